This design comes from an exercise in tuning for small area on the open sky130 flow, not from production work. At most, simulation tests tie the RTL to the original design; equivalence was not proved. The runs stand in the order in which they began. Some may have run side by side, so a run need not build on the results above it, and the first need not be the original design. Not every run is shown, and edits may drop behaviour that the tests do not exercise. No functional check of the RTL was part of run 2. Power and IR drop assume default switching activity. No driver is modelled on the clock port, so clocking that relies on it looks cheaper here than on a real chip.

==> design.v <==
module text_console #(
  parameter int COLS   = 20,
  parameter int ROWS   = 15,
  parameter int CHAR_W = 32,
  parameter int CHAR_H = 32
) (
  input  logic                      clk,
  input  logic                      rst_n,
  input  logic                      in_valid,
  input  logic [7:0]                in_char,
  output logic                      in_ready,
  input  logic                      clear,
  input  logic [9:0]                currentX,
  input  logic [9:0]                currentY,
  output logic [7:0]                char,
  output logic [9:0]                initialX,
  output logic [9:0]                initialY,
  output logic [$clog2(COLS)-1:0]   cursor_col,
  output logic [$clog2(ROWS)-1:0]   cursor_row,
  output logic                      busy
);
  localparam int CW    = $clog2(COLS);
  localparam int RW    = $clog2(ROWS);
  localparam int CELLS = COLS * ROWS;
  localparam int AW    = $clog2(CELLS);
  localparam int XSH   = $clog2(CHAR_W);
  localparam int YSH   = $clog2(CHAR_H);
  typedef enum logic [1:0] {IDLE, CLEAR, CLRROW} state_t;
  state_t          state, state_next;
  logic [AW-1:0]   fill_idx, fill_next;
  logic [CW-1:0]   col_next;
  logic [RW-1:0]   row_next;
  logic            adv_row;
  logic            mem_we;
  logic [AW-1:0]   mem_waddr;
  logic [7:0]      mem_wdata;
  logic [AW-1:0]   cur_addr;
  logic [7:0]      mem [CELLS];
  logic [9:0]      col_r, row_r;
  logic            in_range;
  logic [AW-1:0]   rd_addr;
  assign cur_addr = AW'(cursor_row) * AW'(COLS) + AW'(cursor_col);
  assign busy     = (state != IDLE);
  always_ff @(posedge clk or negedge rst_n) begin
    if (!rst_n) begin
      state      <= CLEAR;
      fill_idx   <= '0;
      cursor_col <= '0;
      cursor_row <= '0;
    end else begin
      state      <= state_next;
      fill_idx   <= fill_next;
      cursor_col <= col_next;
      cursor_row <= row_next;
    end
  end
  always_comb begin
    state_next = state;
    fill_next  = fill_idx;
    col_next   = cursor_col;
    row_next   = cursor_row;
    adv_row    = 1'b0;
    mem_we     = 1'b0;
    mem_waddr  = cur_addr;
    mem_wdata  = 8'h20;
    in_ready   = 1'b0;
    case (state)
      IDLE: begin
        in_ready = !clear;
        if (clear) begin
          state_next = CLEAR;
          fill_next  = '0;
          col_next   = '0;
          row_next   = '0;
        end else if (in_valid) begin
          if (in_char >= 8'h20 && in_char <= 8'h7E) begin
            mem_we    = 1'b1;
            mem_wdata = in_char;
            if (cursor_col < CW'(COLS - 1)) begin
              col_next = cursor_col + CW'(1);
            end else begin
              col_next = '0;
              adv_row  = 1'b1;
            end
          end else if (in_char == 8'h0A) begin
            col_next = '0;
            adv_row  = 1'b1;
          end else if (in_char == 8'h0D) begin
            col_next = '0;
          end else if (in_char == 8'h08 && cursor_col != '0) begin
            col_next  = cursor_col - CW'(1);
            mem_we    = 1'b1;
            mem_waddr = cur_addr - AW'(1);
          end
          if (adv_row) begin
            if (cursor_row < RW'(ROWS - 1)) begin
              row_next = cursor_row + RW'(1);
            end else begin
              row_next   = '0;
              state_next = CLRROW;
              fill_next  = '0;
            end
          end
        end
      end
      CLEAR: begin
        mem_we    = 1'b1;
        mem_waddr = fill_idx;
        if (fill_idx == AW'(CELLS - 1)) state_next = IDLE;
        else                             fill_next  = fill_idx + AW'(1);
      end
      CLRROW: begin
        mem_we    = 1'b1;
        mem_waddr = fill_idx;
        if (fill_idx == AW'(COLS - 1)) state_next = IDLE;
        else                            fill_next  = fill_idx + AW'(1);
      end
      default: ;
    endcase
  end
  always_ff @(posedge clk) begin
    if (mem_we) mem[mem_waddr] <= mem_wdata;
  end
  assign col_r    = currentX >> XSH;
  assign row_r    = currentY >> YSH;
  assign in_range = (col_r < 10'(COLS)) && (row_r < 10'(ROWS));
  assign rd_addr  = AW'(row_r) * AW'(COLS) + AW'(col_r);
  always_ff @(posedge clk or negedge rst_n) begin
    if (!rst_n) begin
      char     <= 8'h20;
      initialX <= '0;
      initialY <= '0;
    end else if (in_range) begin
      char     <= mem[rd_addr];
      initialX <= currentX & ~(10'(CHAR_W - 1));
      initialY <= currentY & ~(10'(CHAR_H - 1));
    end else begin
      char     <= 8'h20;
      initialX <= '0;
      initialY <= '0;
    end
  end
endmodule
==> run.sh <==
#!/bin/bash
# synth_recipe.tcl (not shown) runs the flow's synth.tcl, then flattens the netlist and writes it again
# the make line also repeats each setting of config.mk as NAME=value (left out here)
make -C /OpenROAD-flow-scripts/flow DESIGN_CONFIG=/design/flow/config.mk WORK_HOME=/design/flow/orfs CLKGATE_MAP_FILE= SYNTH_SCRIPT=/design/flow/synth_recipe.tcl finish
==> config.mk <==
export PLATFORM = sky130hd
export DESIGN_NAME = text_console
export DESIGN_NICKNAME = text_console
export VERILOG_FILES = /design/flow/design.v
export SDC_FILE = /design/flow/constraint.sdc
export NUM_CORES = 4
export LEC_CHECK = 0
export CAP_MARGIN = 20
export CORE_MARGIN = 2
export CORE_UTILIZATION = 40
export SLEW_MARGIN = 20
==> constraint.sdc <==
create_clock -name core_clock -period 8.0 [get_ports {clk}]
set_input_delay 1.6000 -clock core_clock [delete_from_list [all_inputs] [get_ports {clk}]]
set_output_delay 1.6000 -clock core_clock [all_outputs]
set_load 0.01 [all_outputs]
==> results of run 1 <==
[per-layer routing]
layer	part of all wire [%]	up-vias	wire length, um
li1	-	21139	-
met1	40	26740	107000
met2	46	2267	123000
met3	9.0	471	23800
met4	4.1	12	10700
met5	0.031	-	82
[metrics by stage]
stage | worst slack (ns) | hold slack (ns)
floorplan | -0.211 | 0.477
global placement | 1.30 | 0.497
detailed placement | 1.21 | 0.507
CTS | 2.14 | 0.516
global route | 1.73 | 0.547
finish | 1.88 | 0.510
[path summary, 6_finish.rpt]
path / cells past startpoint / endpoint / startpoint
hold / removal: 2 / state[0] / state[0]
setup / recovery: 9 / mem[281][6] / in_char[7]
min in group asynchronous: 2 / fill_idx[5] / rst_n
hold reg to reg: 2 / state[0] / state[0]
setup reg to reg: 11 / mem[258][1] / cursor_row[2]
max in group asynchronous: 2 / initialX[5] / rst_n
[sequential cells by signal, summed over array words and instances (netlist names)]
register / cells
cursor_row: 4
initialY: 5
fill_idx: 9
char: 8
initialX: 5
cursor_col: 5
state: 2
mem: 2400
[placed cells by master (no fill, tap or decap), types with 63 or more instances in the layout]
master and instances:
sky130_fd_sc_hd__a21oi_1 82, sky130_fd_sc_hd__a221oi_1 137, sky130_fd_sc_hd__buf_4 103, sky130_fd_sc_hd__clkbuf_1 63, sky130_fd_sc_hd__clkbuf_16 240, sky130_fd_sc_hd__conb_1 311, sky130_fd_sc_hd__edfxtp_1 2400, sky130_fd_sc_hd__mux2i_1 397
sky130_fd_sc_hd__mux4_2 449, sky130_fd_sc_hd__nand2_1 139, sky130_fd_sc_hd__nor2_1 368, sky130_fd_sc_hd__o21ai_0 109
[worst register-to-register path, cell delays in order (launching register included)]
cell,delay [ns]
sky130_fd_sc_hd__dfrtp_1,0.57
sky130_fd_sc_hd__ha_1,0.32
sky130_fd_sc_hd__ha_1,0.34
sky130_fd_sc_hd__xor2_1,0.24
sky130_fd_sc_hd__nor3_1,0.34
sky130_fd_sc_hd__nand4_1,0.23
sky130_fd_sc_hd__nor3_1,0.27
sky130_fd_sc_hd__mux2_1,0.34
sky130_fd_sc_hd__a222oi_1,0.78
sky130_fd_sc_hd__nand3b_1,0.67
sky130_fd_sc_hd__buf_4,0.51
sky130_fd_sc_hd__nor2_1,0.85
[area by class of cell]
type                    count  area [sq um]
diodes                      4          10.0
clock buffers             316          6420
clock inverters           111          1020
fillers                 20403        131000
inverters                  15          63.8
multi-input cells        2527         23600
flip-flops and latches   2438         73000
well taps                3185          3990
repair buffers            185          1920
[power groups by stage]
| stage | registers [W] | clock network (W) | logic, W |
|---|---|---|---|
| 6_report | 0.0142 | 0.0108 | 0.00321 |
| 5_1_grt | 0.0142 | 0.0114 | 0.00335 |
| 4_1_cts | 0.0142 | 0.0110 | 0.00316 |
| 3_5_place_dp | 0.0145 | 0 | 0.00315 |
| 3_3_place_gp | 0.0145 | 0 | 0.00313 |
| 2_1_floorplan | 0.0145 | 0 | 0.00175 |
[kinds of logic (layout without fill, tap and decap cells)]
group | count (synthesis) | in the layout | share of synthesized area [%]
XOR/XNOR | 16 | 16 | 0.145
multiplexers | 855 | 855 | 14.7
flip-flops | 2438 | 2438 | 75.5
adder cells (fa/ha/maj) | 29 | 29 | 0.406
AO/OA/AOI/OAI | 573 | 573 | 4.30
other | 1 | 315 | 0.00387
buffers and inverters | 329 | 627 | 1.54
AND/OR/NAND/NOR | 743 | 743 | 3.49
==> impl_metrics.sql, run 1 <==
INSERT INTO impl_metrics (metric_group, metric, value, unit) VALUES
('synth', 'share_of_async_settable_or_async_resettable_flops_after_synthesis', '1.56', '%'),
('synth', 'postSynthCellCount', '4984', ''),
('global_route', 'global_route.overflow_total', '0', ''),
('outcome', 'status', 'no timing/DRC/antenna violations', ''),
('clocking', 'clk_root_buffer_cell', 'sky130_fd_sc_hd__clkbuf_16', ''),
('sta', 'skew', '0.0588', 'ns'),
('global_route', 'gr-usage-met3', '4.86', '%'),
('floorplanning', 'top_level_ports', '71', ''),
('detailed_routing', 'firstDrtPassIters', '5', ''),
('synth', 'yosys.cell_count.top_type', 'sky130_fd_sc_hd__edfxtp_1', ''),
('layout', 'design_area', '110000', 'sq um'),
('power', 'ir_worst_vdd', '0.232', 'mV'),
('global_route', 'grtUsageMet1', '29.2', '%'),
('synth', 'ys_warn_count', '1', ''),
('global_route', 'grtUsageMet2', '33.1', '%'),
('worst_setup_path', 'cpLargestDelayFamily', 'simple AND/OR/NAND/NOR gates', ''),
('floorplanning', 'die_area', '246000', 'sq um'),
('synth', 'ys_types', '73', ''),
('clocking', 'postCtsHoldBufs', '0', ''),
('detailed_routing', 'via_count', '50629', ''),
('clocking', 'cts.sink_count', '2438', ''),
('global_route', 'vias_in_the_first_global_route', '49959', ''),
('power', 'power_per_cell_area', '257', 'nW/um^2'),
('synth', 'netlist_top_cells_area', 'sky130_fd_sc_hd__edfxtp_1 (74%), sky130_fd_sc_hd__mux4_2 (10%), sky130_fd_sc_hd__mux2i_1 (4.1%)', ''),
('layout', 'area_delta_synth_final', '13.7', '%'),
('clocking', 'ctsHtreeMaxLevel', '4', ''),
('placed_design', 'placed_area', '103000', 'sq um'),
('synth', 'postSynth.topFlopCell', 'sky130_fd_sc_hd__edfxtp_1', ''),
('worst_setup_path', 'timing.critical_path.fanout_max', '16', ''),
('synth', 'yosys_register_bits', '2438', ''),
('worst_setup_path', 'regToRegSetupSlack', '2.15', 'ns'),
('floorplanning', 'placement_rows', '180', ''),
('sta', 'slew-limit-headroom', '22.3', '%'),
('clocking', 'clock_tree.buffer_depth', '3', ''),
('min_path', 'holdCritPathClass', 'flop to flop', ''),
('layout', 'post_route_cells_drive_above_1_share', '16.9', '%'),
('global_route', 'grt_max_degree', '220', ''),
('clocking', 'cts-buffers-inserted', '234', ''),
('sta', 'max_slew.worst_pin.slew', '1.16', 'ns'),
('worst_setup_path', 'path_buf_inv', '1', ''),
('job', 'max-cap-violations', '0', ''),
('sta', 'max_freq', '0.163', 'GHz'),
('floorplanning', 'floorplan.initialDensity', '40.2', '%'),
('power', 'power.share.clock', '38.3', '%'),
('clocking', 'path_clk_slew', '0.07', 'ns'),
('synth', 'post_synth_instance_area', '96800', 'sq um'),
('layout', 'utilization', '45.7', '%'),
('global_route', 'grt_antenna_before_repair', '18', ''),
('worst_setup_path', 'path_cells', 'clkdlybuf4s50_1, nor4_2, and3_1, nand4_1, mux2_2, a221o_1, nor4_1, nand2_1, nor2_1', ''),
('detailed_routing', 'post-route-drc-count', '0', ''),
('worst_setup_path', 'cp.arrival', '6.59', 'ns'),
('power', 'p_comb_share', '11.4', '%'),
('detailed_routing', 'vias_per_cell', '5.77', ''),
('clocking', 'worst_skew_pair.late_latency', '0.91', 'ns'),
('power', 'power_switching_share', '25.0', '%'),
('sta', 'timing_max_transition_violations_final', '0', ''),
('sta', 'timing.final.crit_share', '76.5', '%'),
('detailed_routing', 'ant_nets', '0', ''),
('clocking', 'post_cts.resized_instances', '0', ''),
('synth', 'seq_area_frac_synth', '75.5', '%'),
('global_route', 'grt_util_all_layers', '21.3', '%'),
('global_route', 'grt_busiest_layer', 'met2', ''),
('power', 'power.share.sequential', '50.3', '%'),
('placed_design', 'hpwl', '163', 'mm'),
('layout', 'finalNonFillerCells', '8781', ''),
('power', 'totalPowerFinal', '0.0283', 'W'),
('synth', 'yosysTopAreaCellShare', '74.5', '%'),
('power', 'p_leak', '35.9', 'nW'),
('sta', 'final-hold-violation-count', '0', ''),
('worst_setup_path', 'master_of_the_slowest_instance_on_the_critical_path', 'sky130_fd_sc_hd__nor4_1', ''),
('detailed_routing', 'initialDrtViolationCount', '5546', '');
==> run 2: changes to the inputs <==
==> design.v (replaced) <==
module text_console #(
  parameter int COLS   = 20,
  parameter int ROWS   = 15,
  parameter int CHAR_W = 32,
  parameter int CHAR_H = 32
) (
  input  logic                      clk,
  input  logic                      rst_n,
  input  logic                      in_valid,
  input  logic [7:0]                in_char,
  output logic                      in_ready,
  input  logic                      clear,
  input  logic [9:0]                currentX,
  input  logic [9:0]                currentY,
  output logic [7:0]                char,
  output logic [9:0]                initialX,
  output logic [9:0]                initialY,
  output logic [$clog2(COLS)-1:0]   cursor_col,
  output logic [$clog2(ROWS)-1:0]   cursor_row,
  output logic                      busy
);
  localparam int CW  = $clog2(COLS);
  localparam int RW  = $clog2(ROWS);
  localparam int XSH = $clog2(CHAR_W);
  localparam int YSH = $clog2(CHAR_H);
  logic          busy_r, rowclr_r;
  logic [CW-1:0] col_q, col_next;
  logic [RW-1:0] row_q, row_next;
  logic          busy_next, rowclr_next;
  logic          adv_row;
  logic          we;
  logic          w_space;
  logic          w_back;
  assign busy       = busy_r;
  assign in_ready   = !busy_r && !clear;
  assign cursor_col = busy_r ? '0 : col_q;
  assign cursor_row = busy_r ? '0 : row_q;
  always_ff @(posedge clk or negedge rst_n) begin
    if (!rst_n) begin
      busy_r   <= 1'b1;
      rowclr_r <= 1'b0;
      col_q    <= '0;
      row_q    <= '0;
    end else begin
      busy_r   <= busy_next;
      rowclr_r <= rowclr_next;
      col_q    <= col_next;
      row_q    <= row_next;
    end
  end
  always_comb begin
    busy_next   = busy_r;
    rowclr_next = rowclr_r;
    col_next    = col_q;
    row_next    = row_q;
    adv_row     = 1'b0;
    we          = 1'b0;
    w_space     = 1'b1;
    w_back      = 1'b0;
    if (busy_r) begin
      we = 1'b1;
      if (col_q < CW'(COLS - 1)) begin
        col_next = col_q + CW'(1);
      end else begin
        col_next = '0;
        if (rowclr_r || row_q == RW'(ROWS - 1)) begin
          row_next    = '0;
          busy_next   = 1'b0;
          rowclr_next = 1'b0;
        end else begin
          row_next = row_q + RW'(1);
        end
      end
    end else if (clear) begin
      busy_next   = 1'b1;
      rowclr_next = 1'b0;
      col_next    = '0;
      row_next    = '0;
    end else if (in_valid) begin
      if (in_char >= 8'h20 && in_char <= 8'h7E) begin
        we      = 1'b1;
        w_space = 1'b0;
        if (col_q < CW'(COLS - 1)) begin
          col_next = col_q + CW'(1);
        end else begin
          col_next = '0;
          adv_row  = 1'b1;
        end
      end else if (in_char == 8'h0A) begin
        col_next = '0;
        adv_row  = 1'b1;
      end else if (in_char == 8'h0D) begin
        col_next = '0;
      end else if (in_char == 8'h08 && col_q != '0) begin
        col_next = col_q - CW'(1);
        we       = 1'b1;
        w_back   = 1'b1;
      end
      if (adv_row) begin
        if (row_q < RW'(ROWS - 1)) begin
          row_next = row_q + RW'(1);
        end else begin
          row_next    = '0;
          busy_next   = 1'b1;
          rowclr_next = 1'b1;
        end
      end
    end
  end
  logic [6:0]      wdata;
  logic [CW-1:0]   wcol;
  logic [ROWS-1:0] row_en;
  logic [COLS-1:0] col_en;
  assign wdata = w_space ? 7'h20 : in_char[6:0];
  assign wcol  = w_back ? col_q - CW'(1) : col_q;
  always_comb begin
    for (int r = 0; r < ROWS; r++) row_en[r] = we && (row_q == RW'(r));
    for (int c = 0; c < COLS; c++) col_en[c] = (wcol == CW'(c));
  end
  logic [6:0] cbuf [ROWS][COLS];
  for (genvar r = 0; r < ROWS; r++) begin : g_row
    for (genvar c = 0; c < COLS; c++) begin : g_col
      always_ff @(posedge clk) begin
        if (row_en[r] && col_en[c]) cbuf[r][c] <= wdata;
      end
    end
  end
  logic [9:0]      col_r, row_r;
  logic            in_range;
  logic [COLS-1:0] col_sel;
  logic [ROWS-1:0] row_sel;
  logic [6:0]      row_val [ROWS];
  logic [6:0]      rd;
  assign col_r    = currentX >> XSH;
  assign row_r    = currentY >> YSH;
  assign in_range = (col_r < 10'(COLS)) && (row_r < 10'(ROWS));
  always_comb begin
    for (int c = 0; c < COLS; c++) col_sel[c] = (col_r == 10'(c));
    for (int r = 0; r < ROWS; r++) row_sel[r] = (row_r == 10'(r));
    for (int r = 0; r < ROWS; r++) begin
      row_val[r] = '0;
      for (int c = 0; c < COLS; c++) row_val[r] = row_val[r] | (cbuf[r][c] & {7{col_sel[c]}});
    end
    rd = '0;
    for (int r = 0; r < ROWS; r++) rd = rd | (row_val[r] & {7{row_sel[r]}});
  end
  logic [6:0] char_q;
  logic [4:0] ix_q, iy_q;
  always_ff @(posedge clk or negedge rst_n) begin
    if (!rst_n) begin
      char_q <= 7'h20;
      ix_q   <= '0;
      iy_q   <= '0;
    end else begin
      char_q <= rd | {1'b0, !in_range, 5'b0};
      ix_q   <= in_range ? currentX[9:5] : '0;
      iy_q   <= in_range ? currentY[9:5] : '0;
    end
  end
  assign char     = {1'b0, char_q};
  assign initialX = {ix_q, 5'b0};
  assign initialY = {iy_q, 5'b0};
endmodule
==> run 2 against run 1 <==
Sequential power fell by 13%. Register-to-register slack better by 0.33 ns. Maximum frequency increased by 2.9%. Worst hold slack better by 0.0088 ns. Clock power down 12%. Flip-flop and latch count fell by 310. Critical endpoint is now cbuf[267][1]. Global-route usage up 7.1 points. Setup slack better by 0.17 ns. Clock-buffer cell count fell by 25. Largest power group unchanged. Via count up 0.25%.
==> impl_metrics.sql, run 2 <==
INSERT INTO impl_metrics (metric_group, metric, value, unit) VALUES
('outcome', 'status', 'no timing/DRC/antenna violations', ''),
('worst_setup_path', 'critical_path.endpoint_type', 'flop', ''),
('synth', 'seq_area_frac_synth', '79.0', '%'),
('synth', 'yosysTopAreaCellShare', '78.1', '%'),
('placed_design', 'place.port_buffers', '49', ''),
('job', 'max-cap-violations', '0', ''),
('clocking', 'worst_skew_pair.late_latency', '0.89', 'ns'),
('worst_setup_path', 'worstReg2RegEnd', 'cbuf[267][1]', ''),
('global_route', 'grt_antenna_before_repair', '26', ''),
('floorplanning', 'floorplan.initialDensity', '40.3', '%'),
('worst_setup_path', 'cp_data_required_time', '8.45', 'ns'),
('synth', 'ys_types', '77', ''),
('clocking', 'ctsHtreeMaxLevel', '4', ''),
('worst_setup_path', 'setup.worst_path.class', 'input port to flop', ''),
('global_route', 'global_route.overflow_total', '0', ''),
('worst_setup_path', 'timing.critical_path.fanout_max', '17', ''),
('detailed_routing', 'initialDrtViolationCount', '9282', ''),
('floorplanning', 'placement_rows', '164', ''),
('clocking', 'postCtsSetupBuffers', '0', ''),
('synth', 'synth_top_cell_by_area', 'sky130_fd_sc_hd__edfxtp_1', ''),
('clocking', 'clock_tree.buffer_depth', '3', ''),
('synth', 'netlist_top_cells_count', 'sky130_fd_sc_hd__edfxtp_1 (2100), sky130_fd_sc_hd__a22oi_1 (500), sky130_fd_sc_hd__nor2_1 (448)', ''),
('synth', 'share_of_async_settable_or_async_resettable_flops_after_synthesis', '1.32', '%'),
('floorplanning', 'die_width', '453', 'um'),
('sta', 'skew', '0.0633', 'ns'),
('sta', 'timing.final.crit_share', '74.3', '%'),
('layout', 'post_route_cells_drive_above_1_share', '10.6', '%'),
('synth', 'yosys_register_bits', '2128', ''),
('floorplanning', 'die-height', '453', 'um'),
('detailed_routing', 'firstDrtPassIters', '8', ''),
('layout', 'largest_register_ff_count', '2100', ''),
('layout', 'final_cell_mix', 'sky130_fd_sc_hd__edfxtp_1 (2100), sky130_fd_sc_hd__a22oi_1 (500), sky130_fd_sc_hd__nor2_1 (429), sky130_fd_sc_hd__clkbuf_16 (211), sky130_fd_sc_hd__mux2i_1 (207)', ''),
('placed_design', 'hpwl', '178', 'mm'),
('worst_setup_path', 'r2r_start', 'col_q[0]', ''),
('synth', 'post_synth_instance_area', '80700', 'sq um'),
('floorplanning', 'top_level_ports', '71', ''),
('power', 'ir_worst_vdd', '0.258', 'mV'),
('worst_setup_path', 'r2r_cells', '8', ''),
('detailed_routing', 'via_count', '50756', ''),
('sta', 'report.final.setup_viol', '0', ''),
('layout', 'utilization', '45.7', '%'),
('min_path', 'min-delay-start', 'rowclr_r', ''),
('layout', 'registers.top_by_ff_count', 'cbuf', ''),
('worst_setup_path', 'kind_of_start_point_of_the_critical_path', 'input port', ''),
('sta', 'fin_hold_ws', '0.519', 'ns'),
('power', 'power_per_cell_area', '256', 'nW/um^2'),
('layout', 'multi_input_area', '15700', 'sq um'),
('sta', 'rsz0062_at_grt', 'false', ''),
('clocking', 'postCtsHoldBufs', '0', ''),
('layout', 'commonest_non_fill_non_tap_cell_in_the_layout', 'sky130_fd_sc_hd__edfxtp_1', ''),
('power', 'p_leak', '32.0', 'nW'),
('clocking', 'cts.sink_count', '2128', ''),
('sta', 'max_freq', '0.168', 'GHz'),
('detailed_routing', 'ant_nets', '0', ''),
('min_path', 'holdCritPathClass', 'flop to flop', ''),
('worst_setup_path', 'cpLargestDelayFamily', 'simple AND/OR/NAND/NOR gates', ''),
('worst_setup_path', 'master_of_the_slowest_instance_on_the_critical_path', 'sky130_fd_sc_hd__nor2_1', ''),
('global_route', 'grt_pass1_wl', '400', 'mm'),
('min_path', 'hold_path_end', 'rowclr_r', ''),
('synth', 'postSynth.topFlopCell', 'sky130_fd_sc_hd__edfxtp_1', ''),
('synth', 'netlist_top_cells_area', 'sky130_fd_sc_hd__edfxtp_1 (78%), sky130_fd_sc_hd__a22oi_1 (4.7%), sky130_fd_sc_hd__mux2i_1 (2.6%)', ''),
('detailed_routing', 'vias_per_cell', '6.53', ''),
('sta', 'post_route_setup_tns', '0', 'ns'),
('worst_setup_path', 'cp_slowest_stage_delay', '1.15', 'ns'),
('worst_setup_path', 'cp.arrival', '6.39', 'ns'),
('placed_design', 'place.gp.congestion', '0.970', ''),
('layout', 'fin_nets', '4959', ''),
('floorplanning', 'core-area', '200000', 'sq um'),
('worst_setup_path', 'path_buf_inv', '1', ''),
('clocking', 'tritoncts', 'built', ''),
('layout', 'layout.filler_cells', '17131', ''),
('sta', 'period_minus_slack', '5.95', 'ns'),
('worst_setup_path', 'cp.depth', '8', ''),
('sta', 'max_slew.worst_pin.slew', '1.27', 'ns'),
('global_route', 'grt_util_all_layers', '28.4', '%'),
('sta', 'timing_max_transition_violations_final', '0', ''),
('global_route', 'vias_in_the_first_global_route', '47419', ''),
('clocking', 'post_cts.resized_instances', '0', ''),
('layout', 'layout_top_registers', 'cbuf x2100, char_q x7', ''),
('layout', 'area_delta_synth_final', '13.3', '%'),
('floorplanning', 'die_area', '205000', 'sq um'),
('synth', 'yosys.cell_count.top_type', 'sky130_fd_sc_hd__edfxtp_1', ''),
('global_route', 'grt_max_degree', '192', ''),
('sta', 'final-hold-violation-count', '0', ''),
('sta', 'slew-limit-headroom', '15.0', '%'),
('clocking', 'cts-buffers-inserted', '209', ''),
('clocking', 'path_clk_slew', '0.06', 'ns'),
('worst_setup_path', 'regToRegSetupSlack', '2.48', 'ns'),
('detailed_routing', 'detail_route.wl_per_cell', '38.2', 'um'),
('layout', 'ff_latch_area', '63800', 'sq um'),
('detailed_routing', 'finalWirelength', '297', 'mm'),
('synth', 'synth_edf_count', '2100', ''),
('clocking', 'clk_root_buffer_cell', 'sky130_fd_sc_hd__clkbuf_16', ''),
('synth', 'postSynthCellCount', '4789', ''),
('synth', 'post_synth.cell_area_avg', '16.9', 'sq um'),
('worst_setup_path', 'path_cells', 'clkdlybuf4s50_1, nor4_1, nand3_1, nor3_1, nand2_1, o32ai_1, nand2_2, nor2_1', ''),
('synth', 'ys_warn_count', '3', ''),
('detailed_routing', 'post-route-drc-count', '0', ''),
('min_path', 'whs_path_depth', '1', '');
==> run 2: changes by cell type after synthesis, moves of 25 or more <==
| cell | previous run | this run |
|---|---|---|
| sky130_fd_sc_hd__nand4_1 | 13 | 98 |
| sky130_fd_sc_hd__a221o_1 | 43 | 7 |
| sky130_fd_sc_hd__mux4_2 | 449 | 3 |
| sky130_fd_sc_hd__a22o_1 | 8 | 89 |
| sky130_fd_sc_hd__o21ai_0 | 109 | 66 |
| sky130_fd_sc_hd__nor2_1 | 373 | 448 |
| sky130_fd_sc_hd__mux2i_1 | 397 | 207 |
| sky130_fd_sc_hd__a22oi_1 | 43 | 500 |
| sky130_fd_sc_hd__a221oi_1 | 137 | 86 |
| sky130_fd_sc_hd__and3_1 | 15 | 40 |
| sky130_fd_sc_hd__a21oi_1 | 82 | 127 |
| sky130_fd_sc_hd__edfxtp_1 | 2400 | 2100 |
==> run 2: worst max-delay path by stage <==
stage,end,from,slack (ns)
2_1_floorplan,cbuf[0][0],in_char[6],0.75
3_3_place_gp,cbuf[267][1],in_char[5],1.67
3_5_place_dp,cbuf[227][3],in_char[4],1.52
4_1_cts,cbuf[227][1],in_char[4],2.39
5_1_grt,cbuf[267][1],in_char[4],2.00
6_report,cbuf[267][1],in_char[4],2.05
==> run 2: per-stage QoR <==
step	area [sq um]	setup slack (ns)	std cells	total power (W)
final	91500	2.05	7767	0.0234
after global routing	91400	2.00	7754	0.0238
after CTS	91400	2.39	7753	0.0233
after detailed placement	84900	1.52	7365	0.0141
after global placement	84900	1.67	7365	0.0141
after floorplan	80800	0.746	4800	0.0132
==> run 2: power breakdown <==
part / switching [W] / internal [W]
Combinational: 0.00131 / 0.000291
Sequential: 0.0000962 / 0.0123
Clock: 0.00428 / 0.00521
Total: 0.00568 / 0.0178
==> run 2: per-layer routing <==
layer | wire (um) | vias up | part of all wire, % | GRT usage (%)
met5 | 196 | - | 0.066 | 0
met4 | 19600 | 26 | 6.6 | 16.1
met3 | 43800 | 841 | 15 | 9.43
met2 | 126000 | 4242 | 43 | 41.0
met1 | 107000 | 25915 | 36 | 37.7
li1 | - | 19732 | - | -
==> run 2: final cells by class <==
| cell class | count | share of cell area [%] |
|---|---|---|
| diodes | 14 | 0.0383 |
| clock inverters | 97 | 0.901 |
| clock buffers | 291 | 6.20 |
| inverters | 18 | 0.0739 |
| flip-flops and latches | 2128 | 69.7 |
| multi-input cells | 2344 | 17.2 |
| repair buffers | 219 | 2.29 |
| well taps | 2656 | 3.63 |
==> run 2: kinds of logic after synthesis <==
logic type | share of synthesized area [%]
buffers and inverters | 1.93
AOI/OAI and AO/OA | 10.3
and+or+nand+nor | 5.75
DFF | 79.0
muxes | 2.89
xor gates and xnor gates | 0.0109
other | 0.00465
adders and majority gates | 0.109
==> run 2: worst reg2reg max path, cell delays in order (launching register included) <==
cell and delay, ns:
sky130_fd_sc_hd__dfrtp_1 0.64, sky130_fd_sc_hd__inv_1 0.29, sky130_fd_sc_hd__ha_1 0.27, sky130_fd_sc_hd__a31o_2 0.25
sky130_fd_sc_hd__nor3_1 0.41, sky130_fd_sc_hd__nand2_1 0.22, sky130_fd_sc_hd__o32ai_1 0.83, sky130_fd_sc_hd__nand2_2 0.98
sky130_fd_sc_hd__nor2_1 1.18
==> run 3: changes to the inputs <==
--- a/design.v
+++ b/design.v
@@ -110,17 +110,19 @@
   logic [6:0]      wdata;
   logic [CW-1:0]   wcol;
-  logic [ROWS-1:0] row_en;
-  logic [COLS-1:0] col_en;
   assign wdata = w_space ? 7'h20 : in_char[6:0];
   assign wcol  = w_back ? col_q - CW'(1) : col_q;
+  logic [ROWS-1:0] row_en_n;
+  logic [COLS-1:0] col_en_n;
   always_comb begin
-    for (int r = 0; r < ROWS; r++) row_en[r] = we && (row_q == RW'(r));
-    for (int c = 0; c < COLS; c++) col_en[c] = (wcol == CW'(c));
+    for (int r = 0; r < ROWS; r++) row_en_n[r] = !(we && (row_q == RW'(r)));
+    for (int c = 0; c < COLS; c++) col_en_n[c] = (wcol != CW'(c));
   end
   logic [6:0] cbuf [ROWS][COLS];
   for (genvar r = 0; r < ROWS; r++) begin : g_row
     for (genvar c = 0; c < COLS; c++) begin : g_col
+      logic en;
+      text_console_nor2 u_en (.a(row_en_n[r]), .b(col_en_n[c]), .y(en));
       always_ff @(posedge clk) begin
-        if (row_en[r] && col_en[c]) cbuf[r][c] <= wdata;
+        if (en) cbuf[r][c] <= wdata;
       end
     end
@@ -135,11 +137,31 @@
   assign row_r    = currentY >> YSH;
   assign in_range = (col_r < 10'(COLS)) && (row_r < 10'(ROWS));
+  localparam int NG = (COLS + 2) / 3;    
+  logic [3*NG-1:0] col_sel3;
+  logic [NG-1:0]   grp_n [ROWS][7];
   always_comb begin
     for (int c = 0; c < COLS; c++) col_sel[c] = (col_r == 10'(c));
     for (int r = 0; r < ROWS; r++) row_sel[r] = (row_r == 10'(r));
-    for (int r = 0; r < ROWS; r++) begin
-      row_val[r] = '0;
-      for (int c = 0; c < COLS; c++) row_val[r] = row_val[r] | (cbuf[r][c] & {7{col_sel[c]}});
+    col_sel3 = '0;
+    col_sel3[COLS-1:0] = col_sel;
+  end
+  for (genvar r = 0; r < ROWS; r++) begin : g_rd_row
+    for (genvar b = 0; b < 7; b++) begin : g_rd_bit
+      for (genvar g = 0; g < NG; g++) begin : g_rd_grp
+        logic [2:0] d3;
+        for (genvar k = 0; k < 3; k++) begin : g_k
+          if (3*g + k < COLS) begin : g_d
+            assign d3[k] = cbuf[r][3*g+k][b];
+          end else begin : g_z
+            assign d3[k] = 1'b0;
+          end
+        end
+        text_console_aoi3 u_aoi (.d(d3), .s(col_sel3[3*g+2:3*g]), .y_n(grp_n[r][b][g]));
+      end
     end
+  end
+  always_comb begin
+    for (int r = 0; r < ROWS; r++)
+      for (int b = 0; b < 7; b++) row_val[r][b] = !(&grp_n[r][b]);
     rd = '0;
     for (int r = 0; r < ROWS; r++) rd = rd | (row_val[r] & {7{row_sel[r]}});
@@ -162,2 +184,16 @@
   assign initialY = {iy_q, 5'b0};
 endmodule
+module text_console_aoi3 (
+  input  logic [2:0] d,
+  input  logic [2:0] s,
+  output logic       y_n
+);
+  assign y_n = !(|(d & s));
+endmodule
+module text_console_nor2 (
+  input  logic a,
+  input  logic b,
+  output logic y
+);
+  assign y = !(a || b);
+endmodule
--- a/config.mk
+++ b/config.mk
@@ -8,4 +8,8 @@
 export CAP_MARGIN = 20
 export CORE_MARGIN = 2
-export CORE_UTILIZATION = 40
+export CORE_UTILIZATION = 70
+export CTS_BUF_LIST = sky130_fd_sc_hd__clkbuf_16
+export CTS_CLUSTER_DIAMETER = 80
+export CTS_CLUSTER_SIZE = 30
 export SLEW_MARGIN = 20
+export SYNTH_HIERARCHICAL = 1
==> run 3 against run 2 <==
Sequential power barely moved. Die area shrank 46%. Via count shrank 15%. Worst hold slack better by 0.029 ns. Combinational power shrank 11%. Register-to-register slack better by 0.67 ns. Flip-flop and latch count unchanged. Routed wire length decreased by 33%. Global-route usage is 7.4 points higher. Synthesized area fell by 5.9%. Setup slack better by 0.48 ns. Critical path type unchanged. Critical endpoint is now char_q[1].
==> impl_metrics.sql, run 3 <==
INSERT INTO impl_metrics (metric_group, metric, value, unit) VALUES
('outcome', 'status', 'no timing/DRC/antenna violations', ''),
('synth', 'yosys.cell_count.top_type', 'sky130_fd_sc_hd__edfxtp_1', ''),
('layout', 'design_area', '82400', 'sq um'),
('power', 'p_leak', '26.9', 'nW'),
('synth', 'ys_warn_count', '12', ''),
('clocking', 'postCtsSetupBuffers', '0', ''),
('power', 'p_comb_share', '7.6', '%'),
('min_path', 'min-delay-start', 'rowclr_r', ''),
('layout', 'layout_top_registers', 'cbuf x2100, char_q x7', ''),
('power', 'power_switching_share', '23.1', '%'),
('worst_setup_path', 'kind_of_start_point_of_the_critical_path', 'input port', ''),
('clocking', 'clk_root_buffer_cell', 'sky130_fd_sc_hd__clkbuf_16', ''),
('placed_design', 'hpwl', '117', 'mm'),
('detailed_routing', 'firstDrtPassIters', '14', ''),
('layout', 'area_delta_synth_final', '8.44', '%'),
('sta', 'report.final.setup_viol', '0', ''),
('global_route', 'grt_pass1_wl', '282', 'mm'),
('global_route', 'vias_in_the_first_global_route', '40976', ''),
('global_route', 'grt_max_degree', '233', ''),
('global_route', 'grtUsageMet2', '54.1', '%'),
('clocking', 'postCtsHoldBufs', '0', ''),
('global_route', 'grt_antenna_before_repair', '8', ''),
('sta', 'max_freq', '0.183', 'GHz'),
('synth', 'postSynth.topFlopCell', 'sky130_fd_sc_hd__edfxtp_1', ''),
('global_route', 'grt_busiest_layer', 'met2', ''),
('global_route', 'global_route.overflow_total', '0', ''),
('power', 'totalPowerFinal', '0.0188', 'W'),
('min_path', 'whs_path_depth', '1', ''),
('sta', 'rsz0062_at_grt', 'false', ''),
('global_route', 'gr-usage-met3', '7.13', '%'),
('clocking', 'tritoncts', 'built', ''),
('global_route', 'grt_util_all_layers', '35.8', '%'),
('synth', 'netlist_top_cells_area', 'sky130_fd_sc_hd__edfxtp_1 (83%), sky130_fd_sc_hd__a222oi_1 (9.7%), sky130_fd_sc_hd__nor2_1 (1.8%)', ''),
('clocking', 'cts-buffers-inserted', '81', ''),
('synth', 'yosysTopAreaCellShare', '83.0', '%'),
('clocking', 'worst_skew_pair.late_latency', '0.72', 'ns'),
('detailed_routing', 'initialDrtViolationCount', '9968', ''),
('power', 'p_int', '0.0145', 'W'),
('detailed_routing', 'via_count', '43330', ''),
('power', 'power_per_cell_area', '229', 'nW/um^2'),
('sta', 'fin_hold_ws', '0.547', 'ns'),
('placed_design', 'placed_area', '80000', 'sq um'),
('worst_setup_path', 'r2r_cells', '8', ''),
('sta', 'setup_slack', '2.53', 'ns'),
('power', 'power.share.sequential', '65.6', '%'),
('sta', 'post_route_setup_tns', '0', 'ns'),
('worst_setup_path', 'cp.arrival', '6.07', 'ns'),
('layout', 'registers.top_by_ff_count', 'cbuf', ''),
('detailed_routing', 'post-route-drc-count', '0', ''),
('sta', 'slew-limit-headroom', '19.6', '%'),
('clocking', 'post_cts.resized_instances', '0', ''),
('sta', 'final-hold-violation-count', '0', ''),
('worst_setup_path', 'timing.critical_path.fanout_max', '23', ''),
('job', 'max-cap-violations', '0', ''),
('clocking', 'cts.sink_count', '2128', ''),
('worst_setup_path', 'critical_path.endpoint_type', 'flop', ''),
('layout', 'multi_input_area', '13100', 'sq um'),
('min_path', 'holdCritPathClass', 'flop to flop', ''),
('floorplanning', 'die-height', '333', 'um'),
('layout', 'layout.filler_cells', '5922', ''),
('synth', 'seq_area_frac_synth', '84.0', '%'),
('synth', 'post_synth.cell_area_avg', '19.9', 'sq um'),
('clocking', 'ctsHtreeMaxLevel', '3', ''),
('worst_setup_path', 'cp_data_required_time', '8.61', 'ns'),
('sta', 'max_slew.worst_pin.slew', '1.20', 'ns'),
('detailed_routing', 'detail_route.wl_per_cell', '35.1', 'um'),
('floorplanning', 'core-area', '107000', 'sq um'),
('synth', 'synth_edf_count', '2100', ''),
('worst_setup_path', 'regToRegSetupSlack', '3.15', 'ns'),
('min_path', 'hold_path_end', 'rowclr_r', ''),
('clocking', 'path_clk_slew', '0.11', 'ns'),
('sta', 'skew', '0.0317', 'ns'),
('power', 'ir_worst_vdd', '0.206', 'mV'),
('floorplanning', 'die_area', '111000', 'sq um'),
('layout', 'largest_register_ff_count', '2100', ''),
('floorplanning', 'floorplan.initialDensity', '70.7', '%'),
('sta', 'timing_max_transition_violations_final', '0', ''),
('synth', 'share_of_async_settable_or_async_resettable_flops_after_synthesis', '1.32', '%'),
('floorplanning', 'placement_rows', '120', ''),
('sta', 'timing.final.crit_share', '68.4', '%'),
('layout', 'commonest_non_fill_non_tap_cell_in_the_layout', 'sky130_fd_sc_hd__edfxtp_1', ''),
('placed_design', 'place.gp.congestion', '0.873', ''),
('floorplanning', 'top_level_ports', '71', ''),
('layout', 'final_cell_mix', 'sky130_fd_sc_hd__edfxtp_1 (2100), sky130_fd_sc_hd__a222oi_1 (735), sky130_fd_sc_hd__nor2_1 (339), sky130_fd_sc_hd__conb_1 (222), sky130_fd_sc_hd__nand4_1 (129)', ''),
('layout', 'post_route_cells_drive_above_1_share', '5.57', '%'),
('synth', 'netlist_top_cells_count', 'sky130_fd_sc_hd__edfxtp_1 (2100), sky130_fd_sc_hd__a222oi_1 (735), sky130_fd_sc_hd__nor2_1 (355)', ''),
('worst_setup_path', 'worstReg2RegEnd', 'cbuf[208][4]', ''),
('worst_setup_path', 'r2r_start', 'col_q[0]', ''),
('sta', 'period_minus_slack', '5.47', 'ns'),
('synth', 'yosys_register_bits', '2128', ''),
('worst_setup_path', 'setup.worst_path.class', 'input port to flop', ''),
('detailed_routing', 'finalWirelength', '199', 'mm'),
('placed_design', 'place.port_buffers', '49', ''),
('layout', 'fin_nets', '4269', ''),
('synth', 'synth_top_cell_by_area', 'sky130_fd_sc_hd__edfxtp_1', ''),
('synth', 'post_synth_instance_area', '76000', 'sq um'),
('synth', 'postSynthCellCount', '3815', ''),
('power', 'power_spent_charging_and_discharging_nets', '0.00436', 'W'),
('floorplanning', 'die_width', '333', 'um'),
('global_route', 'grtUsageMet1', '52.7', '%'),
('placed_design', 'post-place-ws', '2.02', 'ns'),
('power', 'power.share.clock', '26.8', '%'),
('layout', 'ff_latch_area', '63800', 'sq um'),
('detailed_routing', 'vias_per_cell', '7.63', ''),
('synth', 'ys_types', '64', ''),
('detailed_routing', 'ant_nets', '0', ''),
('clocking', 'clock_tree.buffer_depth', '3', '');
## run 3: cell count changes after synthesis, sizes merged, moves of 86 or more
cell and change:
a222oi +715, a22oi -499, mux2i -204, buf -156, clkbuf -129, a21oi -119, nand2 -97, nor2 -97
a22o -88, a221oi -86
## run 3: Yosys stat by module (local to each module, per instance)
module / times used / cells / cell area, sq um / flops+latches
text_console: 1 / 2780 / 67500 / 2128
text_console_aoi3: 735 / 1 / 10.0 / 0
text_console_nor2: 300 / 1 / 3.75 / 0
## run 3: layout make-up
type,instances,area share [%]
diodes,3,0.00911
flip-flops and latches,2128,77.4
multi-input cells,1871,15.9
clock inverters,46,0.258
repair buffers,136,1.72
well taps,1403,2.13
clock buffers,83,2.52
inverters,12,0.0547
## run 3: power groups by stage
stage	clock network (W)	logic [W]	registers, W
after floorplan	0	0.000710	0.0126
after global placement	0	0.00136	0.0126
after detailed placement	0	0.00137	0.0126
after CTS	0.00506	0.00137	0.0124
after global routing	0.00540	0.00147	0.0124
final	0.00504	0.00143	0.0124
## run 3: per-layer routing
metal  up-vias  wire, um
met5         -       107
met4        16      9420
met3       435     27700
met2      3336     91600
met1     21657     70600
li1      17886         -
## run 3: worst max path at each step
stage	from	to	slack [ns]	cells after the start
after floorplan	currentX[5]	char_q[6]	0.06	7
after global placement	currentX[9]	char_q[1]	2.03	10
after detailed placement	currentX[5]	char_q[0]	2.02	10
after CTS	currentX[5]	char_q[0]	2.75	10
after global routing	currentX[5]	char_q[0]	2.64	10
final	currentX[9]	char_q[1]	2.53	10
## run 3: cells by family (layout without fill, tap and decap cells)
family	Yosys count	in the layout	synth area share, %
fa+ha+maj	7	7	0.115
buf+inv	37	277	0.245
simple gates	730	730	4.57
xor+xnor	1	1	0.0115
flops	2128	2128	84.0
compound gates	907	907	11.0
mux	4	4	0.0544
other cells	1	225	0.00494
## run 3: critical path, stage by stage
cell	delay (ns)
sky130_fd_sc_hd__clkdlybuf4s50_1	0.58
sky130_fd_sc_hd__nand2b_1	0.50
sky130_fd_sc_hd__nor3_2	0.27
sky130_fd_sc_hd__buf_4	0.31
sky130_fd_sc_hd__buf_4	0.28
sky130_fd_sc_hd__a222oi_1	0.57
sky130_fd_sc_hd__nand4_1	0.30
sky130_fd_sc_hd__o21ai_0	0.70
sky130_fd_sc_hd__nand4_1	0.43
sky130_fd_sc_hd__or4_1	0.51
## run 3: per-stage QoR
stage          instances  util (%)
3_3_place_gp        5547      74.5
4_1_cts             5676      76.7
2_1_floorplan       4036         -
5_1_grt             5680      76.7
6_report            5682      76.7
3_5_place_dp        5547      74.5
==> run 4: changes to the inputs <==
--- a/design.v
+++ b/design.v
@@ -132,38 +132,29 @@
   logic [COLS-1:0] col_sel;
   logic [ROWS-1:0] row_sel;
-  logic [6:0]      row_val [ROWS];
   logic [6:0]      rd;
   assign col_r    = currentX >> XSH;
   assign row_r    = currentY >> YSH;
   assign in_range = (col_r < 10'(COLS)) && (row_r < 10'(ROWS));
-  localparam int NG = (COLS + 2) / 3;    
-  logic [3*NG-1:0] col_sel3;
-  logic [NG-1:0]   grp_n [ROWS][7];
+  localparam int NG = ROWS / 3;
+  logic [NG-1:0] grp_n [COLS][7];
+  logic [6:0]    col_val [COLS];
   always_comb begin
     for (int c = 0; c < COLS; c++) col_sel[c] = (col_r == 10'(c));
     for (int r = 0; r < ROWS; r++) row_sel[r] = (row_r == 10'(r));
-    col_sel3 = '0;
-    col_sel3[COLS-1:0] = col_sel;
   end
-  for (genvar r = 0; r < ROWS; r++) begin : g_rd_row
+  for (genvar c = 0; c < COLS; c++) begin : g_rd_col
     for (genvar b = 0; b < 7; b++) begin : g_rd_bit
       for (genvar g = 0; g < NG; g++) begin : g_rd_grp
-        logic [2:0] d3;
-        for (genvar k = 0; k < 3; k++) begin : g_k
-          if (3*g + k < COLS) begin : g_d
-            assign d3[k] = cbuf[r][3*g+k][b];
-          end else begin : g_z
-            assign d3[k] = 1'b0;
-          end
-        end
-        text_console_aoi3 u_aoi (.d(d3), .s(col_sel3[3*g+2:3*g]), .y_n(grp_n[r][b][g]));
+        text_console_aoi3 u_aoi (
+          .d({cbuf[3*g+2][c][b], cbuf[3*g+1][c][b], cbuf[3*g][c][b]}),
+          .s(row_sel[3*g+2:3*g]), .y_n(grp_n[c][b][g]));
       end
     end
   end
   always_comb begin
-    for (int r = 0; r < ROWS; r++)
-      for (int b = 0; b < 7; b++) row_val[r][b] = !(&grp_n[r][b]);
+    for (int c = 0; c < COLS; c++)
+      for (int b = 0; b < 7; b++) col_val[c][b] = !(&grp_n[c][b]);
     rd = '0;
-    for (int r = 0; r < ROWS; r++) rd = rd | (row_val[r] & {7{row_sel[r]}});
+    for (int c = 0; c < COLS; c++) rd = rd | (col_val[c] & {7{col_sel[c]}});
   end
   logic [6:0] char_q;
==> run 4 against run 3 <==
Maximum frequency rose by 3.3%. Synthesized cell count rose by 0.52%. Core utilization fell by 0.87 points. Clock skew fell by 0.0080 ns. Sequential share of layout area rose by 0.89 points. Critical path depth rose by 1. Setup slack improved by 0.17 ns. Sequential power barely moved. Clock-buffer cell count rose by 2. Power rose by 0.53%. Die area barely moved. Critical path type unchanged.
==> impl_metrics.sql, run 4 <==
INSERT INTO impl_metrics (metric_group, metric, value, unit) VALUES
('outcome', 'status', 'no timing/DRC/antenna violations', ''),
('synth', 'ys_warn_count', '12', ''),
('detailed_routing', 'initialDrtViolationCount', '8820', ''),
('floorplanning', 'top_level_ports', '71', ''),
('clocking', 'postCtsHoldBufs', '0', ''),
('min_path', 'whs_path_depth', '1', ''),
('layout', 'post_route_cells_drive_above_1_share', '5.60', '%'),
('power', 'ir_worst_vdd', '0.219', 'mV'),
('worst_setup_path', 'cp_data_required_time', '8.64', 'ns'),
('layout', 'registers.top_by_ff_count', 'cbuf', ''),
('synth', 'netlist_top_cells_count', 'sky130_fd_sc_hd__edfxtp_1 (2100), sky130_fd_sc_hd__a222oi_1 (701), sky130_fd_sc_hd__nor2_1 (350)', ''),
('clocking', 'clock_tree.buffer_depth', '3', ''),
('global_route', 'grt_pass1_wl', '274', 'mm'),
('global_route', 'vias_in_the_first_global_route', '40374', ''),
('sta', 'rsz0062_at_grt', 'false', ''),
('synth', 'netlist_top_cells_area', 'sky130_fd_sc_hd__edfxtp_1 (83%), sky130_fd_sc_hd__a222oi_1 (9.2%), sky130_fd_sc_hd__nor2_1 (1.7%)', ''),
('floorplanning', 'floorplan.initialDensity', '70.7', '%'),
('synth', 'post_synth.cell_area_avg', '19.8', 'sq um'),
('power', 'power_per_cell_area', '233', 'nW/um^2'),
('floorplanning', 'die-height', '333', 'um'),
('sta', 'max_slew.worst_pin.slew', '1.19', 'ns'),
('clocking', 'worst_skew_pair.late_latency', '0.71', 'ns'),
('layout', 'layout_top_registers', 'cbuf x2100, char_q x7', ''),
('clocking', 'clk_root_buffer_cell', 'sky130_fd_sc_hd__clkbuf_16', ''),
('worst_setup_path', 'critical_path.endpoint_type', 'flop', ''),
('sta', 'max_freq', '0.189', 'GHz'),
('sta', 'timing_max_transition_violations_final', '0', ''),
('worst_setup_path', 'timing.critical_path.fanout_max', '102', ''),
('worst_setup_path', 'cp.arrival', '5.93', 'ns'),
('detailed_routing', 'via_count', '42487', ''),
('synth', 'synth_comb_area_leader', 'compound AO/OA/AOI/OAI gates', ''),
('synth', 'yosys_register_bits', '2128', ''),
('synth', 'synth.mux.area_fraction', '0.0560', '%'),
('synth', 'postSynth.topFlopCell', 'sky130_fd_sc_hd__edfxtp_1', ''),
('detailed_routing', 'finalWirelength', '192', 'mm'),
('global_route', 'grt_antenna_before_repair', '5', ''),
('worst_setup_path', 'r2r_cells', '8', ''),
('floorplanning', 'die_area', '111000', 'sq um'),
('synth', 'yosys.cell_count.top_type', 'sky130_fd_sc_hd__edfxtp_1', ''),
('placed_design', 'numPlacedInstances', '5354', ''),
('detailed_routing', 'post-route-drc-count', '0', ''),
('detailed_routing', 'ant_nets', '0', ''),
('clocking', 'ctsHtreeMaxLevel', '3', ''),
('placed_design', 'post-place-ws', '2.09', 'ns'),
('placed_design', 'placed_area', '79100', 'sq um'),
('power', 'totalPowerFinal', '0.0189', 'W'),
('layout', 'design_area', '81400', 'sq um'),
('sta', 'report.final.setup_viol', '0', ''),
('placed_design', 'place.port_buffers', '49', ''),
('detailed_routing', 'detail_route.wl_per_cell', '35.0', 'um'),
('synth', 'synth_top_cell_by_area', 'sky130_fd_sc_hd__edfxtp_1', ''),
('synth', 'seq_area_frac_synth', '84.0', '%'),
('detailed_routing', 'firstDrtPassIters', '14', ''),
('global_route', 'grt_max_degree', '193', ''),
('sta', 'period_minus_slack', '5.29', 'ns'),
('synth', 'yosysTopAreaCellShare', '83.1', '%'),
('layout', 'area_delta_synth_final', '7.24', '%'),
('global_route', 'grt_util_all_layers', '34.3', '%'),
('synth', 'synth_edf_count', '2100', ''),
('clocking', 'cts-buffers-inserted', '81', ''),
('clocking', 'post_cts.resized_instances', '0', ''),
('synth', 'synth_simple_gate_area_share', '4.89', '%'),
('layout', 'commonest_non_fill_non_tap_cell_in_the_layout', 'sky130_fd_sc_hd__edfxtp_1', ''),
('layout', 'final_cell_mix', 'sky130_fd_sc_hd__edfxtp_1 (2100), sky130_fd_sc_hd__a222oi_1 (701), sky130_fd_sc_hd__nor2_1 (339), sky130_fd_sc_hd__nand3_1 (150), sky130_fd_sc_hd__nand2_1 (94)', ''),
('layout', 'finalNonFillerCells', '5477', ''),
('detailed_routing', 'vias_per_cell', '7.76', ''),
('sta', 'skew', '0.0237', 'ns'),
('min_path', 'holdCritPathClass', 'flop to flop', ''),
('floorplanning', 'die_width', '333', 'um'),
('worst_setup_path', 'setup.worst_path.class', 'input port to flop', ''),
('synth', 'synth_xor_xnor_area_share', '0.0461', '%'),
('power', 'p_leak', '24.8', 'nW'),
('synth', 'synth-compound-area-share', '10.7', '%'),
('floorplanning', 'core-area', '107000', 'sq um'),
('layout', 'fin_nets', '4074', ''),
('floorplanning', 'placement_rows', '120', ''),
('clocking', 'tritoncts', 'built', ''),
('placed_design', 'place.gp.congestion', '0.922', ''),
('worst_setup_path', 'kind_of_start_point_of_the_critical_path', 'input port', ''),
('sta', 'setup_slack', '2.71', 'ns'),
('sta', 'final-hold-violation-count', '0', ''),
('synth', 'post_synth_instance_area', '75900', 'sq um'),
('layout', 'largest_register_ff_count', '2100', ''),
('sta', 'timing.final.crit_share', '66.2', '%'),
('synth', 'synth_fa_ha_area_share', '0.115', '%'),
('global_route', 'global_route.overflow_total', '0', ''),
('clocking', 'path_clk_slew', '0.12', 'ns'),
('placed_design', 'hpwl', '113', 'mm'),
('synth', 'share_of_async_settable_or_async_resettable_flops_after_synthesis', '1.32', '%'),
('synth', 'ys_types', '66', ''),
('clocking', 'cts.sink_count', '2128', ''),
('job', 'max-cap-violations', '0', ''),
('clocking', 'postCtsSetupBuffers', '0', ''),
('sta', 'post_route_setup_tns', '0', 'ns'),
('synth', 'postSynthCellCount', '3835', ''),
('sta', 'slew-limit-headroom', '20.7', '%');
## run 4: changes by cell type after synthesis, moves of 5 or more
cell,previous run,this run
sky130_fd_sc_hd__nand4_1,129,25
sky130_fd_sc_hd__and3_1,2,92
sky130_fd_sc_hd__nand2_1,49,103
sky130_fd_sc_hd__o21ai_0,123,73
sky130_fd_sc_hd__a22oi_1,1,43
sky130_fd_sc_hd__a222oi_1,735,701
sky130_fd_sc_hd__nand3_1,129,150
sky130_fd_sc_hd__o22ai_1,0,8
sky130_fd_sc_hd__and2_1,15,10
sky130_fd_sc_hd__buf_2,2,7
sky130_fd_sc_hd__clkbuf_1,11,6
sky130_fd_sc_hd__nor2_1,355,350
## run 4: area by class of cell
| type | instances | area [sq um] |
|---|---|---|
| flip-flops and latches | 2128 | 63800 |
| well taps | 1403 | 1760 |
| inverters | 12 | 45.0 |
| clock buffers | 85 | 2130 |
| clock inverters | 34 | 159 |
| multi-input cells | 1682 | 12200 |
| repair buffers | 130 | 1360 |
| fillers | 5867 | 25900 |
| diodes | 3 | 7.51 |
## run 4: cells by family after synthesis
kind of cell | Yosys count
other cells | 1
buf+inv | 36
mux | 4
fa+ha+maj | 7
compound gates | 866
xor+xnor | 4
flops | 2128
simple gates | 789
## run 4: through the flow
step	util, %	hold WS [ns]
after CTS	75.8	0.555
after detailed placement	73.7	0.532
after global routing	75.8	0.571
final	75.9	0.566
after floorplan	-	0.481
after global placement	73.7	0.502
## run 4: layer usage
layer	GRT usage, %	up-vias	share of wire, %
met5	0	-	0.019
met4	12.5	6	4.1
met3	5.82	363	12
met2	55.5	2993	49
met1	48.2	21597	35
li1	-	17528	-
## run 4: report_power, final
| group | internal, W | switching [W] | total, W | leakage, nW |
|---|---|---|---|---|
| registers | 0.0124 | 0.000134 | 0.0125 | 19.4 |
| clock network | 0.00195 | 0.00306 | 0.00500 | 1.22 |
| logic | 0.000309 | 0.00113 | 0.00144 | 4.19 |
## run 4: worst max-delay path, stage by stage
cell,delay (ns)
sky130_fd_sc_hd__clkdlybuf4s50_1,0.80
sky130_fd_sc_hd__nand2b_1,0.43
sky130_fd_sc_hd__nor2_4,0.06
sky130_fd_sc_hd__buf_12,0.26
sky130_fd_sc_hd__buf_4,0.35
sky130_fd_sc_hd__a222oi_1,0.48
sky130_fd_sc_hd__and3_1,0.24
sky130_fd_sc_hd__nand3_1,0.24
sky130_fd_sc_hd__a222oi_1,0.92
sky130_fd_sc_hd__nand4_1,0.15
sky130_fd_sc_hd__or3_1,0.34
## run 4: worst paths after layout
path	startpoint	endpoint	slack, ns
max reg2reg	col_q[0]	cbuf[186][2]	3.39
max in group asynchronous	rst_n	col_q[1]	6.22
min reg2reg	rowclr_r	rowclr_r	0.57
min in group asynchronous	rst_n	char_q[0]	1.10
min	rowclr_r	rowclr_r	0.57
max	currentY[7]	char_q[5]	2.71
## run 4: per-module statistics from Yosys (local to each module, per instance)
module             times used  area, sq um  flops+latches
text_console                1        67800           2128
text_console_aoi3         700         10.0              0
text_console_nor2         300         3.75              0
==> run 5: changes to the inputs <==
--- a/config.mk
+++ b/config.mk
@@ -6,5 +6,5 @@
 export NUM_CORES = 4
 export LEC_CHECK = 0
-export CAP_MARGIN = 20
+export CAP_MARGIN = 0
 export CORE_MARGIN = 2
 export CORE_UTILIZATION = 70
@@ -12,4 +12,4 @@
 export CTS_CLUSTER_DIAMETER = 80
 export CTS_CLUSTER_SIZE = 30
-export SLEW_MARGIN = 20
+export SLEW_MARGIN = 0
 export SYNTH_HIERARCHICAL = 1
==> run 5 against run 4 <==
Still clean on timing, DRC and antenna. Non-clock buffer count down 1. Combinational power about the same. Sequential power about the same. First-iteration DRC count up 1.6%. Setup slack better by 0.039 ns. Sequential share of layout area about the same. Clock power about the same. Global-route usage unchanged. Via count down 0.12%. Synthesized cell count unchanged. Power about the same. Critical endpoint unchanged. Largest cell class unchanged.
==> impl_metrics.sql, run 5 <==
INSERT INTO impl_metrics (metric_group, metric, value, unit) VALUES
('floorplanning', 'top_level_ports', '71', ''),
('synth', 'synth_comb_area_leader', 'compound AO/OA/AOI/OAI gates', ''),
('layout', 'post_route_cells_drive_above_1_share', '5.58', '%'),
('synth', 'post_synth_instance_area', '75900', 'sq um'),
('synth', 'synth_fa_ha_area_share', '0.115', '%'),
('power', 'power.share.clock', '26.4', '%'),
('sta', 'max_slew.worst_pin.slew', '1.23', 'ns'),
('clocking', 'path_clk_slew', '0.12', 'ns'),
('detailed_routing', 'detail_route.wl_per_cell', '35.0', 'um'),
('detailed_routing', 'post-route-drc-count', '0', ''),
('layout', 'final_cell_mix', 'sky130_fd_sc_hd__edfxtp_1 (2100), sky130_fd_sc_hd__a222oi_1 (701), sky130_fd_sc_hd__nor2_1 (339), sky130_fd_sc_hd__nand3_1 (150), sky130_fd_sc_hd__nand2_1 (94)', ''),
('worst_setup_path', 'timing.critical_path.fanout_max', '102', ''),
('sta', 'final-hold-violation-count', '0', ''),
('synth', 'synth-compound-area-share', '10.7', '%'),
('clocking', 'cts.sink_count', '2128', ''),
('worst_setup_path', 'master_of_the_slowest_instance_on_the_critical_path', 'sky130_fd_sc_hd__a222oi_1', ''),
('sta', 'timing.final.crit_share', '65.7', '%'),
('clocking', 'tritoncts', 'built', ''),
('global_route', 'vias_in_the_first_global_route', '40374', ''),
('detailed_routing', 'via_count', '42434', ''),
('clocking', 'postCtsSetupBuffers', '0', ''),
('global_route', 'grt_antenna_before_repair', '5', ''),
('layout', 'design_area', '81400', 'sq um'),
('floorplanning', 'floorplan.initialDensity', '70.7', '%'),
('placed_design', 'place.gp.congestion', '0.922', ''),
('layout', 'commonest_non_fill_non_tap_cell_in_the_layout', 'sky130_fd_sc_hd__edfxtp_1', ''),
('floorplanning', 'placement_rows', '120', ''),
('min_path', 'holdCritPathClass', 'flop to flop', ''),
('power', 'p_int', '0.0146', 'W'),
('power', 'power_spent_charging_and_discharging_nets', '0.00433', 'W'),
('sta', 'fin_hold_ws', '0.571', 'ns'),
('layout', 'fin_nets', '4073', ''),
('global_route', 'global_route.overflow_total', '0', ''),
('power', 'p_leak', '24.8', 'nW'),
('synth', 'yosys_register_bits', '2128', ''),
('power', 'ir_worst_vdd', '0.218', 'mV'),
('placed_design', 'place.port_buffers', '49', ''),
('synth', 'seq_area_frac_synth', '84.0', '%'),
('synth', 'ys_types', '66', ''),
('layout', 'largest_register_ff_count', '2100', ''),
('floorplanning', 'core-area', '107000', 'sq um'),
('worst_setup_path', 'cp.arrival', '5.90', 'ns'),
('synth', 'synth.mux.area_fraction', '0.0560', '%'),
('clocking', 'clk_root_buffer_cell', 'sky130_fd_sc_hd__clkbuf_16', ''),
('clocking', 'worst_skew_pair.late_latency', '0.71', 'ns'),
('detailed_routing', 'vias_per_cell', '7.75', ''),
('sta', 'max_freq', '0.190', 'GHz'),
('global_route', 'grt_max_degree', '193', ''),
('synth', 'yosys.cell_count.top_type', 'sky130_fd_sc_hd__edfxtp_1', ''),
('synth', 'synth_simple_gate_area_share', '4.89', '%'),
('synth', 'ys_warn_count', '12', ''),
('floorplanning', 'die_area', '111000', 'sq um'),
('synth', 'share_of_async_settable_or_async_resettable_flops_after_synthesis', '1.32', '%'),
('layout', 'area_delta_synth_final', '7.20', '%'),
('worst_setup_path', 'cp_slowest_stage_delay', '0.85', 'ns'),
('clocking', 'cts-buffers-inserted', '81', ''),
('sta', 'timing_max_transition_violations_final', '0', ''),
('job', 'max-cap-violations', '0', ''),
('synth', 'synth_top_cell_by_area', 'sky130_fd_sc_hd__edfxtp_1', ''),
('floorplanning', 'die_width', '333', 'um'),
('detailed_routing', 'initialDrtViolationCount', '8960', ''),
('worst_setup_path', 'setup.worst_path.class', 'input port to flop', ''),
('layout', 'registers.top_by_ff_count', 'cbuf', ''),
('worst_setup_path', 'path_cells', 'clkdlybuf4s50_1, nand2b_1, nor2_4, buf_12, buf_4, a222oi_1, and3_1, nand3_1, a222oi_1, nand4_1, or3_1', ''),
('detailed_routing', 'ant_nets', '0', ''),
('worst_setup_path', 'regToRegSetupSlack', '3.35', 'ns'),
('placed_design', 'hpwl', '113', 'mm'),
('worst_setup_path', 'critPathLaunch', 'currentY[7]', ''),
('global_route', 'grt_util_all_layers', '34.3', '%'),
('worst_setup_path', 'endpoint', 'char_q[5]', ''),
('worst_setup_path', 'r2r_start', 'col_q[0]', ''),
('worst_setup_path', 'cp_data_required_time', '8.65', 'ns'),
('global_route', 'grt_pass1_wl', '274', 'mm'),
('synth', 'yosysTopAreaCellShare', '83.1', '%'),
('synth', 'post_synth.cell_area_avg', '19.8', 'sq um'),
('detailed_routing', 'finalWirelength', '192', 'mm'),
('power', 'power_switching_share', '22.8', '%'),
('worst_setup_path', 'worstReg2RegEnd', 'cbuf[186][2]', ''),
('clocking', 'clock_tree.buffer_depth', '3', ''),
('power', 'power.share.sequential', '65.9', '%'),
('synth', 'synth_edf_count', '2100', ''),
('placed_design', 'placed_area', '79100', 'sq um'),
('clocking', 'ctsHtreeMaxLevel', '3', ''),
('outcome', 'status', 'no timing/DRC/antenna violations', ''),
('synth', 'netlist_top_cells_area', 'sky130_fd_sc_hd__edfxtp_1 (83%), sky130_fd_sc_hd__a222oi_1 (9.2%), sky130_fd_sc_hd__nor2_1 (1.7%)', ''),
('floorplanning', 'die-height', '333', 'um'),
('power', 'p_comb_share', '7.6', '%'),
('synth', 'postSynthCellCount', '3835', ''),
('worst_setup_path', 'r2r_cells', '8', ''),
('power', 'power_per_cell_area', '233', 'nW/um^2'),
('worst_setup_path', 'critical_path.endpoint_type', 'flop', ''),
('worst_setup_path', 'cp_common_cell', 'sky130_fd_sc_hd__a222oi_1', ''),
('sta', 'slew-limit-headroom', '18.0', '%'),
('synth', 'synth_xor_xnor_area_share', '0.0461', '%'),
('sta', 'period_minus_slack', '5.25', 'ns'),
('sta', 'report.final.setup_viol', '0', ''),
('sta', 'skew', '0.0261', 'ns'),
('synth', 'postSynth.topFlopCell', 'sky130_fd_sc_hd__edfxtp_1', ''),
('clocking', 'postCtsHoldBufs', '0', ''),
('worst_setup_path', 'kind_of_start_point_of_the_critical_path', 'input port', ''),
('sta', 'rsz0062_at_grt', 'false', ''),
('layout', 'layout_top_registers', 'cbuf x2100, char_q x7', ''),
('sta', 'post_route_setup_tns', '0', 'ns'),
('detailed_routing', 'firstDrtPassIters', '14', ''),
('clocking', 'post_cts.resized_instances', '0', ''),
('synth', 'netlist_top_cells_count', 'sky130_fd_sc_hd__edfxtp_1 (2100), sky130_fd_sc_hd__a222oi_1 (701), sky130_fd_sc_hd__nor2_1 (350)', '');
## run 5: cell types whose count changed in the layout (fill, tap and decap cells not counted), sizes merged
cell   before  now
diode       3    1
buf        82   81
## run 5: modules after synthesis, one instance, submodules excluded
module             flip-flops and latches  copies in the design
text_console_nor2                       0                   300
text_console_aoi3                       0                   700
text_console                         2128                     1
## run 5: worst min-delay path by stage
| stage | start | endpoint | cells past startpoint |
|---|---|---|---|
| 6_report | rowclr_r | rowclr_r | 1 |
| 5_1_grt | rowclr_r | rowclr_r | 1 |
| 4_1_cts | rowclr_r | rowclr_r | 1 |
| 3_5_place_dp | rowclr_r | rowclr_r | 1 |
| 3_3_place_gp | rowclr_r | rowclr_r | 1 |
| 2_1_floorplan | rowclr_r | rowclr_r | 1 |
## run 5: metrics by stage
| stage | std cells | util (%) | total power, W | setup WS (ns) |
|---|---|---|---|---|
| floorplan | 3846 | - | 0.0134 | 0.719 |
| global placement | 5354 | 73.7 | 0.0141 | 2.20 |
| detailed placement | 5354 | 73.7 | 0.0141 | 2.09 |
| CTS | 5473 | 75.8 | 0.0189 | 2.84 |
| global route | 5473 | 75.8 | 0.0194 | 2.68 |
| finish | 5474 | 75.8 | 0.0189 | 2.75 |
## run 5: cell type report
| type | instances | area [sq um] |
|---|---|---|
| Inverter | 12 | 45.0 |
| Clock buffer | 85 | 2130 |
| Fill cell | 5871 | 26000 |
| Multi-Input combinational cell | 1682 | 12200 |
| Clock inverter | 34 | 159 |
| Antenna cell | 1 | 2.50 |
| Sequential cell | 2128 | 63800 |
| Tap cell | 1403 | 1760 |
| Timing Repair Buffer | 129 | 1340 |
## run 5: cells by family after synthesis
kind of cell             after synthesis
multiplexers                           4
flip-flops                          2128
other                                  1
adder cells (fa/ha/maj)                7
AND/OR/NAND/NOR                      789
XOR/XNOR                               4
buffers and inverters                 36
AO/OA/AOI/OAI                        866
## run 5: critical path: cells and delay by family
kind,cells,cell delay [ns]
AND/OR/NAND/NOR,6,1.47
buffers and inverters,3,1.40
AO/OA/AOI/OAI,2,1.37
## run 5: power by group through the flow
stage | clock (W) | sequential [W] | combinational, W
after global placement | 0 | 0.0127 | 0.00135
after floorplan | 0 | 0.0127 | 0.000721
after detailed placement | 0 | 0.0127 | 0.00140
after CTS | 0.00503 | 0.0125 | 0.00140
after global routing | 0.00536 | 0.0125 | 0.00148
final | 0.00501 | 0.0125 | 0.00144
## run 5: layer usage
layer | GRT usage [%] | wire length (um) | vias up
met1 | 48.2 | 66300 | 21411
met4 | 12.5 | 8130 | 6
li1 | - | - | 17528
met5 | 0 | 37 | -
met2 | 55.5 | 93400 | 3110
met3 | 5.82 | 23600 | 379
==> run 6: changes to the inputs <==
--- a/config.mk
+++ b/config.mk
@@ -11,5 +11,5 @@
 export CTS_BUF_LIST = sky130_fd_sc_hd__clkbuf_16
 export CTS_CLUSTER_DIAMETER = 80
-export CTS_CLUSTER_SIZE = 30
+export CTS_CLUSTER_SIZE = 33
 export SLEW_MARGIN = 0
 export SYNTH_HIERARCHICAL = 1
==> run 6 against run 5 <==
Still clean on timing, DRC and antenna. Core utilization shrank 0.069 points. Cell count shrank 0.20%. Flip-flop and latch count is the same. Synthesized cell count is the same. Setup slack gained 0.033 ns. Clock-buffer cell count shrank 4. Die area is the same. Routed wire length is essentially flat. Clock power shrank 1%. Final area is essentially flat. Critical endpoint unchanged. Largest power group unchanged.
==> impl_metrics.sql, run 6 <==
INSERT INTO impl_metrics (metric_group, metric, value, unit) VALUES
('placed_design', 'place.gp.congestion', '0.922', ''),
('worst_setup_path', 'timing.critical_path.fanout_max', '102', ''),
('min_path', 'holdCritPathClass', 'flop to flop', ''),
('layout', 'largest_register_ff_count', '2100', ''),
('layout', 'commonest_non_fill_non_tap_cell_in_the_layout', 'sky130_fd_sc_hd__edfxtp_1', ''),
('synth', 'yosys.cell_count.top_type', 'sky130_fd_sc_hd__edfxtp_1', ''),
('clocking', 'ctsHtreeMaxLevel', '3', ''),
('floorplanning', 'die_width', '333', 'um'),
('synth', 'share_of_async_settable_or_async_resettable_flops_after_synthesis', '1.32', '%'),
('clocking', 'path_clk_slew', '0.12', 'ns'),
('layout', 'finalNonFillerCells', '5463', ''),
('clocking', 'cts.sink_count', '2128', ''),
('worst_setup_path', 'cp.arrival', '5.87', 'ns'),
('floorplanning', 'die-height', '333', 'um'),
('worst_setup_path', 'cp_common_cell', 'sky130_fd_sc_hd__a222oi_1', ''),
('clocking', 'cts-buffers-inserted', '75', ''),
('sta', 'post_route_setup_tns', '0', 'ns'),
('sta', 'slew-limit-headroom', '16.6', '%'),
('detailed_routing', 'via_count', '42473', ''),
('power', 'power_spent_charging_and_discharging_nets', '0.00431', 'W'),
('synth', 'postSynthCellCount', '3835', ''),
('layout', 'registers.top_by_ff_count', 'cbuf', ''),
('floorplanning', 'die_area', '111000', 'sq um'),
('worst_setup_path', 'critical_path.endpoint_type', 'flop', ''),
('synth', 'synth_edf_count', '2100', ''),
('sta', 'period_minus_slack', '5.22', 'ns'),
('synth', 'yosysTopAreaCellShare', '83.1', '%'),
('worst_setup_path', 'cp_data_required_time', '8.65', 'ns'),
('floorplanning', 'floorplan.initialDensity', '70.7', '%'),
('placed_design', 'numPlacedInstances', '5354', ''),
('global_route', 'grt_util_all_layers', '34.3', '%'),
('power', 'ir_worst_vdd', '0.209', 'mV'),
('outcome', 'status', 'no timing/DRC/antenna violations', ''),
('global_route', 'grt_pass1_wl', '273', 'mm'),
('detailed_routing', 'vias_per_cell', '7.77', ''),
('detailed_routing', 'finalWirelength', '191', 'mm'),
('detailed_routing', 'post-route-drc-count', '0', ''),
('clocking', 'postCtsHoldBufs', '0', ''),
('sta', 'skew', '0.0273', 'ns'),
('min_path', 'whs_path_depth', '1', ''),
('worst_setup_path', 'kind_of_start_point_of_the_critical_path', 'input port', ''),
('power', 'totalPowerFinal', '0.0189', 'W'),
('power', 'p_comb_share', '7.6', '%'),
('synth', 'seq_area_frac_synth', '84.0', '%'),
('detailed_routing', 'detail_route.wl_per_cell', '35.0', 'um'),
('worst_setup_path', 'master_of_the_slowest_instance_on_the_critical_path', 'sky130_fd_sc_hd__clkdlybuf4s50_1', ''),
('clocking', 'worst_skew_pair.late_latency', '0.71', 'ns'),
('floorplanning', 'core-area', '107000', 'sq um'),
('synth', 'post_synth.cell_area_avg', '19.8', 'sq um'),
('synth', 'yosys_register_bits', '2128', ''),
('synth', 'ys_warn_count', '12', ''),
('clocking', 'clock_tree.buffer_depth', '3', ''),
('sta', 'max_slew.worst_pin.slew', '1.25', 'ns'),
('layout', 'area_delta_synth_final', '7.11', '%'),
('layout', 'layout.filler_cells', '5850', ''),
('power', 'power.share.sequential', '66.1', '%'),
('sta', 'report.final.setup_viol', '0', ''),
('power', 'p_leak', '24.7', 'nW'),
('placed_design', 'hpwl', '113', 'mm'),
('sta', 'timing.final.crit_share', '65.3', '%'),
('power', 'p_int', '0.0146', 'W'),
('power', 'power_switching_share', '22.8', '%'),
('detailed_routing', 'ant_nets', '0', ''),
('clocking', 'tritoncts', 'built', ''),
('global_route', 'grt_max_degree', '193', ''),
('sta', 'final-hold-violation-count', '0', ''),
('synth', 'synth_top_cell_by_area', 'sky130_fd_sc_hd__edfxtp_1', ''),
('job', 'max-cap-violations', '0', ''),
('sta', 'rsz0062_at_grt', 'false', ''),
('floorplanning', 'top_level_ports', '71', ''),
('sta', 'max_freq', '0.192', 'GHz'),
('synth', 'postSynth.topFlopCell', 'sky130_fd_sc_hd__edfxtp_1', ''),
('floorplanning', 'placement_rows', '120', ''),
('sta', 'timing_max_transition_violations_final', '0', ''),
('synth', 'netlist_top_cells_area', 'sky130_fd_sc_hd__edfxtp_1 (83%), sky130_fd_sc_hd__a222oi_1 (9.2%), sky130_fd_sc_hd__nor2_1 (1.7%)', ''),
('clocking', 'clk_root_buffer_cell', 'sky130_fd_sc_hd__clkbuf_16', ''),
('placed_design', 'place.port_buffers', '49', ''),
('layout', 'post_route_cells_drive_above_1_share', '5.50', '%'),
('worst_setup_path', 'cp_slowest_stage_delay', '0.81', 'ns'),
('clocking', 'post_cts.resized_instances', '0', ''),
('global_route', 'vias_in_the_first_global_route', '40341', ''),
('synth', 'ys_types', '66', ''),
('worst_setup_path', 'setup.worst_path.class', 'input port to flop', ''),
('synth', 'netlist_top_cells_count', 'sky130_fd_sc_hd__edfxtp_1 (2100), sky130_fd_sc_hd__a222oi_1 (701), sky130_fd_sc_hd__nor2_1 (350)', ''),
('power', 'power.share.clock', '26.3', '%'),
('worst_setup_path', 'path_cells', 'clkdlybuf4s50_1, nand2b_1, nor2_4, buf_12, buf_4, a222oi_1, and3_1, nand3_1, a222oi_1, nand4_1, or3_1', ''),
('synth', 'post_synth_instance_area', '75900', 'sq um'),
('global_route', 'global_route.overflow_total', '0', ''),
('layout', 'final_cell_mix', 'sky130_fd_sc_hd__edfxtp_1 (2100), sky130_fd_sc_hd__a222oi_1 (701), sky130_fd_sc_hd__nor2_1 (339), sky130_fd_sc_hd__nand3_1 (150), sky130_fd_sc_hd__nand2_1 (94)', ''),
('sta', 'fin_hold_ws', '0.568', 'ns'),
('power', 'power_per_cell_area', '232', 'nW/um^2'),
('clocking', 'postCtsSetupBuffers', '0', ''),
('detailed_routing', 'initialDrtViolationCount', '9300', ''),
('global_route', 'grt_antenna_before_repair', '5', ''),
('layout', 'fin_nets', '4067', ''),
('detailed_routing', 'firstDrtPassIters', '12', ''),
('worst_setup_path', 'r2r_cells', '8', ''),
('layout', 'layout_top_registers', 'cbuf x2100, char_q x7', '');
[run 6: cell types whose count changed in the layout (fill, tap and decap cells not counted), sizes merged]
cell	delta
clkinvlp	-1
clkinv	+1
bufinv	+2
clkbuf	-4
diode	+4
inv	-13
[run 6: critical path: cells and delay by family]
kind	cells	cell delay, ns
and+or+nand+nor	6	1.47
AOI/OAI and AO/OA	2	1.35
buffers and inverters	3	1.40
[run 6: power by group through the flow]
stage | clock (W) | sequential, W | combinational (W)
floorplan | 0 | 0.0127 | 0.000721
global placement | 0 | 0.0127 | 0.00135
detailed placement | 0 | 0.0127 | 0.00140
CTS | 0.00499 | 0.0125 | 0.00140
global route | 0.00533 | 0.0125 | 0.00148
finish | 0.00496 | 0.0125 | 0.00144
[run 6: cell type report]
| type | count | area [sq um] | share of cell area [%] |
|---|---|---|---|
| Sequential cell | 2128 | 63800 | 78.4 |
| Multi-Input combinational cell | 1682 | 12200 | 15.0 |
| Clock buffer | 81 | 2030 | 2.49 |
| Tap cell | 1403 | 1760 | 2.16 |
| Timing Repair Buffer | 129 | 1340 | 1.64 |
| Clock inverter | 23 | 175 | 0.215 |
| Inverter | 12 | 45.0 | 0.0554 |
| Antenna cell | 5 | 12.5 | 0.0154 |
[run 6: kinds of logic (layout without fill, tap and decap cells)]
family | count (synthesis) | count (layout) | share of synthesized area (%)
buffers and inverters | 36 | 245 | 0.244
adders and majority gates | 7 | 7 | 0.115
other | 1 | 17 | 0.00494
DFF | 2128 | 2128 | 84.0
and+or+nand+nor | 789 | 789 | 4.89
AOI/OAI and AO/OA | 866 | 866 | 10.7
muxes | 4 | 4 | 0.0560
xor gates and xnor gates | 4 | 4 | 0.0461
[run 6: layer usage]
layer	up-vias	track usage, %	wire length (um)
li1	17518	-	-
met3	354	5.78	23800
met4	6	12.5	7570
met1	21462	48.2	66600
met2	3133	55.6	93400
met5	-	0	38
[run 6: path summary, 6_finish.rpt]
kind                              from           end  slack (ns)
max                        currentY[7]     char_q[5]        2.78
min reg2reg                   rowclr_r      rowclr_r        0.57
min                           rowclr_r      rowclr_r        0.57
max reg2reg                   col_q[0]  cbuf[186][2]        3.27
min in group asynchronous        rst_n     char_q[0]        1.10
max in group asynchronous        rst_n       iy_q[2]        6.23
[run 6: modules after synthesis, one instance, submodules excluded]
module	flops+latches	cells inside	times used	area (sq um)
text_console	2128	2835	1	67800
text_console_aoi3	0	1	700	10.0
text_console_nor2	0	1	300	3.75
[run 6: metrics by stage]
stage                     instance area [sq um]  util, %  setup WS [ns]
final                                     81300     75.8           2.78
after floorplan                           76000        -          0.719
after global routing                      81300     75.7           2.66
after global placement                    79100     73.7           2.20
after CTS                                 81300     75.7           2.84
after detailed placement                  79100     73.7           2.09
==> run 7: changes to the inputs <==
==> flow/run.sh (new file) <==
#!/bin/bash
# The standard layout (standard.sh, all steps), with the clock tree built
# without dummy loads. The CTS arguments repeat what ORFS derives from config.mk
# (sink clustering 30 / 80 um, clkbuf_16, repair of clock nets) and add
# -dont_use_dummy_load. make's output goes to standard_flow.log; each ORFS step
# keeps its own log under orfs/logs/.
set -euo pipefail
bash standard.sh \
  "CTS_ARGS=-sink_clustering_enable -repair_clock_nets -sink_clustering_size 30 -sink_clustering_max_diameter 80 -buf_list sky130_fd_sc_hd__clkbuf_16 -dont_use_dummy_load" \
  finish > standard_flow.log 2>&1
==> standard.sh (new file) <==
#!/bin/bash
# synth_recipe.tcl (not shown) runs the flow's synth.tcl, then flattens the netlist and writes it again
# the make line also repeats each setting of config.mk as NAME=value (left out here)
make -C /OpenROAD-flow-scripts/flow DESIGN_CONFIG=/design/flow/config.mk WORK_HOME=/design/flow/orfs CLKGATE_MAP_FILE= SYNTH_SCRIPT=/design/flow/synth_recipe.tcl "${@:-finish}"
--- a/config.mk
+++ b/config.mk
@@ -11,5 +11,5 @@
 export CTS_BUF_LIST = sky130_fd_sc_hd__clkbuf_16
 export CTS_CLUSTER_DIAMETER = 80
-export CTS_CLUSTER_SIZE = 33
+export CTS_CLUSTER_SIZE = 30
 export SLEW_MARGIN = 0
 export SYNTH_HIERARCHICAL = 1
removed: run.sh
==> run 7 against run 6 <==
Sequential share of layout area up 0.18 points. Clock skew is 0.031 ns higher. Final area fell by 0.22%. Clock power decreased by 3%. Worst hold slack got worse by 0.0050 ns. Core utilization down 0.17 points. First-iteration DRC count is 2.9% lower. Still clean. Critical path depth did not move. Combinational power about the same. Critical path type unchanged. Power shrank 0.80%. Largest cell class unchanged. Flip-flop and latch count unchanged. Register-to-register slack improved by 0.05 ns. Largest power group unchanged.
==> impl_metrics.sql, run 7 <==
INSERT INTO impl_metrics (metric_group, metric, value, unit) VALUES
('outcome', 'status', 'no timing/DRC/antenna violations', ''),
('layout', 'layout.filler_cells', '5892', ''),
('detailed_routing', 'finalWirelength', '192', 'mm'),
('clocking', 'postCtsSetupBuffers', '0', ''),
('layout', 'area_delta_synth_final', '6.87', '%'),
('sta', 'setup_slack', '2.73', 'ns'),
('synth', 'synth_edf_count', '2100', ''),
('worst_setup_path', 'r2r_start', 'col_q[0]', ''),
('power', 'power.share.sequential', '66.6', '%'),
('layout', 'design_area', '81100', 'sq um'),
('synth', 'postSynthCellCount', '3835', ''),
('worst_setup_path', 'critical_path.endpoint_type', 'flop', ''),
('clocking', 'cts-buffers-inserted', '81', ''),
('layout', 'commonest_non_fill_non_tap_cell_in_the_layout', 'sky130_fd_sc_hd__edfxtp_1', ''),
('detailed_routing', 'via_count', '42363', ''),
('floorplanning', 'die-height', '333', 'um'),
('global_route', 'global_route.overflow_total', '0', ''),
('clocking', 'cts.sink_count', '2128', ''),
('placed_design', 'place.gp.congestion', '0.922', ''),
('floorplanning', 'placement_rows', '120', ''),
('clocking', 'worst_skew_pair.late_latency', '0.70', 'ns'),
('placed_design', 'post-place-ws', '2.09', 'ns'),
('sta', 'max_freq', '0.190', 'GHz'),
('synth', 'share_of_async_settable_or_async_resettable_flops_after_synthesis', '1.32', '%'),
('sta', 'timing_max_transition_violations_final', '0', ''),
('worst_setup_path', 'setup.worst_path.class', 'input port to flop', ''),
('global_route', 'grt_antenna_before_repair', '5', ''),
('synth', 'netlist_top_cells_count', 'sky130_fd_sc_hd__edfxtp_1 (2100), sky130_fd_sc_hd__a222oi_1 (701), sky130_fd_sc_hd__nor2_1 (350)', ''),
('sta', 'final-hold-violation-count', '0', ''),
('worst_setup_path', 'cp_common_cell', 'sky130_fd_sc_hd__a222oi_1', ''),
('worst_setup_path', 'endpoint', 'char_q[5]', ''),
('worst_setup_path', 'r2r_cells', '8', ''),
('power', 'p_comb_share', '7.7', '%'),
('sta', 'timing.final.crit_share', '65.9', '%'),
('floorplanning', 'die_area', '111000', 'sq um'),
('worst_setup_path', 'path_cells', 'clkdlybuf4s50_1, nand2b_1, nor2_4, buf_12, buf_4, a222oi_1, and3_1, nand3_1, a222oi_1, nand4_1, or3_1', ''),
('worst_setup_path', 'worstReg2RegEnd', 'cbuf[186][2]', ''),
('sta', 'fin_hold_ws', '0.563', 'ns'),
('global_route', 'grt_max_degree', '193', ''),
('worst_setup_path', 'master_of_the_slowest_instance_on_the_critical_path', 'sky130_fd_sc_hd__a222oi_1', ''),
('detailed_routing', 'firstDrtPassIters', '17', ''),
('placed_design', 'place.port_buffers', '49', ''),
('worst_setup_path', 'timing.critical_path.fanout_max', '102', ''),
('synth', 'yosysTopAreaCellShare', '83.1', '%'),
('synth', 'seq_area_frac_synth', '84.0', '%'),
('floorplanning', 'die_width', '333', 'um'),
('power', 'ir_worst_vdd', '0.219', 'mV'),
('sta', 'period_minus_slack', '5.27', 'ns'),
('synth', 'netlist_top_cells_area', 'sky130_fd_sc_hd__edfxtp_1 (83%), sky130_fd_sc_hd__a222oi_1 (9.2%), sky130_fd_sc_hd__nor2_1 (1.7%)', ''),
('worst_setup_path', 'cp_slowest_stage_delay', '0.90', 'ns'),
('clocking', 'postCtsHoldBufs', '0', ''),
('placed_design', 'hpwl', '113', 'mm'),
('sta', 'slew-limit-headroom', '17.1', '%'),
('synth', 'synth_top_cell_by_area', 'sky130_fd_sc_hd__edfxtp_1', ''),
('global_route', 'grt_pass1_wl', '274', 'mm'),
('clocking', 'clock_tree.buffer_depth', '3', ''),
('layout', 'registers.top_by_ff_count', 'cbuf', ''),
('worst_setup_path', 'critPathLaunch', 'currentY[7]', ''),
('sta', 'max_slew.worst_pin.slew', '1.24', 'ns'),
('placed_design', 'numPlacedInstances', '5354', ''),
('layout', 'fin_nets', '4073', ''),
('detailed_routing', 'ant_nets', '0', ''),
('synth', 'ys_warn_count', '12', ''),
('worst_setup_path', 'kind_of_start_point_of_the_critical_path', 'input port', ''),
('power', 'power_spent_charging_and_discharging_nets', '0.00425', 'W'),
('clocking', 'post_cts.resized_instances', '0', ''),
('layout', 'layout_top_registers', 'cbuf x2100, char_q x7', ''),
('detailed_routing', 'vias_per_cell', '7.79', ''),
('clocking', 'clk_root_buffer_cell', 'sky130_fd_sc_hd__clkbuf_16', ''),
('floorplanning', 'floorplan.initialDensity', '70.7', '%'),
('layout', 'post_route_cells_drive_above_1_share', '5.41', '%'),
('placed_design', 'placed_area', '79100', 'sq um'),
('synth', 'ys_types', '66', ''),
('layout', 'finalNonFillerCells', '5437', ''),
('sta', 'skew', '0.0580', 'ns'),
('floorplanning', 'core-area', '107000', 'sq um'),
('power', 'power_per_cell_area', '231', 'nW/um^2'),
('synth', 'post_synth.cell_area_avg', '19.8', 'sq um'),
('sta', 'report.final.setup_viol', '0', ''),
('detailed_routing', 'post-route-drc-count', '0', ''),
('synth', 'post_synth_instance_area', '75900', 'sq um'),
('floorplanning', 'top_level_ports', '71', ''),
('power', 'p_int', '0.0145', 'W'),
('job', 'max-cap-violations', '0', ''),
('sta', 'rsz0062_at_grt', 'false', ''),
('clocking', 'ctsHtreeMaxLevel', '3', ''),
('worst_setup_path', 'cp_data_required_time', '8.62', 'ns'),
('clocking', 'path_clk_slew', '0.11', 'ns'),
('power', 'p_leak', '24.6', 'nW'),
('global_route', 'grt_util_all_layers', '34.3', '%'),
('clocking', 'tritoncts', 'built', ''),
('detailed_routing', 'initialDrtViolationCount', '9033', ''),
('worst_setup_path', 'cp.arrival', '5.90', 'ns'),
('layout', 'largest_register_ff_count', '2100', ''),
('sta', 'post_route_setup_tns', '0', 'ns'),
('min_path', 'holdCritPathClass', 'flop to flop', ''),
('power', 'power_switching_share', '22.7', '%'),
('detailed_routing', 'detail_route.wl_per_cell', '35.2', 'um'),
('worst_setup_path', 'regToRegSetupSlack', '3.32', 'ns'),
('synth', 'yosys.cell_count.top_type', 'sky130_fd_sc_hd__edfxtp_1', ''),
('synth', 'yosys_register_bits', '2128', ''),
('synth', 'postSynth.topFlopCell', 'sky130_fd_sc_hd__edfxtp_1', ''),
('layout', 'final_cell_mix', 'sky130_fd_sc_hd__edfxtp_1 (2100), sky130_fd_sc_hd__a222oi_1 (701), sky130_fd_sc_hd__nor2_1 (339), sky130_fd_sc_hd__nand3_1 (150), sky130_fd_sc_hd__nand2_1 (94)', ''),
('global_route', 'vias_in_the_first_global_route', '40222', ''),
('power', 'power.share.clock', '25.7', '%');
[run 7: per-module statistics from Yosys (local to each module, per instance)]
module / flops+latches / copies in the design
text_console_aoi3: 0 / 700
text_console: 2128 / 1
text_console_nor2: 0 / 300
[run 7: area by class of cell]
class	instances	area, sq um	share of cell area [%]
flip-flops and latches	2128	63800	78.6
multi-input cells	1682	12200	15.0
clock buffers	81	2030	2.50
well taps	1403	1760	2.16
repair buffers	129	1340	1.65
inverters	12	45.0	0.0555
diodes	2	5.00	0.00617
[run 7: cells by family (layout without fill, tap and decap cells)]
group / Yosys count / count (layout) / share of synthesized area, %
XOR/XNOR: 4 / 4 / 0.0461
AO/OA/AOI/OAI: 866 / 866 / 10.7
flip-flops: 2128 / 2128 / 84.0
adder cells (fa/ha/maj): 7 / 7 / 0.115
multiplexers: 4 / 4 / 0.0560
other: 1 / 14 / 0.00494
AND/OR/NAND/NOR: 789 / 789 / 4.89
buffers and inverters: 36 / 222 / 0.244
[run 7: how the worst min path moves through the flow]
| stage | start | to | slack [ns] | cells after the start |
|---|---|---|---|---|
| after detailed placement | rowclr_r | rowclr_r | 0.53 | 1 |
| after global placement | rowclr_r | rowclr_r | 0.50 | 1 |
| after global routing | rowclr_r | rowclr_r | 0.57 | 1 |
| final | rowclr_r | rowclr_r | 0.56 | 1 |
| after floorplan | rowclr_r | rowclr_r | 0.48 | 1 |
| after CTS | rowclr_r | rowclr_r | 0.55 | 1 |
[run 7: stage by stage]
step / power [W] / util, %
after CTS: 0.0187 / 75.6
after global routing: 0.0191 / 75.6
after detailed placement: 0.0141 / 73.7
after global placement: 0.0141 / 73.7
after floorplan: 0.0134 / -
final: 0.0187 / 75.6
[run 7: power by group through the flow]
stage | combinational (W) | clock [W] | sequential [W]
after detailed placement | 0.00140 | 0 | 0.0127
final | 0.00144 | 0.00481 | 0.0125
after global placement | 0.00135 | 0 | 0.0127
after CTS | 0.00140 | 0.00483 | 0.0125
after global routing | 0.00148 | 0.00516 | 0.0125
after floorplan | 0.000721 | 0 | 0.0127
[run 7: metal layers]
| metal | wire [um] | GRT usage [%] | up-vias | part of all wire (%) |
|---|---|---|---|---|
| met4 | 8090 | 12.1 | 4 | 4.2 |
| met3 | 23900 | 6.13 | 377 | 12 |
| met1 | 66400 | 48.3 | 21359 | 35 |
| li1 | - | - | 17489 | - |
| met5 | 28 | 0 | - | 0.015 |
| met2 | 93100 | 55.5 | 3134 | 49 |
[run 7: critical path: cells and delay by family]
kind	cells	cell delay (ns)
compound gates	2	1.36
buf+inv	3	1.42
simple gates	6	1.46
==> run 8: changes to the inputs <==
==> run.sh (new file) <==
#!/bin/bash
# synth_recipe.tcl (not shown) runs the flow's synth.tcl, then flattens the netlist and writes it again
# the make line also repeats each setting of config.mk as NAME=value (left out here)
make -C /OpenROAD-flow-scripts/flow DESIGN_CONFIG=/design/flow/config.mk WORK_HOME=/design/flow/orfs CLKGATE_MAP_FILE= SYNTH_SCRIPT=/design/flow/synth_recipe.tcl finish
--- a/config.mk
+++ b/config.mk
@@ -8,5 +8,5 @@
 export CAP_MARGIN = 0
 export CORE_MARGIN = 2
-export CORE_UTILIZATION = 70
+export CORE_UTILIZATION = 80
 export CTS_BUF_LIST = sky130_fd_sc_hd__clkbuf_16
 export CTS_CLUSTER_DIAMETER = 80
removed: flow/run.sh
removed: standard.sh
==> run 8 against run 7 <==
Still clean on timing, DRC and antenna. Cell count decreased by 2.2%. Sequential share of layout area about the same. Clock skew decreased by 0.036 ns. Sequential power about the same. Final area about the same. Die area decreased by 12%. Maximum frequency decreased by 2.6%. First-iteration DRC count increased by 27%. Core utilization increased by 11 points. Via count increased by 3.5%. Setup slack got worse by 0.14 ns. Routed wire length increased by 1.6%. Highest routed layer unchanged.
==> impl_metrics.sql, run 8 <==
INSERT INTO impl_metrics (metric_group, metric, value, unit) VALUES
('outcome', 'status', 'no timing/DRC/antenna violations', ''),
('synth', 'yosysTopAreaCellShare', '83.1', '%'),
('layout', 'layout.filler_cells', '3735', ''),
('sta', 'report.final.setup_viol', '0', ''),
('clocking', 'post_cts.resized_instances', '0', ''),
('worst_setup_path', 'cp_data_required_time', '8.57', 'ns'),
('clocking', 'tritoncts', 'built', ''),
('power', 'p_int', '0.0147', 'W'),
('global_route', 'grt_antenna_before_repair', '8', ''),
('synth', 'yosys.cell_count.top_type', 'sky130_fd_sc_hd__edfxtp_1', ''),
('layout', 'final_cell_mix', 'sky130_fd_sc_hd__edfxtp_1 (2100), sky130_fd_sc_hd__a222oi_1 (701), sky130_fd_sc_hd__nor2_1 (339), sky130_fd_sc_hd__nand3_1 (150), sky130_fd_sc_hd__nand2_1 (99)', ''),
('sta', 'max_freq', '0.185', 'GHz'),
('power', 'power_per_cell_area', '234', 'nW/um^2'),
('floorplanning', 'die_width', '312', 'um'),
('floorplanning', 'floorplan.initialDensity', '81.0', '%'),
('min_path', 'holdCritPathClass', 'flop to flop', ''),
('clocking', 'worst_skew_pair.late_latency', '0.71', 'ns'),
('power', 'power.share.clock', '26.5', '%'),
('worst_setup_path', 'regToRegSetupSlack', '3.37', 'ns'),
('layout', 'post_route_cells_drive_above_1_share', '5.37', '%'),
('synth', 'yosys_register_bits', '2128', ''),
('sta', 'final-hold-violation-count', '0', ''),
('min_path', 'whs_path_depth', '1', ''),
('global_route', 'global_route.overflow_total', '0', ''),
('floorplanning', 'placement_rows', '112', ''),
('sta', 'period_minus_slack', '5.41', 'ns'),
('synth', 'synth_top_cell_by_area', 'sky130_fd_sc_hd__edfxtp_1', ''),
('placed_design', 'place.port_buffers', '49', ''),
('detailed_routing', 'initialDrtViolationCount', '11496', ''),
('synth', 'ys_warn_count', '12', ''),
('clocking', 'ctsHtreeMaxLevel', '3', ''),
('placed_design', 'hpwl', '111', 'mm'),
('sta', 'rsz0062_at_grt', 'false', ''),
('global_route', 'grt_pass1_wl', '283', 'mm'),
('sta', 'max_slew.worst_pin.slew', '1.27', 'ns'),
('power', 'p_comb_share', '7.7', '%'),
('worst_setup_path', 'r2r_cells', '8', ''),
('clocking', 'clock_tree.buffer_depth', '3', ''),
('floorplanning', 'core-area', '93700', 'sq um'),
('global_route', 'grt_max_degree', '214', ''),
('sta', 'slew-limit-headroom', '15.4', '%'),
('sta', 'post_route_setup_tns', '0', 'ns'),
('layout', 'largest_register_ff_count', '2100', ''),
('power', 'p_leak', '24.7', 'nW'),
('synth', 'postSynth.topFlopCell', 'sky130_fd_sc_hd__edfxtp_1', ''),
('placed_design', 'place.gp.congestion', '0.911', ''),
('detailed_routing', 'finalWirelength', '195', 'mm'),
('synth', 'netlist_top_cells_count', 'sky130_fd_sc_hd__edfxtp_1 (2100), sky130_fd_sc_hd__a222oi_1 (701), sky130_fd_sc_hd__nor2_1 (350)', ''),
('clocking', 'cts.sink_count', '2128', ''),
('layout', 'area_delta_synth_final', '6.93', '%'),
('worst_setup_path', 'critical_path.endpoint_type', 'flop', ''),
('synth', 'post_synth_instance_area', '75900', 'sq um'),
('job', 'max-cap-violations', '0', ''),
('synth', 'share_of_async_settable_or_async_resettable_flops_after_synthesis', '1.32', '%'),
('synth', 'netlist_top_cells_area', 'sky130_fd_sc_hd__edfxtp_1 (83%), sky130_fd_sc_hd__a222oi_1 (9.2%), sky130_fd_sc_hd__nor2_1 (1.7%)', ''),
('worst_setup_path', 'timing.critical_path.fanout_max', '101', ''),
('detailed_routing', 'detail_route.wl_per_cell', '36.6', 'um'),
('clocking', 'postCtsSetupBuffers', '0', ''),
('worst_setup_path', 'kind_of_start_point_of_the_critical_path', 'input port', ''),
('detailed_routing', 'post-route-drc-count', '0', ''),
('detailed_routing', 'firstDrtPassIters', '17', ''),
('power', 'power.share.sequential', '65.8', '%'),
('power', 'ir_worst_vdd', '0.427', 'mV'),
('global_route', 'grt_util_all_layers', '40.3', '%'),
('layout', 'fin_nets', '4069', ''),
('detailed_routing', 'vias_per_cell', '8.25', ''),
('detailed_routing', 'via_count', '43829', ''),
('layout', 'utilization', '86.6', '%'),
('clocking', 'cts-buffers-inserted', '81', ''),
('worst_setup_path', 'r2r_start', 'col_q[0]', ''),
('sta', 'timing_max_transition_violations_final', '0', ''),
('floorplanning', 'die_area', '97400', 'sq um'),
('clocking', 'postCtsHoldBufs', '0', ''),
('sta', 'timing.final.crit_share', '67.6', '%'),
('synth', 'synth_edf_count', '2100', ''),
('layout', 'design_area', '81200', 'sq um'),
('clocking', 'path_clk_slew', '0.11', 'ns'),
('layout', 'registers.top_by_ff_count', 'cbuf', ''),
('layout', 'layout_top_registers', 'cbuf x2100, char_q x7', ''),
('floorplanning', 'die-height', '312', 'um'),
('placed_design', 'placed_area', '78900', 'sq um'),
('detailed_routing', 'ant_nets', '0', ''),
('global_route', 'vias_in_the_first_global_route', '42539', ''),
('worst_setup_path', 'cp.arrival', '5.98', 'ns'),
('power', 'power_spent_charging_and_discharging_nets', '0.00433', 'W'),
('synth', 'post_synth.cell_area_avg', '19.8', 'sq um'),
('synth', 'ys_types', '66', ''),
('synth', 'seq_area_frac_synth', '84.0', '%'),
('synth', 'postSynthCellCount', '3835', ''),
('clocking', 'clk_root_buffer_cell', 'sky130_fd_sc_hd__clkbuf_16', ''),
('worst_setup_path', 'setup.worst_path.class', 'input port to flop', ''),
('layout', 'commonest_non_fill_non_tap_cell_in_the_layout', 'sky130_fd_sc_hd__edfxtp_1', ''),
('sta', 'skew', '0.0224', 'ns'),
('worst_setup_path', 'worstReg2RegEnd', 'cbuf[125][6]', ''),
('min_path', 'hold_path_end', 'rowclr_r', ''),
('min_path', 'min-delay-start', 'rowclr_r', ''),
('power', 'power_switching_share', '22.8', '%'),
('floorplanning', 'top_level_ports', '71', '');
run 8: layer usage:
layer	vias to the layer above	GRT usage [%]	routed length (um)
li1	17495	-	-
met1	21198	55.7	60800
met2	4489	62.3	91000
met3	633	9.55	31700
met4	14	19.8	11100
met5	-	0	100
run 8: layout make-up:
type	count	area, sq um	area share [%]
Clock buffer	87	2180	2.68
Clock inverter	23	116	0.143
Timing Repair Buffer	125	1320	1.62
Antenna cell	4	10.0	0.0123
Tap cell	1254	1570	1.93
Multi-Input combinational cell	1682	12200	15.0
Sequential cell	2128	63800	78.5
Inverter	12	45.0	0.0555
run 8: per-module statistics from Yosys, one instance, submodules excluded:
module             flip-flops and latches  cells inside  times used  cell area (sq um)
text_console                         2128          2835           1              67800
text_console_aoi3                       0             1         700               10.0
text_console_nor2                       0             1         300               3.75
run 8: cell families (layout without fill, tap and decap cells):
logic type	Yosys count	after routing	share of synthesized area [%]
flip-flops	2128	2128	84.0
adder cells (fa/ha/maj)	7	7	0.115
buffers and inverters	36	247	0.244
XOR/XNOR	4	4	0.0461
other	1	16	0.00494
AND/OR/NAND/NOR	789	789	4.89
multiplexers	4	4	0.0560
AO/OA/AOI/OAI	866	866	10.7
run 8: metrics by stage:
| stage | setup WS (ns) | power, W | hold slack, ns | cells |
|---|---|---|---|---|
| floorplan | 0.719 | 0.0134 | 0.481 | 3846 |
| global placement | 2.09 | 0.0140 | 0.500 | 5201 |
| detailed placement | 2.02 | 0.0141 | 0.514 | 5201 |
| CTS | 2.72 | 0.0189 | 0.536 | 5311 |
| global route | 2.59 | 0.0193 | 0.567 | 5311 |
| finish | 2.59 | 0.0190 | 0.541 | 5315 |
run 8: worst max-delay path by stage:
stage                start   endpoint  slack (ns)  cells past startpoint
6_report       currentY[7]  char_q[1]        2.59                     11
5_1_grt        currentY[7]  char_q[1]        2.59                     11
2_1_floorplan  currentY[9]  char_q[4]        0.72                      8
4_1_cts        currentY[7]  char_q[1]        2.72                     11
3_5_place_dp   currentY[7]  char_q[1]        2.02                     11
3_3_place_gp   currentY[7]  char_q[1]        2.09                     11
run 8: power by group through the flow:
stage | clock [W] | sequential, W | combinational, W
floorplan | 0 | 0.0127 | 0.000721
global placement | 0 | 0.0127 | 0.00133
detailed placement | 0 | 0.0127 | 0.00138
CTS | 0.00500 | 0.0125 | 0.00139
global route | 0.00533 | 0.0125 | 0.00147
finish | 0.00504 | 0.0125 | 0.00145
run 8: critical path, stage by stage:
cell                              delay (ns)
sky130_fd_sc_hd__clkdlybuf4s50_1        0.83
sky130_fd_sc_hd__nand2b_1               0.45
sky130_fd_sc_hd__nor2_4                 0.08
sky130_fd_sc_hd__buf_12                 0.25
sky130_fd_sc_hd__buf_4                  0.37
sky130_fd_sc_hd__a222oi_1               0.42
sky130_fd_sc_hd__and3_1                 0.30
sky130_fd_sc_hd__nand3_1                0.10
sky130_fd_sc_hd__a22oi_1                0.54
sky130_fd_sc_hd__nand4_1                0.33
sky130_fd_sc_hd__or4_1                  0.62
==> run 9: changes to the inputs <==
==> flow/run.sh (new file) <==
#!/bin/bash
set -euo pipefail
bash standard.sh \
  "CTS_ARGS=-sink_clustering_enable -repair_clock_nets -sink_clustering_size 30 -sink_clustering_max_diameter 80 -buf_list sky130_fd_sc_hd__clkbuf_16 -dont_use_dummy_load" \
  "BUFFER_PORTS_ARGS=-buffer_cell sky130_fd_sc_hd__buf_1" \
  finish > standard_flow.log 2>&1
==> standard.sh (new file) <==
#!/bin/bash
# synth_recipe.tcl (not shown) runs the flow's synth.tcl, then flattens the netlist and writes it again
# the make line also repeats each setting of config.mk as NAME=value (left out here)
make -C /OpenROAD-flow-scripts/flow DESIGN_CONFIG=/design/flow/config.mk WORK_HOME=/design/flow/orfs CLKGATE_MAP_FILE= SYNTH_SCRIPT=/design/flow/synth_recipe.tcl "${@:-finish}"
--- a/config.mk
+++ b/config.mk
@@ -8,5 +8,5 @@
 export CAP_MARGIN = 0
 export CORE_MARGIN = 2
-export CORE_UTILIZATION = 80
+export CORE_UTILIZATION = 70
 export CTS_BUF_LIST = sky130_fd_sc_hd__clkbuf_16
 export CTS_CLUSTER_DIAMETER = 80
removed: run.sh
==> run 9 against run 8 <==
Die area rose by 14%. First-iteration DRC count decreased by 18%. Clock power down 4.4%. Combinational power hardly changed. Register-to-register slack improved by 0.05 ns. Via count shrank 3.0%. Setup slack improved by 0.30 ns. Critical path type unchanged. Synthesized cell count unchanged. Largest cell class unchanged. Final area decreased by 0.37%.
==> impl_metrics.sql, run 9 <==
INSERT INTO impl_metrics (metric_group, metric, value, unit) VALUES
('outcome', 'status', 'no timing/DRC/antenna violations', ''),
('detailed_routing', 'initialDrtViolationCount', '9452', ''),
('synth', 'postSynthCellCount', '3835', ''),
('clocking', 'ctsHtreeMaxLevel', '3', ''),
('power', 'power.share.clock', '25.7', '%'),
('layout', 'commonest_non_fill_non_tap_cell_in_the_layout', 'sky130_fd_sc_hd__edfxtp_1', ''),
('layout', 'registers.top_by_ff_count', 'cbuf', ''),
('floorplanning', 'die_width', '333', 'um'),
('global_route', 'grt_antenna_before_repair', '12', ''),
('sta', 'final-hold-violation-count', '0', ''),
('synth', 'yosys.cell_count.top_type', 'sky130_fd_sc_hd__edfxtp_1', ''),
('synth', 'netlist_top_cells_area', 'sky130_fd_sc_hd__edfxtp_1 (83%), sky130_fd_sc_hd__a222oi_1 (9.2%), sky130_fd_sc_hd__nor2_1 (1.7%)', ''),
('layout', 'final_cell_mix', 'sky130_fd_sc_hd__edfxtp_1 (2100), sky130_fd_sc_hd__a222oi_1 (701), sky130_fd_sc_hd__nor2_1 (339), sky130_fd_sc_hd__nand3_1 (150), sky130_fd_sc_hd__nand2_1 (94)', ''),
('synth', 'post_synth.cell_area_avg', '19.8', 'sq um'),
('placed_design', 'post-place-ws', '2.31', 'ns'),
('layout', 'layout.filler_cells', '5873', ''),
('layout', 'area_delta_synth_final', '6.54', '%'),
('synth', 'netlist_top_cells_count', 'sky130_fd_sc_hd__edfxtp_1 (2100), sky130_fd_sc_hd__a222oi_1 (701), sky130_fd_sc_hd__nor2_1 (350)', ''),
('placed_design', 'place.gp.congestion', '0.905', ''),
('clocking', 'path_clk_slew', '0.11', 'ns'),
('floorplanning', 'core-area', '107000', 'sq um'),
('global_route', 'grt_max_degree', '214', ''),
('clocking', 'post_cts.resized_instances', '0', ''),
('sta', 'timing.final.crit_share', '63.8', '%'),
('synth', 'share_of_async_settable_or_async_resettable_flops_after_synthesis', '1.32', '%'),
('synth', 'yosys_register_bits', '2128', ''),
('power', 'ir_worst_vdd', '0.225', 'mV'),
('floorplanning', 'floorplan.initialDensity', '70.7', '%'),
('global_route', 'vias_in_the_first_global_route', '40587', ''),
('floorplanning', 'top_level_ports', '71', ''),
('detailed_routing', 'detail_route.wl_per_cell', '35.3', 'um'),
('power', 'p_int', '0.0145', 'W'),
('global_route', 'grt_util_all_layers', '34.5', '%'),
('sta', 'setup_slack', '2.89', 'ns'),
('worst_setup_path', 'critical_path.endpoint_type', 'flop', ''),
('synth', 'ys_warn_count', '12', ''),
('power', 'power_per_cell_area', '232', 'nW/um^2'),
('sta', 'post_route_setup_tns', '0', 'ns'),
('worst_setup_path', 'path_buf_inv', '3', ''),
('placed_design', 'hpwl', '112', 'mm'),
('power', 'power_switching_share', '22.7', '%'),
('sta', 'max_freq', '0.196', 'GHz'),
('clocking', 'clock_tree.buffer_depth', '3', ''),
('worst_setup_path', 'setup.worst_path.class', 'input port to flop', ''),
('placed_design', 'place.port_buffers', '49', ''),
('sta', 'slew-limit-headroom', '17.1', '%'),
('min_path', 'min-delay-start', 'rowclr_r', ''),
('worst_setup_path', 'cp_slowest_stage_delay', '0.59', 'ns'),
('synth', 'post_synth_instance_area', '75900', 'sq um'),
('synth', 'yosysTopAreaCellShare', '83.1', '%'),
('detailed_routing', 'vias_per_cell', '7.81', ''),
('worst_setup_path', 'cp_data_required_time', '8.56', 'ns'),
('synth', 'synth_top_cell_by_area', 'sky130_fd_sc_hd__edfxtp_1', ''),
('synth', 'postSynth.topFlopCell', 'sky130_fd_sc_hd__edfxtp_1', ''),
('detailed_routing', 'firstDrtPassIters', '14', ''),
('layout', 'post_route_cells_drive_above_1_share', '5.48', '%'),
('floorplanning', 'die_area', '111000', 'sq um'),
('power', 'power_spent_charging_and_discharging_nets', '0.00426', 'W'),
('clocking', 'cts.sink_count', '2128', ''),
('power', 'p_leak', '24.5', 'nW'),
('synth', 'synth_edf_count', '2100', ''),
('detailed_routing', 'via_count', '42506', ''),
('power', 'totalPowerFinal', '0.0187', 'W'),
('job', 'max-cap-violations', '0', ''),
('clocking', 'worst_skew_pair.late_latency', '0.72', 'ns'),
('worst_setup_path', 'master_of_the_slowest_instance_on_the_critical_path', 'sky130_fd_sc_hd__or4_1', ''),
('sta', 'report.final.setup_viol', '0', ''),
('power', 'power.share.sequential', '66.6', '%'),
('clocking', 'clk_root_buffer_cell', 'sky130_fd_sc_hd__clkbuf_16', ''),
('global_route', 'grt_pass1_wl', '275', 'mm'),
('worst_setup_path', 'critPathLaunch', 'currentY[7]', ''),
('layout', 'ff_latch_area', '63800', 'sq um'),
('detailed_routing', 'post-route-drc-count', '0', ''),
('detailed_routing', 'finalWirelength', '192', 'mm'),
('global_route', 'global_route.overflow_total', '0', ''),
('worst_setup_path', 'path_cells', 'buf_1, nand2b_1, nor2_4, buf_12, buf_4, a222oi_1, and3_1, nand3_1, a22oi_1, nand4_1, or4_1', ''),
('sta', 'period_minus_slack', '5.11', 'ns'),
('detailed_routing', 'ant_nets', '0', ''),
('worst_setup_path', 'r2r_start', 'col_q[0]', ''),
('synth', 'ys_types', '66', ''),
('worst_setup_path', 'kind_of_start_point_of_the_critical_path', 'input port', ''),
('floorplanning', 'die-height', '333', 'um'),
('layout', 'largest_register_ff_count', '2100', ''),
('clocking', 'tritoncts', 'built', ''),
('power', 'p_comb_share', '7.6', '%'),
('clocking', 'cts-buffers-inserted', '81', ''),
('layout', 'multi_input_area', '12200', 'sq um'),
('floorplanning', 'placement_rows', '120', ''),
('worst_setup_path', 'cp.arrival', '5.66', 'ns'),
('min_path', 'holdCritPathClass', 'flop to flop', ''),
('worst_setup_path', 'cpLargestDelayFamily', 'simple AND/OR/NAND/NOR gates', ''),
('layout', 'fin_nets', '4077', ''),
('synth', 'seq_area_frac_synth', '84.0', '%'),
('sta', 'timing_max_transition_violations_final', '0', ''),
('sta', 'max_slew.worst_pin.slew', '1.24', 'ns'),
('worst_setup_path', 'timing.critical_path.fanout_max', '71', ''),
('clocking', 'postCtsSetupBuffers', '0', ''),
('sta', 'skew', '0.0611', 'ns'),
('layout', 'layout_top_registers', 'cbuf x2100, char_q x7', ''),
('sta', 'rsz0062_at_grt', 'false', ''),
('clocking', 'postCtsHoldBufs', '0', '');
run 9: cell types whose count changed in the layout (fill, tap and decap cells not counted), moves of 2 or more:
| cell | change |
|---|---|
| sky130_fd_sc_hd__nand2_1 | -5 |
| sky130_fd_sc_hd__buf_1 | +48 |
| sky130_fd_sc_hd__clkdlybuf4s50_1 | -48 |
| sky130_fd_sc_hd__buf_4 | +7 |
| sky130_fd_sc_hd__inv_6 | -2 |
| sky130_fd_sc_hd__nand2_2 | +5 |
| sky130_fd_sc_hd__inv_1 | -19 |
| sky130_fd_sc_hd__clkbuf_16 | -6 |
run 9: cells by family after synthesis:
logic type                 count (synthesis)  synth area share (%)
DFF                                     2128                  84.0
buffers and inverters                     36                 0.244
adders and majority gates                  7                 0.115
xor gates and xnor gates                   4                0.0461
other                                      1               0.00494
AOI/OAI and AO/OA                        866                  10.7
and+or+nand+nor                          789                  4.89
muxes                                      4                0.0560
run 9: modules after synthesis (local to each module, per instance):
module	cells inside	cell area, sq um	copies in the design	flip-flops and latches
text_console_aoi3	1	10.0	700	0
text_console_nor2	1	3.75	300	0
text_console	2835	67800	1	2128
run 9: stage by stage:
step                      std cells  area [sq um]  util, %  hold WS, ns
after global routing           5439         80900     75.3        0.549
after global placement         5358         78900     73.5        0.496
after detailed placement       5358         78900     73.5        0.506
final                          5442         80900     75.4        0.535
after floorplan                3846         76000        -        0.481
after CTS                      5439         80900     75.3        0.531
run 9: worst paths after layout:
check	slack, ns	cells after the start	to
setup / recovery	2.89	11	char_q[1]
hold / removal	0.53	1	rowclr_r
setup reg to reg	3.42	8	cbuf[93][5]
hold reg to reg	0.53	1	rowclr_r
max in group asynchronous	6.47	2	col_q[2]
min in group asynchronous	1.04	2	char_q[2]
run 9: power by group through the flow:
stage / registers, W / clock network [W] / logic, W
3_3_place_gp: 0.0127 / 0 / 0.00135
6_report: 0.0125 / 0.00482 / 0.00143
4_1_cts: 0.0125 / 0.00484 / 0.00140
5_1_grt: 0.0125 / 0.00519 / 0.00147
2_1_floorplan: 0.0127 / 0 / 0.000721
3_5_place_dp: 0.0127 / 0 / 0.00139
run 9: final cells by class:
| class | count | area share (%) |
|---|---|---|
| Tap cell | 1403 | 2.17 |
| Antenna cell | 3 | 0.00928 |
| Multi-Input combinational cell | 1682 | 15.1 |
| Timing Repair Buffer | 133 | 1.35 |
| Sequential cell | 2128 | 78.8 |
| Clock buffer | 81 | 2.51 |
| Inverter | 12 | 0.0557 |
run 9: routing by layer:
layer / up-vias / part of all wire [%] / track usage (%)
met4: 8 / 5.1 / 15.1
met3: 411 / 13 / 5.43
li1: 17501 / - / -
met1: 21482 / 34 / 48.6
met2: 3104 / 48 / 55.0
met5: - / 0.028 / 0
==> run 10: changes to the inputs <==
==> flow/run.sh (replaced) <==
#!/bin/bash
set -euo pipefail
bash standard.sh \
  "CTS_ARGS=-sink_clustering_enable -repair_clock_nets -sink_clustering_size 33 -sink_clustering_max_diameter 80 -buf_list sky130_fd_sc_hd__clkbuf_16 -dont_use_dummy_load" \
  "BUFFER_PORTS_ARGS=-buffer_cell sky130_fd_sc_hd__buf_1" \
  finish > standard_flow.log 2>&1
--- a/config.mk
+++ b/config.mk
@@ -11,5 +11,5 @@
 export CTS_BUF_LIST = sky130_fd_sc_hd__clkbuf_16
 export CTS_CLUSTER_DIAMETER = 80
-export CTS_CLUSTER_SIZE = 30
+export CTS_CLUSTER_SIZE = 33
 export SLEW_MARGIN = 0
 export SYNTH_HIERARCHICAL = 1
==> run 10 against run 9 <==
Die area unchanged. Global-route usage about the same. Flip-flop and latch count did not move. Worst hold slack got worse by 0.00052 ns. Routed wire length about the same. Critical path type unchanged. Highest routed layer unchanged.
==> impl_metrics.sql, run 10 <==
INSERT INTO impl_metrics (metric_group, metric, value, unit) VALUES
('power', 'power.share.clock', '25.1', '%'),
('power', 'p_leak', '24.4', 'nW'),
('detailed_routing', 'detail_route.wl_per_cell', '35.3', 'um'),
('job', 'max-cap-violations', '0', ''),
('placed_design', 'place.gp.congestion', '0.905', ''),
('placed_design', 'post-place-ws', '2.31', 'ns'),
('synth', 'synth_edf_count', '2100', ''),
('worst_setup_path', 'path_buf_inv', '3', ''),
('worst_setup_path', 'timing.critical_path.fanout_max', '71', ''),
('power', 'p_int', '0.0144', 'W'),
('floorplanning', 'core-area', '107000', 'sq um'),
('clocking', 'clock_tree.buffer_depth', '3', ''),
('worst_setup_path', 'cpLargestDelayFamily', 'simple AND/OR/NAND/NOR gates', ''),
('floorplanning', 'floorplan.initialDensity', '70.7', '%'),
('power', 'power_spent_charging_and_discharging_nets', '0.00424', 'W'),
('worst_setup_path', 'regToRegSetupSlack', '3.45', 'ns'),
('layout', 'ff_latch_area', '63800', 'sq um'),
('floorplanning', 'top_level_ports', '71', ''),
('layout', 'final_cell_mix', 'sky130_fd_sc_hd__edfxtp_1 (2100), sky130_fd_sc_hd__a222oi_1 (701), sky130_fd_sc_hd__nor2_1 (339), sky130_fd_sc_hd__nand3_1 (150), sky130_fd_sc_hd__nand2_1 (94)', ''),
('layout', 'largest_register_ff_count', '2100', ''),
('power', 'p_comb_share', '7.7', '%'),
('synth', 'postSynthCellCount', '3835', ''),
('floorplanning', 'placement_rows', '120', ''),
('sta', 'rsz0062_at_grt', 'false', ''),
('worst_setup_path', 'cp.arrival', '5.70', 'ns'),
('synth', 'synth_top_cell_by_area', 'sky130_fd_sc_hd__edfxtp_1', ''),
('floorplanning', 'die-height', '333', 'um'),
('sta', 'max_slew.worst_pin.slew', '1.22', 'ns'),
('placed_design', 'place.port_buffers', '49', ''),
('sta', 'slew-limit-headroom', '18.0', '%'),
('synth', 'post_synth_instance_area', '75900', 'sq um'),
('clocking', 'tritoncts', 'built', ''),
('outcome', 'status', 'no timing/DRC/antenna violations', ''),
('synth', 'netlist_top_cells_count', 'sky130_fd_sc_hd__edfxtp_1 (2100), sky130_fd_sc_hd__a222oi_1 (701), sky130_fd_sc_hd__nor2_1 (350)', ''),
('worst_setup_path', 'path_cells', 'buf_1, nand2b_1, nor2_4, buf_12, buf_4, a222oi_1, and3_1, nand3_1, a22oi_1, nand4_1, or4_1', ''),
('layout', 'layout_top_registers', 'cbuf x2100, char_q x7', ''),
('layout', 'fin_nets', '4071', ''),
('min_path', 'min-delay-start', 'rowclr_r', ''),
('layout', 'layout.filler_cells', '5890', ''),
('placed_design', 'hpwl', '112', 'mm'),
('clocking', 'ctsHtreeMaxLevel', '3', ''),
('synth', 'yosys.cell_count.top_type', 'sky130_fd_sc_hd__edfxtp_1', ''),
('sta', 'final-hold-violation-count', '0', ''),
('sta', 'period_minus_slack', '5.12', 'ns'),
('power', 'totalPowerFinal', '0.0186', 'W'),
('detailed_routing', 'ant_nets', '0', ''),
('min_path', 'holdCritPathClass', 'flop to flop', ''),
('worst_setup_path', 'r2r_cells', '8', ''),
('global_route', 'grt_antenna_before_repair', '9', ''),
('layout', 'area_delta_synth_final', '6.34', '%'),
('global_route', 'vias_in_the_first_global_route', '40606', ''),
('power', 'power_per_cell_area', '230', 'nW/um^2'),
('sta', 'post_route_setup_tns', '0', 'ns'),
('layout', 'utilization', '75.2', '%'),
('worst_setup_path', 'master_of_the_slowest_instance_on_the_critical_path', 'sky130_fd_sc_hd__or4_1', ''),
('power', 'power_switching_share', '22.8', '%'),
('worst_setup_path', 'endpoint', 'char_q[1]', ''),
('clocking', 'post_cts.resized_instances', '0', ''),
('synth', 'ys_warn_count', '12', ''),
('power', 'ir_worst_vdd', '0.212', 'mV'),
('clocking', 'path_clk_slew', '0.12', 'ns'),
('synth', 'postSynth.topFlopCell', 'sky130_fd_sc_hd__edfxtp_1', ''),
('synth', 'share_of_async_settable_or_async_resettable_flops_after_synthesis', '1.32', '%'),
('detailed_routing', 'vias_per_cell', '7.79', ''),
('detailed_routing', 'firstDrtPassIters', '15', ''),
('worst_setup_path', 'cp.depth', '11', ''),
('detailed_routing', 'post-route-drc-count', '0', ''),
('clocking', 'worst_skew_pair.late_latency', '0.72', 'ns'),
('clocking', 'cts.sink_count', '2128', ''),
('sta', 'skew', '0.0635', 'ns'),
('worst_setup_path', 'setup.worst_path.class', 'input port to flop', ''),
('layout', 'commonest_non_fill_non_tap_cell_in_the_layout', 'sky130_fd_sc_hd__edfxtp_1', ''),
('worst_setup_path', 'r2r_start', 'col_q[0]', ''),
('worst_setup_path', 'cp_data_required_time', '8.58', 'ns'),
('sta', 'setup_slack', '2.88', 'ns'),
('global_route', 'grt_max_degree', '214', ''),
('synth', 'ys_types', '66', ''),
('synth', 'yosys_register_bits', '2128', ''),
('sta', 'max_freq', '0.195', 'GHz'),
('power', 'power.share.sequential', '67.2', '%'),
('layout', 'registers.top_by_ff_count', 'cbuf', ''),
('worst_setup_path', 'worstReg2RegEnd', 'cbuf[93][2]', ''),
('worst_setup_path', 'cp_slowest_stage_delay', '0.60', 'ns'),
('synth', 'post_synth.cell_area_avg', '19.8', 'sq um'),
('synth', 'yosysTopAreaCellShare', '83.1', '%'),
('clocking', 'postCtsHoldBufs', '0', ''),
('worst_setup_path', 'critPathLaunch', 'currentY[7]', ''),
('clocking', 'postCtsSetupBuffers', '0', ''),
('clocking', 'clk_root_buffer_cell', 'sky130_fd_sc_hd__clkbuf_16', ''),
('clocking', 'cts-buffers-inserted', '75', ''),
('sta', 'report.final.setup_viol', '0', ''),
('global_route', 'grt_util_all_layers', '34.6', '%'),
('floorplanning', 'die_area', '111000', 'sq um'),
('worst_setup_path', 'kind_of_start_point_of_the_critical_path', 'input port', ''),
('global_route', 'global_route.overflow_total', '0', ''),
('synth', 'netlist_top_cells_area', 'sky130_fd_sc_hd__edfxtp_1 (83%), sky130_fd_sc_hd__a222oi_1 (9.2%), sky130_fd_sc_hd__nor2_1 (1.7%)', ''),
('sta', 'timing.final.crit_share', '64.0', '%'),
('detailed_routing', 'initialDrtViolationCount', '9311', ''),
('synth', 'seq_area_frac_synth', '84.0', '%'),
('floorplanning', 'die_width', '333', 'um'),
('layout', 'multi_input_area', '12200', 'sq um'),
('detailed_routing', 'finalWirelength', '192', 'mm'),
('worst_setup_path', 'critical_path.endpoint_type', 'flop', ''),
('layout', 'post_route_cells_drive_above_1_share', '5.33', '%'),
('global_route', 'grt_pass1_wl', '275', 'mm'),
('sta', 'timing_max_transition_violations_final', '0', ''),
('detailed_routing', 'via_count', '42345', '');
==> run 10: cell counts after synthesis <==
No cell type changed its count.
==> run 10: metrics by stage <==
step	cells	instance area [sq um]	hold WS, ns
floorplan	3846	76000	0.481
global placement	5358	78900	0.496
detailed placement	5358	78900	0.506
CTS	5433	80700	0.531
global route	5433	80700	0.549
finish	5434	80700	0.534
==> run 10: per-layer routing <==
metal / GRT usage (%) / up-vias / share of wire (%)
met1: 48.2 / 21347 / 34
met3: 6.16 / 404 / 13
li1: - / 17490 / -
met2: 55.2 / 3096 / 48
met5: 0 / - / 0.054
met4: 14.8 / 8 / 5.0
==> run 10: final cells by class <==
type,instances,area share (%)
flip-flops and latches,2128,79.0
repair buffers,133,1.35
well taps,1403,2.17
diodes,1,0.00310
inverters,12,0.0558
clock buffers,75,2.32
multi-input cells,1682,15.1
==> run 10: power groups by stage <==
| stage | registers, W | logic, W | clock network (W) |
|---|---|---|---|
| 6_report | 0.0125 | 0.00143 | 0.00467 |
| 5_1_grt | 0.0125 | 0.00147 | 0.00503 |
| 4_1_cts | 0.0125 | 0.00140 | 0.00469 |
| 3_5_place_dp | 0.0127 | 0.00139 | 0 |
| 3_3_place_gp | 0.0127 | 0.00135 | 0 |
| 2_1_floorplan | 0.0127 | 0.000721 | 0 |
==> run 10: modules after synthesis, one instance, submodules excluded <==
module | cells | area (sq um) | times used
text_console_nor2 | 1 | 3.75 | 300
text_console | 2835 | 67800 | 1
text_console_aoi3 | 1 | 10.0 | 700
==> run 10: worst min-delay path by stage <==
stage | endpoint | slack (ns) | cells after the start
after global placement | rowclr_r | 0.50 | 1
after CTS | rowclr_r | 0.53 | 1
after detailed placement | rowclr_r | 0.51 | 1
final | rowclr_r | 0.53 | 1
after floorplan | rowclr_r | 0.48 | 1
after global routing | rowclr_r | 0.55 | 1
==> run 10: cell families (layout without fill, tap and decap cells) <==
| kind of cell | after synthesis | in the layout | synth area share (%) |
|---|---|---|---|
| compound gates | 866 | 866 | 10.7 |
| xor+xnor | 4 | 4 | 0.0461 |
| fa+ha+maj | 7 | 7 | 0.115 |
| buf+inv | 36 | 220 | 0.244 |
| flops | 2128 | 2128 | 84.0 |
| mux | 4 | 4 | 0.0560 |
| other cells | 1 | 13 | 0.00494 |
| simple gates | 789 | 789 | 4.89 |

re-timing with driven ports:
The results above use ideal ports. As a check the final layouts listed here were re-extracted and re-timed, cells and wires unchanged.
Step 1 assumes that a clkbuf_16 drives the clock port and a buf_2 every other input.
Step 2 times the ports against the registers' clock, not the clock port: input delays grow and output delays shrink by t, the midpoint of the rising clock arrivals with the driver on.
Slacks: ideal ports / drivers / drivers and shift; pairs: ideal ports / drivers.
run	t (ns)	setup slack, ns	hold slack, ns	clock arrival spread, ns	worst register clock-pin slew, ns
run 1	0.960	1.880 / 1.922 / 0.962	0.510 / 0.510 / 0.510	0.069 / 0.069	0.07 / 0.07
run 2	0.941	2.053 / 2.110 / 1.170	0.519 / 0.519 / 0.519	0.065 / 0.065	0.07 / 0.07
run 3	0.787	2.532 / 2.533 / 1.746	0.547 / 0.547 / 0.547	0.036 / 0.036	0.12 / 0.12
run 4	0.772	2.707 / 2.729 / 1.958	0.566 / 0.566 / 0.566	0.027 / 0.027	0.12 / 0.12
run 5	0.774	2.746 / 2.770 / 1.995	0.571 / 0.571 / 0.571	0.032 / 0.031	0.12 / 0.12
run 6	0.776	2.779 / 2.810 / 2.034	0.568 / 0.568 / 0.568	0.030 / 0.031	0.12 / 0.12
run 7	0.754	2.730 / 2.760 / 2.007	0.563 / 0.563 / 0.563	0.064 / 0.063	0.11 / 0.11
run 8	0.779	2.590 / 2.636 / 1.857	0.541 / 0.541 / 0.541	0.026 / 0.026	0.12 / 0.12
run 9	0.766	2.894 / 2.947 / 2.180	0.535 / 0.535 / 0.535	0.062 / 0.061	0.11 / 0.11
run 10	0.766	2.879 / 2.930 / 2.164	0.534 / 0.534 / 0.534	0.067 / 0.066	0.12 / 0.12
After both steps setup and hold are still met in every run listed. For run 1, which loses most, drivers alone change the setup slack by +0.042 ns; drivers and shift together by -0.918 ns.
